What follows belongs to an exercise in optimizing a design on an open flow for small area, a short achievable clock period and few clock cycles; a production flow would make more cautious choices.
Where RTL was checked, it was by simulation tests only, not by an equivalence proof against the original.
Order is by start time. A run may have started before the one above it ended, and the first run may already hold edits.
Some runs may be left out. An edit can pass the tests and still lose a function that they never use.
Function not checked in run 3: the RTL went through the layout flow alone.
Power figures rest on the tool's default switching activity, not on a simulated workload.

==> design/flow/design.v <==
package pkt_pkg;
   typedef enum logic [8-1:0] {
      CTRL_PAYLOAD = {8{1'b0}},
      CTRL_HDR     = {8{1'b1}}
   } pkt_ctrl_e;
   typedef struct packed {
      logic [64-33:0] unused;
      logic [15:0]                 src_port;
      logic [15:0]                 dst_ports;
   } pkt_hdr_t;
endpackage
package reg_pkg;
   typedef enum logic [3:0] {
      BLK_NONE = 4'd0,
      BLK_ARB  = 4'd1,
      BLK_LUT  = 4'd2,
      BLK_OQ   = 4'd3
   } reg_block_e;
   typedef enum logic {
      REG_WRITE = 1'b0,
      REG_READ  = 1'b1
   } reg_op_e;
   localparam logic [3:0] REG_PKT_COUNT = 4'd0;
   localparam logic [3:0] REG_LUT_MODE  = 4'd1;
   function automatic logic [3:0] reg_block(input logic [8-1:0] addr);
      reg_block = addr[8-1 -: 4];
   endfunction
   function automatic logic [3:0] reg_offset(input logic [8-1:0] addr);
      reg_offset = addr[3:0];
   endfunction
endpackage
module hdr_counter (
   input  logic                                          clk,
   input  logic                                          reset,
   input  logic [4-1:0]                     take,
   input  logic [4*8-1:0]     in_ctrl,
   output logic [32-1:0]                pkt_count
);
   logic [4-1:0] hdr_take;
   always_ff @(posedge clk)
   begin
      if (reset)
      begin
         hdr_take  <= '0;
         pkt_count <= '0;
      end
      else
      begin
         for (int p = 0; p < 4; p++)
            hdr_take[p] <= take[p] && in_ctrl[p*8 +: 8] == pkt_pkg::CTRL_HDR;
         pkt_count <= pkt_count + 32'(hdr_take[0]) + 32'(hdr_take[1])
                                 + 32'(hdr_take[2]) + 32'(hdr_take[3]);
      end
   end
endmodule
module out_stage #(
   parameter int Q  = 0,
   parameter int FW = 64 + 8
) (
   input  logic                       clk,
   input  logic                       reset,
   input  logic                       loopback,
   input  logic [FW-1:0]              same_head,
   input  logic                       same_empty,
   input  logic [FW-1:0]              pair_head,
   input  logic                       pair_empty,
   output logic                       load,
   output logic [64-1:0] out_data,
   output logic [8-1:0] out_ctrl,
   output logic                       out_wr,
   input  logic                       out_rdy
);
   logic [FW-1:0]     head;
   logic              empty;
   pkt_pkg::pkt_hdr_t hdr;
   logic              hold;
   assign head  = loopback ? same_head : pair_head;
   assign empty = loopback ? same_empty : pair_empty;
   assign load  = !empty && (!out_wr || out_rdy);
   assign hold  = out_wr && !out_rdy;
   always_comb
   begin
      hdr = head[64-1:0];
      if (head[FW-1 -: 8] == pkt_pkg::CTRL_HDR)
      begin
         hdr.src_port  = loopback ? 16'(Q) : 16'(Q ^ 1);
         hdr.dst_ports = 16'd1 << Q;
      end
   end
   always_ff @(posedge clk)
   begin
      if (reset)
         out_wr <= 1'b0;
      else
         out_wr <= load || hold;
   end
   always_ff @(posedge clk)
   begin
      if (!hold)
      begin
         out_data <= hdr;
         out_ctrl <= head[FW-1 -: 8];
      end
   end
endmodule
module pkt_queue #(
   parameter int DEPTH = 16 - 1,
   parameter int FW    = 64 + 8
) (
   input  logic          clk,
   input  logic          reset,
   input  logic [FW-1:0] in_word,
   input  logic          push,
   input  logic          pop,
   output logic          full,
   output logic          empty,
   output logic [FW-1:0] head
);
   localparam int AW = $clog2(DEPTH);
   logic [FW-1:0]    mem [DEPTH];
   logic [AW-1:0]    wr_ptr;
   logic [AW-1:0]    rd_ptr;
   logic [AW:0]      count;
   logic [DEPTH-1:0] wsel;
   always_comb
   begin
      for (int k = 0; k < DEPTH; k++)
         wsel[k] = !full && wr_ptr == AW'(k);
   end
   for (genvar k = 0; k < DEPTH; k++)
   begin : g_slot
      always_ff @(posedge clk)
      begin
         if (wsel[k])
            mem[k] <= in_word;
      end
   end
   assign head = mem[rd_ptr];
   always_ff @(posedge clk)
   begin
      if (reset)
      begin
         wr_ptr <= '0;
         rd_ptr <= '0;
         count  <= '0;
         full   <= 1'b0;
         empty  <= 1'b1;
      end
      else
      begin
         if (push)
            wr_ptr <= wr_ptr == AW'(DEPTH - 1) ? '0 : wr_ptr + 1'b1;
         if (pop)
            rd_ptr <= rd_ptr == AW'(DEPTH - 1) ? '0 : rd_ptr + 1'b1;
         count <= count + (AW + 1)'(push) - (AW + 1)'(pop);
         full  <= count + (AW + 1)'(push) - (AW + 1)'(pop) == (AW + 1)'(DEPTH);
         empty <= count + (AW + 1)'(push) - (AW + 1)'(pop) == '0;
      end
   end
endmodule
module udp_reg_master (
   input  logic                           clk,
   input  logic                           reset,
   input  logic                           reg_req,
   input  logic                           reg_rd_wr_l,
   input  logic [8-1:0] reg_addr,
   input  logic [32-1:0] reg_wr_data,
   output logic                           reg_ack,
   output logic [32-1:0] reg_rd_data,
   input  logic [32-1:0] pkt_count,
   output logic                           loopback
);
   logic [3:0] blk;
   logic [3:0] off;
   logic       is_cnt;
   logic       is_mode;
   logic       rd;
   assign blk     = reg_pkg::reg_block(reg_addr);
   assign off     = reg_pkg::reg_offset(reg_addr);
   assign is_cnt  = off == reg_pkg::REG_PKT_COUNT &&
                    (blk == reg_pkg::BLK_ARB || blk == reg_pkg::BLK_LUT || blk == reg_pkg::BLK_OQ);
   assign is_mode = off == reg_pkg::REG_LUT_MODE && blk == reg_pkg::BLK_LUT;
   assign rd      = reg_rd_wr_l == reg_pkg::REG_READ;
   always_ff @(posedge clk)
   begin
      if (reset)
      begin
         reg_ack  <= 1'b0;
         loopback <= 1'b0;
      end
      else
      begin
         reg_ack <= reg_req;
         if (reg_req && !rd && is_mode)
            loopback <= reg_wr_data[0];
      end
   end
   always_ff @(posedge clk)
   begin
      if (reg_req)
      begin
         if (!is_cnt && !is_mode)
            reg_rd_data <= 32'hffff_ffff;
         else if (!rd)
            reg_rd_data <= reg_wr_data;
         else if (is_mode)
            reg_rd_data <= 32'(loopback);
         else
            reg_rd_data <= pkt_count;
      end
   end
endmodule
module user_data_path (
   input  logic                                          clk,
   input  logic                                          reset,
   input  logic [4*64-1:0]     in_data,
   input  logic [4*8-1:0]     in_ctrl,
   input  logic [4-1:0]                     in_wr,
   output logic [4-1:0]                     in_rdy,
   output logic [4*64-1:0]     out_data,
   output logic [4*8-1:0]     out_ctrl,
   output logic [4-1:0]                     out_wr,
   input  logic [4-1:0]                     out_rdy,
   input  logic                                          reg_req,
   input  logic                                          reg_rd_wr_l,
   input  logic [8-1:0]                reg_addr,
   input  logic [32-1:0]                reg_wr_data,
   output logic                                          reg_ack,
   output logic [32-1:0]                reg_rd_data
);
   localparam int NP = 4;
   localparam int DW = 64;
   localparam int CW = 8;
   localparam int FW = DW + CW;
   logic                           loopback;
   logic [32-1:0] pkt_count;
   logic [NP-1:0]                  take;
   logic [NP-1:0]                  q_full;
   logic [NP-1:0]                  q_empty;
   logic [NP-1:0]                  q_pop;
   logic [NP-1:0][FW-1:0]          q_head;
   logic [NP-1:0]                  o_load;
   for (genvar p = 0; p < NP; p++)
   begin : g_in
      assign in_rdy[p] = !q_full[p];
      assign take[p]   = in_wr[p] && !q_full[p];
      assign q_pop[p]  = loopback ? o_load[p] : o_load[p ^ 1];
      pkt_queue i_queue (
         .clk     (clk),
         .reset   (reset),
         .in_word ({in_ctrl[p*CW +: CW], in_data[p*DW +: DW]}),
         .push    (take[p]),
         .pop     (q_pop[p]),
         .full    (q_full[p]),
         .empty   (q_empty[p]),
         .head    (q_head[p])
      );
   end
   for (genvar q = 0; q < NP; q++)
   begin : g_out
      out_stage #(.Q(q)) i_out (
         .clk        (clk),
         .reset      (reset),
         .loopback   (loopback),
         .same_head  (q_head[q]),
         .same_empty (q_empty[q]),
         .pair_head  (q_head[q ^ 1]),
         .pair_empty (q_empty[q ^ 1]),
         .load       (o_load[q]),
         .out_data   (out_data[q*DW +: DW]),
         .out_ctrl   (out_ctrl[q*CW +: CW]),
         .out_wr     (out_wr[q]),
         .out_rdy    (out_rdy[q])
      );
   end
   hdr_counter i_hdr_counter (
      .clk       (clk),
      .reset     (reset),
      .take      (take),
      .in_ctrl   (in_ctrl),
      .pkt_count (pkt_count)
   );
   udp_reg_master i_udp_reg_master (
      .clk         (clk),
      .reset       (reset),
      .reg_req     (reg_req),
      .reg_rd_wr_l (reg_rd_wr_l),
      .reg_addr    (reg_addr),
      .reg_wr_data (reg_wr_data),
      .reg_ack     (reg_ack),
      .reg_rd_data (reg_rd_data),
      .pkt_count   (pkt_count),
      .loopback    (loopback)
   );
endmodule
==> design/flow/run.sh <==
#!/bin/bash
# synth_recipe.tcl (not shown) runs the flow's synth.tcl, then flattens the netlist and writes it again
# the make line also repeats each setting of config.mk as NAME=value (left out here)
make -C /OpenROAD-flow-scripts/flow DESIGN_CONFIG=/design/flow/config.mk WORK_HOME=/design/flow/orfs CLKGATE_MAP_FILE= SYNTH_SCRIPT=/design/flow/synth_recipe.tcl finish
==> design/flow/config.mk <==
export PLATFORM = sky130hd
export DESIGN_NAME = user_data_path
export DESIGN_NICKNAME = user_data_path
export VERILOG_FILES = /design/flow/design.v
export SDC_FILE = /design/flow/constraint.sdc
export NUM_CORES = 4
export LEC_CHECK = 0
export CAP_MARGIN = 20
export CORE_MARGIN = 2
export CORE_UTILIZATION = 40
export PLACE_DENSITY = 0.6
export SLEW_MARGIN = 20
==> design/flow/constraint.sdc <==
create_clock -name core_clock -period 5.5 [get_ports {clk}]
set_input_delay 1.1000 -clock core_clock [delete_from_list [all_inputs] [get_ports {clk}]]
set_output_delay 1.1000 -clock core_clock [all_outputs]
set_load 0.01 [all_outputs]
==> reports/results.tsv, run 1 <==
metric	value	unit
final_antenna_net_count	0	
cts_resized	0	
worstMarginPinSlew	1.19	ns
reg2reg_depth	9	
hp-start	i_hdr_counter.pkt_count[13]$_SDFF_PP0_	
drt_iter0_drc	16100	
die_h	664	um
grt_max_degree	76	
cts_setup_buffers	0	
rsz0062_at_grt	false	
drv_slew	0	
max-cap-violations	0	
regArea	141000	um2
vias_per_cell	6.16	
arrival	5.08	ns
leakagePower	64.1	nW
hold-path-endpoint	i_hdr_counter.pkt_count[13]$_SDFF_PP0_	
drive_gt1_frac	0.112	
htreeDepth	5	
min_path_type	flop to flop	
multi_input_area	31200	um2
clock.fmax	229	MHz
ys_seq_elements	4742	
num_vias	105000	
ys_seq_area_frac	0.811	
clk_pin_slew	0.06	ns
path_common_cell	nor2_1	
yosysUniqueCellTypes	93	
cp_top_family	compound AO/OA/AOI/OAI gates	
powerDensity	439	nW/um2
cp_num_buf_inv	1	
syn_inst	9916	
status	finished clean	
cts_made_buffers	461	
synthArstFlopShare	0	
initial_core_util	0.402	
overflow	0	
ys_warn_count	8	
fp.coreArea	434000	um2
crit_path_cell_trace	nor2_1 -> a2bb2oi_4 -> nor2_1 -> a31oi_1 -> nand4bb_1 -> mux2_2 -> a21oi_4 -> buf_12 -> nor2_1	
routedWlPerCell	34.5	um
row_count	242	
pre_cts_slack	1.02	ns
placed_area	191000	um2
finalSetupViolCount	0	
slew_headroom	0.201	
critPathSlowestCell	dfxtp_2	
fillCellCount	36100	
final.setup.worst_slack	1.14	ns
final_nets	11100	
grt_pass1_wl	802	mm
reg2reg_slack	1.14	ns
clkLatencyLatePin	1.01	ns
root_buffer	clkbuf_16	
drc	0	
syn_to_final_growth	17.8	%
rr_endpoint	g_out[1].i_out.out_data[6]$_SDFFCE_PN0P_	
crit_type	flop to flop	
r2r_start	g_in[1].i_queue.rd_ptr[2]$_SDFFE_PP0P_	
final.setup_skew	0.0636	ns
max_stage_delay	0.96	ns
numPortBuffers	668	
hold_viol_final	0	
start_kind	flop	
cp-end-kind	flop	
pin_count	669	
drt_wl_total	585	mm
cts_hold_buf	0	
place_congestion	0.883	
dieArea	441000	um2
die_x	664	um
fin_crit_sh	0.792	
cts_tree	built	
dr.pass1.iters	9	
track_usage	0.256	
fin_crit	4.36	ns
hpwl	330	mm
synth_top_flop_cell	edfxtp_1	
synth_fp_nets	10300	
clk_path_buf_depth	4	
design_area	205000	um2
crit_fanout	47	
cp.required	6.22	ns
syn_area_per_cell	17.6	um2
syn_area	174000	um2
synth_edf_count	4640	
antenna_found_initial	153	
whs_path_depth	2	
vdd_drop_max	0.000328	V
clkSinkCount	4742	
grt_pass1_vias	100000	
[cell type report]
| type | instances | area share |
|---|---|---|
| clock inverter | 283 | 0.0128 |
| inverter | 78 | 0.00147 |
| clock buffer | 576 | 0.0589 |
| antenna | 63 | 0.000767 |
| tap | 5734 | 0.0349 |
| multi-input combinational | 4475 | 0.152 |
| sequential | 4742 | 0.688 |
| timing repair buffer | 1010 | 0.0511 |
[placed cells by master (no fill, tap or decap), types with 39 or more instances in the layout]
| master | instances |
|---|---|
| diode_2 | 63 |
| clkbuf_16 | 466 |
| edfxtp_1 | 4640 |
| clkinv_2 | 76 |
| clkinv_1 | 121 |
| nand3_1 | 260 |
| nor2b_1 | 52 |
| nand2b_1 | 39 |
| a22oi_1 | 1317 |
| mux2i_1 | 185 |
| bufinv_16 | 39 |
| mux2_2 | 104 |
| nand2_1 | 242 |
| nor2_4 | 75 |
| nand4_1 | 304 |
| clkbuf_1 | 108 |
| a21oi_1 | 342 |
| dfxtp_1 | 95 |
| buf_12 | 97 |
| o22ai_1 | 248 |
| a222oi_1 | 236 |
| nor2_1 | 418 |
| o21ai_0 | 116 |
| buf_4 | 242 |
| inv_1 | 74 |
| clkdlybuf4s50_1 | 665 |
[metal layers]
metal | vias to the layer above | routed length, um | global-route usage
li1 | 42800 | - | -
met1 | 54000 | 212000 | 0.330
met2 | 6558 | 281000 | 0.418
met3 | 1115 | 61700 | 0.0524
met4 | 70 | 29500 | 0.116
met5 | - | 478 | 0
[stage by stage]
stage	total power [mW]	cells	setup TNS (ns)	util	hold WS, ns
floorplan	49.9	9916	-277.76	-	0.467
global placement	59.5	16000	0	0.439	0.484
detailed placement	59.6	16000	0	0.439	0.492
CTS	90.3	16900	0	0.473	0.471
global route	92.4	16900	0	0.473	0.524
finish	90.1	17000	0	0.473	0.505
[logic make-up (layout without fill, tap and decap cells)]
kind of cell | after synthesis | after routing | synth area share
xor+xnor | 40 | 40 | 0.00201
simple gates | 1598 | 1598 | 0.0459
compound gates | 2515 | 2515 | 0.105
fa+ha+maj | 28 | 28 | 0.00231
buf+inv | 699 | 1947 | 0.0165
flops | 4742 | 4742 | 0.811
other cells | 0 | 63 | 0
mux | 294 | 294 | 0.0179
[report_power, final]
part,switching [mW],leakage [nW],total [mW],internal [mW]
logic,9.76,13.6,14.8,5.04
clock network,13.6,7.15,31.0,17.4
registers,1.89,43.3,44.3,42.4
[synth_stat cells, drive strengths merged (16+ instances only)]
| master | instances | share of area |
|---|---|---|
| nand3 | 260 | 0.0075 |
| nor3 | 53 | 0.0016 |
| a221oi | 23 | 0.0012 |
| nor2 | 493 | 0.011 |
| nand2b | 42 | 0.0015 |
| inv | 76 | 0.0016 |
| nand4 | 305 | 0.011 |
| nand2 | 242 | 0.0052 |
| a22o | 26 | 0.0013 |
| ha | 21 | 0.0015 |
| nor2b | 52 | 0.0019 |
| a22oi | 1317 | 0.057 |
| a32oi | 17 | 0.00085 |
| nand3b | 19 | 0.00082 |
| a21oi | 344 | 0.0099 |
| xor2 | 28 | 0.0014 |
| o21ai | 122 | 0.0035 |
| and3 | 24 | 0.00086 |
| a31oi | 27 | 0.00097 |
| dfxtp | 102 | 0.012 |
| o22ai | 253 | 0.0091 |
| a222oi | 236 | 0.014 |
| clkbuf | 372 | 0.0080 |
| mux2i | 185 | 0.011 |
| and4 | 16 | 0.00082 |
| mux2 | 106 | 0.0068 |
| edfxtp | 4640 | 0.80 |
| buf | 249 | 0.0068 |
[registers in the layout, summed over array words and instances (netlist names)]
name / flops
g_in.i_queue.full: 4
i_udp_reg_master.reg_rd_data: 32
i_udp_reg_master.reg_ack: 1
i_udp_reg_master.loopback: 1
g_out.i_out.out_data: 256
g_in.i_queue.rd_ptr: 16
g_out.i_out.out_ctrl: 32
i_hdr_counter.hdr_take: 4
g_in.i_queue.empty: 4
g_in.i_queue.mem: 4320
g_in.i_queue.count: 20
g_in.i_queue.wr_ptr: 16
i_hdr_counter.pkt_count: 32
g_out.i_out.out_wr: 4
[how the worst max path moves through the flow]
stage                                                to  cells past startpoint  slack (ns)                              startpoint
6_report       g_out[1].i_out.out_data[6]$_SDFFCE_PN0P_                      9        1.14  g_in[1].i_queue.rd_ptr[2]$_SDFFE_PP0P_
5_1_grt        g_out[1].i_out.out_data[2]$_SDFFCE_PN0P_                      9        0.95  g_in[1].i_queue.rd_ptr[2]$_SDFFE_PP0P_
4_1_cts        g_out[1].i_out.out_data[6]$_SDFFCE_PN0P_                      9        1.08  g_in[1].i_queue.rd_ptr[2]$_SDFFE_PP0P_
3_5_place_dp            g_in[2].i_queue.full$_SDFF_PP0_                     17        1.02                              out_rdy[3]
3_3_place_gp            g_in[0].i_queue.full$_SDFF_PP0_                     16        0.95                              out_rdy[1]
2_1_floorplan      g_in[3].i_queue.mem[14][0]$_DFFE_PP_                      3       -0.64  g_in[3].i_queue.wr_ptr[3]$_SDFFE_PP0P_
[worst min-delay path, cell delays in order (launching register included)]
cell     delay, ns
dfxtp_1       0.33
o21ai_0       0.07
a21oi_1       0.06
Testbench counts, summed over its fixed seeds: cycles 3,165.
==> run 2, diff against run 1 <==
--- a/design/flow/design.v
+++ b/design/flow/design.v
@@ -70,23 +70,16 @@
    output logic                       out_wr,
    input  logic                       out_rdy
 );
-   logic [FW-1:0]     head;
-   logic              empty;
-   pkt_pkg::pkt_hdr_t hdr;
-   logic              hold;
+   logic [FW-1:0]              head;
+   logic                       empty;
+   logic                       hold;
+   logic [64-1:0] word;
+   logic                       is_hdr;
+   pkt_pkg::pkt_hdr_t          hdr;
    assign head  = loopback ? same_head : pair_head;
    assign empty = loopback ? same_empty : pair_empty;
    assign load  = !empty && (!out_wr || out_rdy);
    assign hold  = out_wr && !out_rdy;
-   always_comb
-   begin
-      hdr = head[64-1:0];
-      if (head[FW-1 -: 8] == pkt_pkg::CTRL_HDR)
-      begin
-         hdr.src_port  = loopback ? 16'(Q) : 16'(Q ^ 1);
-         hdr.dst_ports = 16'd1 << Q;
-      end
-   end
    always_ff @(posedge clk)
    begin
       if (reset)
@@ -98,10 +91,21 @@
    begin
       if (!hold)
       begin
-         out_data <= hdr;
+         word     <= head[64-1:0];
          out_ctrl <= head[FW-1 -: 8];
+         is_hdr   <= head[FW-1 -: 8] == pkt_pkg::CTRL_HDR;
+      end
+   end
+   always_comb
+   begin
+      hdr = word;
+      if (is_hdr)
+      begin
+         hdr.src_port  = loopback ? 16'(Q) : 16'(Q ^ 1);
+         hdr.dst_ports = 16'd1 << Q;
       end
    end
+   assign out_data = hdr;
 endmodule
 module pkt_queue #(
    parameter int DEPTH = 16 - 1,
@@ -110,51 +114,77 @@
    input  logic          clk,
    input  logic          reset,
    input  logic [FW-1:0] in_word,
-   input  logic          push,
+   input  logic          in_wr,
+   output logic          in_rdy,
    input  logic          pop,
-   output logic          full,
    output logic          empty,
    output logic [FW-1:0] head
 );
-   localparam int AW = $clog2(DEPTH);
-   logic [FW-1:0]    mem [DEPTH];
-   logic [AW-1:0]    wr_ptr;
-   logic [AW-1:0]    rd_ptr;
-   logic [AW:0]      count;
-   logic [DEPTH-1:0] wsel;
+   localparam int AW = $clog2(DEPTH + 1);
+   logic [FW-1:0]    ring [DEPTH];
+   logic [DEPTH-1:0] hsel;       
+   logic [AW-1:0]    ts;         
+   logic [AW-1:0]    count;
+   logic             push;
+   logic             ts_last;
+   logic             cnt_one;
+   logic             cnt_last;
+   logic             cnt_full;
+   logic             empty_n;
+   logic             full_n;
+   logic             ts0_n;
+   assign push = in_wr && in_rdy;
+   always_ff @(posedge clk)
+   begin
+      ring[0] <= push ? in_word : ring[DEPTH-1];
+      for (int k = 1; k < DEPTH; k++)
+         ring[k] <= ring[k-1];
+   end
    always_comb
    begin
+      head = '0;
       for (int k = 0; k < DEPTH; k++)
-         wsel[k] = !full && wr_ptr == AW'(k);
+         head = head | (ring[k] & {FW{hsel[k]}});
    end
-   for (genvar k = 0; k < DEPTH; k++)
-   begin : g_slot
-      always_ff @(posedge clk)
-      begin
-         if (wsel[k])
-            mem[k] <= in_word;
-      end
+   assign ts_last  = ts == AW'(DEPTH - 1);
+   assign cnt_one  = count == AW'(1);
+   assign cnt_last = count == AW'(DEPTH - 1);
+   assign cnt_full = count == AW'(DEPTH);
+   always_comb
+   begin
+      case ({push, pop})
+         2'b10:   begin empty_n = 1'b0;    full_n = cnt_last; ts0_n = 1'b1;    end
+         2'b01:   begin empty_n = cnt_one; full_n = 1'b0;     ts0_n = ts_last; end
+         2'b11:   begin empty_n = 1'b0;    full_n = cnt_full; ts0_n = 1'b1;    end
+         default: begin empty_n = empty;   full_n = cnt_full; ts0_n = ts_last; end
+      endcase
    end
-   assign head = mem[rd_ptr];
    always_ff @(posedge clk)
    begin
       if (reset)
       begin
-         wr_ptr <= '0;
-         rd_ptr <= '0;
+         hsel   <= DEPTH'(1);
+         ts     <= '0;
          count  <= '0;
-         full   <= 1'b0;
          empty  <= 1'b1;
+         in_rdy <= 1'b1;
       end
       else
       begin
          if (push)
-            wr_ptr <= wr_ptr == AW'(DEPTH - 1) ? '0 : wr_ptr + 1'b1;
-         if (pop)
-            rd_ptr <= rd_ptr == AW'(DEPTH - 1) ? '0 : rd_ptr + 1'b1;
-         count <= count + (AW + 1)'(push) - (AW + 1)'(pop);
-         full  <= count + (AW + 1)'(push) - (AW + 1)'(pop) == (AW + 1)'(DEPTH);
-         empty <= count + (AW + 1)'(push) - (AW + 1)'(pop) == '0;
+            ts <= '0;
+         else
+            ts <= ts_last ? '0 : ts + 1'b1;
+         if (push && !pop)
+            count <= count + 1'b1;
+         else if (pop && !push)
+            count <= count - 1'b1;
+         empty  <= empty_n;
+         in_rdy <= empty_n || (ts0_n && !full_n);
+         if (empty)
+            hsel <= DEPTH'(1);
+         else if (!pop)
+            hsel <= {hsel[DEPTH-2:0], hsel[DEPTH-1]};
       end
    end
 endmodule
@@ -197,17 +227,14 @@
    end
    always_ff @(posedge clk)
    begin
-      if (reg_req)
-      begin
-         if (!is_cnt && !is_mode)
-            reg_rd_data <= 32'hffff_ffff;
-         else if (!rd)
-            reg_rd_data <= reg_wr_data;
-         else if (is_mode)
-            reg_rd_data <= 32'(loopback);
-         else
-            reg_rd_data <= pkt_count;
-      end
+      if (!is_cnt && !is_mode)
+         reg_rd_data <= 32'hffff_ffff;
+      else if (!rd)
+         reg_rd_data <= reg_wr_data;
+      else if (is_mode)
+         reg_rd_data <= 32'(loopback);
+      else
+         reg_rd_data <= pkt_count;
    end
 endmodule
 module user_data_path (
@@ -235,23 +262,21 @@
    logic                           loopback;
    logic [32-1:0] pkt_count;
    logic [NP-1:0]                  take;
-   logic [NP-1:0]                  q_full;
    logic [NP-1:0]                  q_empty;
    logic [NP-1:0]                  q_pop;
    logic [NP-1:0][FW-1:0]          q_head;
    logic [NP-1:0]                  o_load;
    for (genvar p = 0; p < NP; p++)
    begin : g_in
-      assign in_rdy[p] = !q_full[p];
-      assign take[p]   = in_wr[p] && !q_full[p];
+      assign take[p]   = in_wr[p] && in_rdy[p];
       assign q_pop[p]  = loopback ? o_load[p] : o_load[p ^ 1];
       pkt_queue i_queue (
          .clk     (clk),
          .reset   (reset),
          .in_word ({in_ctrl[p*CW +: CW], in_data[p*DW +: DW]}),
-         .push    (take[p]),
+         .in_wr   (in_wr[p]),
+         .in_rdy  (in_rdy[p]),
          .pop     (q_pop[p]),
-         .full    (q_full[p]),
          .empty   (q_empty[p]),
          .head    (q_head[p])
       );
--- a/design/flow/config.mk
+++ b/design/flow/config.mk
@@ -5,8 +5,10 @@
 export SDC_FILE = /design/flow/constraint.sdc
 export NUM_CORES = 4
 export LEC_CHECK = 0
+export ABC_CLOCK_PERIOD_IN_PS = 2000
 export CAP_MARGIN = 20
 export CORE_MARGIN = 2
 export CORE_UTILIZATION = 40
 export PLACE_DENSITY = 0.6
+export SETUP_SLACK_MARGIN = 3.4
 export SLEW_MARGIN = 20
==> run 2 against run 1 <==
Net effect: still clean; die area shrank 24%; clock skew rose by 0.033 ns; combinational power decreased by 63%; synthesized cell count down 0.32%; register-to-register slack better by 1.6 ns; maximum frequency increased by 24%; power decreased by 12%; non-clock buffer count up 45; final area decreased by 20%; final cell count shrank 9.2%; first-iteration DRC count shrank 36%; critical path depth is 4 lower; largest power group unchanged.
==> reports/results.tsv, run 2 <==
metric	value	unit
whs	0.261	ns
rsz0062_at_grt	true	
start_kind	flop	
die_x	581	um
grt_max_degree	83	
clkSinkCount	4786	
vias_per_cell	5.76	
drc	0	
fin_crit_sh	0.637	
synth_fp_nets	10300	
grt_pass1_wl	657	mm
p_clk_frac	0.392	
largest-register	g_in.i_queue.ring	
drv_slew	0	
multi_input_area	33000	um2
synth_top_area_frac	0.677	
syn_to_final_growth	24.3	%
initial_core_util	0.402	
drt_iter0_drc	10400	
clock.fmax	285	MHz
regArea	99000	um2
crit_fanout	5	
p_int	60.4	mW
syn_inst	9884	
numPortBuffers	668	
cts_hold_buf	0	
ys_seq_elements	4786	
synth-compound-area-share	0.134	
clk_pin_slew	0.07	ns
synth_fa_ha_area_frac	0.00431	
path_common_cell	buf_6	
row_count	211	
track_usage	0.266	
synth_edf_count	292	
fin_tns_setup	0	ns
cp-end-kind	primary output	
synthSimpleGateAreaFrac	0.0608	
cp_num_buf_inv	4	
place_congestion	0.851	
finalSetupViolCount	0	
synth_comb_area_leader	compound AO/OA/AOI/OAI gates	
syn_area	133000	um2
swShare	0.242	
die_h	581	um
htreeDepth	5	
synthTopCellsByArea	dfxtp_1 68%, a22oi_1 8.9%, edfxtp_1 6.6%	
largest_reg_flops	4320	
antenna_found_initial	77	
grt_pass1_vias	90700	
powerDensity	483	nW/um2
synthMostInstantiatedCell	dfxtp_1	
pin_count	669	
yosys.area_share.xor_xnor	0.00244	
cp_top_family	buffers and inverters	
worstMarginPinSlew	0.900	ns
ys_warn_count	8	
routedWlPerCell	30.6	um
synth_top_flop_cell	dfxtp_1	
p_seq_frac	0.540	
num_vias	88700	
fp.coreArea	331000	um2
min_path_type	flop to flop	
syn_area_per_cell	13.5	um2
final.setup_skew	0.0966	ns
status	finished clean	
yosysUniqueCellTypes	47	
overflow	0	
clkLatencyLatePin	1.00	ns
hold_viol_final	0	
p_switching	19.3	mW
final_cell_mix	4396 x dfxtp_1, 1582 x a22oi_1, 458 x clkbuf_16, 348 x nand4_1, 333 x clkdlybuf4s50_1	
synthMuxAreaShare	0.0297	
drive_gt1_frac	0.200	
synth_commonest_cells	4494 x dfxtp_1, 1582 x a22oi_1, 460 x clkbuf_1	
drt_wl_total	472	mm
crit_type	flop to primary output	
synthArstFlopShare	0	
fillCellCount	27800	
leakagePower	63.9	nW
ys_seq_area_frac	0.743	
top_regs	g_in.i_queue.ring: 4320 flops, g_out.i_out.word: 256 flops, g_in.i_queue.hsel: 60 flops	
p_comb_frac	0.068	
clk_path_buf_depth	4	
crit_path_cell_trace	buf_6 -> buf_12 -> buf_16 -> mux2_4 -> buf_6	
vdd_drop_max	0.000327	V
critPathSlowestCell	edfxtp_1	
fin_crit	3.50	ns
final_antenna_net_count	0	
dr.pass1.iters	12	
max_stage_delay	0.42	ns
synth_area_leader_cell	dfxtp_1	
root_buffer	clkbuf_16	
slew_headroom	0.400	
cts_made_buffers	441	
final_common_cell	dfxtp_1	
arrival	2.40	ns
final_nets	11000	
max-cap-violations	0	
hpwl	257	mm
cp.required	4.40	ns
dieArea	337000	um2
cts_tree	built	
==> run 2: stage by stage <==
step | cell area (um2) | cells | setup slack, ns | power [mW] | utilization
after floorplan | 134000 | 9884 | 2.26 | 45.0 | -
after global placement | 143000 | 14300 | 1.45 | 48.2 | 0.433
after detailed placement | 143000 | 14300 | 1.68 | 48.4 | 0.433
after CTS | 163000 | 15300 | 1.98 | 79.6 | 0.493
after global routing | 165000 | 15400 | 1.96 | 82.1 | 0.500
final | 165000 | 15400 | 2.00 | 79.7 | 0.500
==> run 2: final timing paths <==
| check | cells after the start | start | slack, ns | endpoint |
|---|---|---|---|---|
| hold reg to reg | 0 | g_in[3].i_queue.ring[1][12]$_DFF_P_ | 0.26 | g_in[3].i_queue.ring[2][12]$_DFF_P_ |
| setup reg to reg | 12 | i_hdr_counter.hdr_take[0]$_SDFF_PP0_ | 2.71 | i_hdr_counter.pkt_count[30]$_SDFF_PP0_ |
| hold / removal | 0 | g_in[3].i_queue.ring[1][12]$_DFF_P_ | 0.26 | g_in[3].i_queue.ring[2][12]$_DFF_P_ |
| setup / recovery | 5 | g_out[2].i_out.is_hdr$_DFFE_PN_ | 2.00 | out_data[144] |
==> run 2: power groups by stage <==
stage | Combinational, mW | Clock, mW | Sequential [mW]
2_1_floorplan | 2.61 | 0 | 42.4
3_3_place_gp | 4.71 | 0 | 43.5
3_5_place_dp | 4.75 | 0 | 43.6
4_1_cts | 5.08 | 31.5 | 43.0
5_1_grt | 5.68 | 32.9 | 43.5
6_report | 5.44 | 31.3 | 43.0
==> run 2: cell type report <==
type | instances | share of cell area
flip-flops and latches | 4786 | 0.599
inverters | 37 | 0.00121
repair buffers | 1055 | 0.0753
diodes | 23 | 0.000348
multi-input cells | 4300 | 0.200
clock buffers | 652 | 0.0786
well taps | 4366 | 0.0331
repair inverters | 3 | 0.000250
clock inverters | 172 | 0.0122
==> run 2: what timing repair did <==
action | 4_1_cts | 5_1_grt
gates resized for setup | 2081 | 319
pin swaps | 50 | 27
hold endpoints to repair | 0 | 0
cloned | 22 | 5
setup endpoints to repair | 1052 | 723
setup buffers | 183 | 77
==> run 2: kinds of logic after synthesis <==
kind of cell,count (synthesis)
DFF,4786
AOI/OAI and AO/OA,2344
and+or+nand+nor,1517
buffers and inverters,799
muxes,357
adders and majority gates,44
xor gates and xnor gates,37
==> run 2: routing by layer <==
layer | share of wire | GRT usage
met2 | 0.44 | 0.421
met4 | 0.068 | 0.157
met5 | 0.0011 | 0
met3 | 0.099 | 0.0638
met1 | 0.39 | 0.331
==> run 2: worst register-to-register path: stages (launching register included) <==
cell and delay (ns):
dfxtp_2 0.32, fa_1 0.55, fa_2 0.24, buf_6 0.11
inv_4 0.03, fa_2 0.38, nor2b_4 0.14, nand4bb_1 0.17
buf_12 0.19, buf_4 0.14, nor4_4 0.14, xnor2_1 0.16
nor2_1 0.05
Testbench counts for the RTL of run 2, summed over its fixed seeds: cycles 3,160.
==> run 3, diff against run 2 <==
--- a/design/flow/design.v
+++ b/design/flow/design.v
@@ -60,26 +60,18 @@
    input  logic                       clk,
    input  logic                       reset,
    input  logic                       loopback,
-   input  logic [FW-1:0]              same_head,
-   input  logic                       same_empty,
-   input  logic [FW-1:0]              pair_head,
-   input  logic                       pair_empty,
+   input  logic [FW-1:0]              head,
+   input  logic                       empty,
    output logic                       load,
    output logic [64-1:0] out_data,
    output logic [8-1:0] out_ctrl,
    output logic                       out_wr,
    input  logic                       out_rdy
 );
-   logic [FW-1:0]              head;
-   logic                       empty;
    logic                       hold;
-   logic [64-1:0] word;
-   logic                       is_hdr;
    pkt_pkg::pkt_hdr_t          hdr;
-   assign head  = loopback ? same_head : pair_head;
-   assign empty = loopback ? same_empty : pair_empty;
-   assign load  = !empty && (!out_wr || out_rdy);
-   assign hold  = out_wr && !out_rdy;
+   assign load = !empty && (!out_wr || out_rdy);
+   assign hold = out_wr && !out_rdy;
    always_ff @(posedge clk)
    begin
       if (reset)
@@ -87,25 +79,23 @@
       else
          out_wr <= load || hold;
    end
-   always_ff @(posedge clk)
+   always_comb
    begin
-      if (!hold)
+      hdr = head[64-1:0];
+      if (head[FW-1 -: 8] == pkt_pkg::CTRL_HDR)
       begin
-         word     <= head[64-1:0];
-         out_ctrl <= head[FW-1 -: 8];
-         is_hdr   <= head[FW-1 -: 8] == pkt_pkg::CTRL_HDR;
+         hdr.src_port  = loopback ? 16'(Q) : 16'(Q ^ 1);
+         hdr.dst_ports = 16'd1 << Q;
       end
    end
-   always_comb
+   always_ff @(posedge clk)
    begin
-      hdr = word;
-      if (is_hdr)
+      if (!hold)
       begin
-         hdr.src_port  = loopback ? 16'(Q) : 16'(Q ^ 1);
-         hdr.dst_ports = 16'd1 << Q;
+         out_data <= hdr;
+         out_ctrl <= head[FW-1 -: 8];
       end
    end
-   assign out_data = hdr;
 endmodule
 module pkt_queue #(
    parameter int DEPTH = 16 - 1,
@@ -113,9 +103,13 @@
 ) (
    input  logic          clk,
    input  logic          reset,
-   input  logic [FW-1:0] in_word,
-   input  logic          in_wr,
-   output logic          in_rdy,
+   input  logic          loopback,
+   input  logic          loopback_n,
+   input  logic [FW-1:0] same_word,
+   input  logic          same_wr,
+   input  logic [FW-1:0] pair_word,
+   input  logic          pair_wr,
+   output logic          rdy,
    input  logic          pop,
    output logic          empty,
    output logic [FW-1:0] head
@@ -125,18 +119,26 @@
    logic [DEPTH-1:0] hsel;       
    logic [AW-1:0]    ts;         
    logic [AW-1:0]    count;
+   logic             sel_same;   
+   logic             sel_pair;   
+   logic             sel_ring;   
    logic             push;
+   logic [AW-1:0]    ts_inc;
    logic             ts_last;
    logic             cnt_one;
    logic             cnt_last;
    logic             cnt_full;
+   logic             occ0;
+   logic             occ1;
    logic             empty_n;
    logic             full_n;
    logic             ts0_n;
-   assign push = in_wr && in_rdy;
+   logic             occ_n;
+   assign push = (loopback ? same_wr : pair_wr) && rdy;
    always_ff @(posedge clk)
    begin
-      ring[0] <= push ? in_word : ring[DEPTH-1];
+      ring[0] <= ({FW{sel_same}} & same_word) | ({FW{sel_pair}} & pair_word)
+               | ({FW{sel_ring}} & ring[DEPTH-1]);
       for (int k = 1; k < DEPTH; k++)
          ring[k] <= ring[k-1];
    end
@@ -147,40 +149,46 @@
          head = head | (ring[k] & {FW{hsel[k]}});
    end
    assign ts_last  = ts == AW'(DEPTH - 1);
+   assign ts_inc   = ts_last ? '0 : ts + 1'b1;
    assign cnt_one  = count == AW'(1);
    assign cnt_last = count == AW'(DEPTH - 1);
    assign cnt_full = count == AW'(DEPTH);
+   assign occ0     = int'(ts_inc) + int'(count) >= DEPTH;
+   assign occ1     = int'(ts_inc) + int'(count) >= DEPTH + 1;
    always_comb
    begin
       case ({push, pop})
-         2'b10:   begin empty_n = 1'b0;    full_n = cnt_last; ts0_n = 1'b1;    end
-         2'b01:   begin empty_n = cnt_one; full_n = 1'b0;     ts0_n = ts_last; end
-         2'b11:   begin empty_n = 1'b0;    full_n = cnt_full; ts0_n = 1'b1;    end
-         default: begin empty_n = empty;   full_n = cnt_full; ts0_n = ts_last; end
+         2'b10:   begin empty_n = 1'b0;    full_n = cnt_last; ts0_n = 1'b1;    occ_n = cnt_last; end
+         2'b01:   begin empty_n = cnt_one; full_n = 1'b0;     ts0_n = ts_last; occ_n = occ1;     end
+         2'b11:   begin empty_n = 1'b0;    full_n = cnt_full; ts0_n = 1'b1;    occ_n = 1'b0;     end
+         default: begin empty_n = empty;   full_n = cnt_full; ts0_n = ts_last; occ_n = occ0;     end
       endcase
    end
    always_ff @(posedge clk)
    begin
       if (reset)
       begin
-         hsel   <= DEPTH'(1);
-         ts     <= '0;
-         count  <= '0;
-         empty  <= 1'b1;
-         in_rdy <= 1'b1;
+         hsel     <= DEPTH'(1);
+         ts       <= '0;
+         count    <= '0;
+         empty    <= 1'b1;
+         rdy      <= 1'b1;
+         sel_same <= 1'b0;
+         sel_pair <= 1'b1;
+         sel_ring <= 1'b0;
       end
       else
       begin
-         if (push)
-            ts <= '0;
-         else
-            ts <= ts_last ? '0 : ts + 1'b1;
+         ts <= push ? '0 : ts_inc;
          if (push && !pop)
             count <= count + 1'b1;
          else if (pop && !push)
             count <= count - 1'b1;
-         empty  <= empty_n;
-         in_rdy <= empty_n || (ts0_n && !full_n);
+         empty    <= empty_n;
+         rdy      <= empty_n || (ts0_n && !full_n);
+         sel_same <= !occ_n && loopback_n;
+         sel_pair <= !occ_n && !loopback_n;
+         sel_ring <= occ_n;
          if (empty)
             hsel <= DEPTH'(1);
          else if (!pop)
@@ -198,7 +206,8 @@
    output logic                           reg_ack,
    output logic [32-1:0] reg_rd_data,
    input  logic [32-1:0] pkt_count,
-   output logic                           loopback
+   output logic                           loopback,
+   output logic                           loopback_n
 );
    logic [3:0] blk;
    logic [3:0] off;
@@ -211,19 +220,22 @@
                     (blk == reg_pkg::BLK_ARB || blk == reg_pkg::BLK_LUT || blk == reg_pkg::BLK_OQ);
    assign is_mode = off == reg_pkg::REG_LUT_MODE && blk == reg_pkg::BLK_LUT;
    assign rd      = reg_rd_wr_l == reg_pkg::REG_READ;
+   always_comb
+   begin
+      if (reset)
+         loopback_n = 1'b0;
+      else if (reg_req && !rd && is_mode)
+         loopback_n = reg_wr_data[0];
+      else
+         loopback_n = loopback;
+   end
    always_ff @(posedge clk)
    begin
+      loopback <= loopback_n;
       if (reset)
-      begin
-         reg_ack  <= 1'b0;
-         loopback <= 1'b0;
-      end
+         reg_ack <= 1'b0;
       else
-      begin
          reg_ack <= reg_req;
-         if (reg_req && !rd && is_mode)
-            loopback <= reg_wr_data[0];
-      end
    end
    always_ff @(posedge clk)
    begin
@@ -260,38 +272,41 @@
    localparam int CW = 8;
    localparam int FW = DW + CW;
    logic                           loopback;
+   logic                           loopback_n;
    logic [32-1:0] pkt_count;
    logic [NP-1:0]                  take;
+   logic [NP-1:0]                  q_rdy;
    logic [NP-1:0]                  q_empty;
    logic [NP-1:0]                  q_pop;
    logic [NP-1:0][FW-1:0]          q_head;
-   logic [NP-1:0]                  o_load;
    for (genvar p = 0; p < NP; p++)
    begin : g_in
+      assign in_rdy[p] = loopback ? q_rdy[p] : q_rdy[p ^ 1];
       assign take[p]   = in_wr[p] && in_rdy[p];
-      assign q_pop[p]  = loopback ? o_load[p] : o_load[p ^ 1];
-      pkt_queue i_queue (
-         .clk     (clk),
-         .reset   (reset),
-         .in_word ({in_ctrl[p*CW +: CW], in_data[p*DW +: DW]}),
-         .in_wr   (in_wr[p]),
-         .in_rdy  (in_rdy[p]),
-         .pop     (q_pop[p]),
-         .empty   (q_empty[p]),
-         .head    (q_head[p])
-      );
    end
    for (genvar q = 0; q < NP; q++)
    begin : g_out
+      pkt_queue i_queue (
+         .clk        (clk),
+         .reset      (reset),
+         .loopback   (loopback),
+         .loopback_n (loopback_n),
+         .same_word  ({in_ctrl[q*CW +: CW], in_data[q*DW +: DW]}),
+         .same_wr    (in_wr[q]),
+         .pair_word  ({in_ctrl[(q^1)*CW +: CW], in_data[(q^1)*DW +: DW]}),
+         .pair_wr    (in_wr[q ^ 1]),
+         .rdy        (q_rdy[q]),
+         .pop        (q_pop[q]),
+         .empty      (q_empty[q]),
+         .head       (q_head[q])
+      );
       out_stage #(.Q(q)) i_out (
          .clk        (clk),
          .reset      (reset),
          .loopback   (loopback),
-         .same_head  (q_head[q]),
-         .same_empty (q_empty[q]),
-         .pair_head  (q_head[q ^ 1]),
-         .pair_empty (q_empty[q ^ 1]),
-         .load       (o_load[q]),
+         .head       (q_head[q]),
+         .empty      (q_empty[q]),
+         .load       (q_pop[q]),
          .out_data   (out_data[q*DW +: DW]),
          .out_ctrl   (out_ctrl[q*CW +: CW]),
          .out_wr     (out_wr[q]),
@@ -315,6 +330,7 @@
       .reg_ack     (reg_ack),
       .reg_rd_data (reg_rd_data),
       .pkt_count   (pkt_count),
-      .loopback    (loopback)
+      .loopback    (loopback),
+      .loopback_n  (loopback_n)
    );
 endmodule
==> design/flow/config.mk (replaced) <==
export PLATFORM = sky130hd
export DESIGN_NAME = user_data_path
export DESIGN_NICKNAME = user_data_path
export VERILOG_FILES = /design/flow/design.v
export SDC_FILE = /design/flow/constraint.sdc
export NUM_CORES = 4
export LEC_CHECK = 0
export ABC_CLOCK_PERIOD_IN_PS = 2500
export CAP_MARGIN = 20
export CORE_MARGIN = 2
export CORE_UTILIZATION = 60
export CTS_CLUSTER_SIZE = 30
export PLACE_DENSITY = 0.7
export SETUP_SLACK_MARGIN = 2.9
export SLEW_MARGIN = 20
==> run 3 against run 2 <==
Net effect: still clean on timing, DRC and antenna; power is 7.9% lower; flip-flop and latch count is 8 higher; clock power hardly changed; synthesized cell count is 5.3% lower; critical endpoint is now in_rdy[0]; largest cell class unchanged.
==> reports/results.tsv, run 3 <==
metric	value	unit
syn_area_per_cell	14.0	um2
worstMarginPinSlew	1.18	ns
utilization	0.711	
start_kind	flop	
slew_headroom	0.212	
synth_edf_count	288	
final.setup_skew	0.0726	ns
die_h	471	um
whs	0.315	ns
rsz0062_at_grt	true	
clk_path_buf_depth	4	
clk_pin_slew	0.06	ns
synthMostInstantiatedCell	dfxtp_1	
final_cell_mix	4428 x dfxtp_1, 924 x a22oi_1, 576 x a222oi_1, 475 x clkbuf_16, 402 x a22o_1	
initial_core_util	0.603	
ys_seq_elements	4794	
final_nets	10400	
dieArea	221000	um2
final_common_cell	dfxtp_1	
clkLatencyLatePin	0.99	ns
track_usage	0.366	
drv_slew	0	
leakagePower	60.6	nW
vdd_drop_max	0.000445	V
drt_iter0_drc	13800	
whs_path_depth	0	
drt_wl_total	423	mm
row_count	171	
ys_seq_area_frac	0.757	
arrival	1.91	ns
cp.required	4.40	ns
hold_viol_final	0	
numPortBuffers	668	
grt_max_degree	73	
syn_inst	9360	
syn_area	131000	um2
synthTopCellsByArea	dfxtp_1 69%, edfxtp_1 6.6%, a22oi_1 5.3%	
synthArstFlopShare	0	
clock.fmax	333	MHz
cts_hold_buf	0	
synth_commonest_cells	4506 x dfxtp_1, 924 x a22oi_1, 576 x a222oi_1	
fin_tns_setup	0	ns
powerDensity	477	nW/um2
yosysUniqueCellTypes	55	
crit_type	flop to primary output	
status	finished clean	
cts_made_buffers	444	
antenna_found_initial	77	
cts_tree	built	
top_regs	g_out.i_queue.ring: 4320 flops, g_out.i_out.out_data: 256 flops, g_out.i_queue.hsel: 60 flops	
drive_gt1_frac	0.127	
largest-register	g_out.i_queue.ring	
max-cap-violations	0	
grt_pass1_wl	596	mm
fin_crit	3.01	ns
vias_per_cell	6.57	
crit_fanout	5	
root_buffer	clkbuf_16	
overflow	0	
place_congestion	0.974	
hpwl	256	mm
syn_to_final_growth	18.0	%
synth_top_area_frac	0.691	
routedWlPerCell	31.9	um
pin_count	669	
num_vias	87000	
fp.coreArea	217000	um2
synth_area_leader_cell	dfxtp_1	
htreeDepth	5	
synth_top_flop_cell	dfxtp_1	
drc	0	
die_x	471	um
min_path_type	flop to flop	
largest_reg_flops	4320	
reg2reg_depth	10	
clkSinkCount	4794	
grt_pass1_vias	84600	
final_antenna_net_count	0	
ys_warn_count	8	
finalSetupViolCount	0	
synth_fp_nets	9752	
fin_crit_sh	0.547	
dr.pass1.iters	13	
cp-end-kind	primary output	
## run 3: worst max-delay path: stages (launching register included)
cell and delay, ns:
dfxtp_4 0.42, buf_6 0.13, mux2_4 0.31, buf_6 0.12
## run 3: final cells by class
| class | instances | area (um2) |
|---|---|---|
| flip-flops and latches | 4794 | 99100 |
| multi-input cells | 3618 | 28100 |
| diodes | 55 | 138 |
| well taps | 2854 | 3570 |
| repair buffers | 811 | 6900 |
| inverters | 313 | 1200 |
| fillers | 14400 | 62600 |
| clock buffers | 654 | 13300 |
| clock inverters | 154 | 1810 |
## run 3: path summary, 6_finish.rpt
check,from,to,slack [ns]
worst max register to register,i_hdr_counter.hdr_take[0]$_SDFF_PP0_,i_hdr_counter.pkt_count[30]$_SDFF_PP0_,2.86
worst min register to register,g_out[2].i_queue.ring[9][63]$_DFF_P_,g_out[2].i_queue.ring[10][63]$_DFF_P_,0.31
worst min-delay path,g_out[2].i_queue.ring[9][63]$_DFF_P_,g_out[2].i_queue.ring[10][63]$_DFF_P_,0.31
worst max-delay path,i_udp_reg_master.loopback$_DFF_P_,in_rdy[0],2.49
## run 3: report_power, final
group / internal [mW] / switching, mW / total [mW]
combinational: 1.07 / 1.36 / 2.44
clock: 18.6 / 13.0 / 31.5
sequential: 37.7 / 1.79 / 39.5
## run 3: repair_timing
item	CTS	global route
setup buffers	22	15
setup endpoints to repair	504	449
endpoints found under the hold margin	0	0
pin swaps	3	7
resized for setup	1457	50
gates cloned	0	0
## run 3: kinds of logic (layout without fill, tap and decap cells)
kind of cell | Yosys count | in the layout | share of synthesized area
other | 0 | 55 | 0
xor gates and xnor gates | 50 | 50 | 0.00335
and+or+nand+nor | 937 | 937 | 0.0397
muxes | 22 | 22 | 0.00182
DFF | 4794 | 4794 | 0.757
adders and majority gates | 52 | 52 | 0.00538
buffers and inverters | 948 | 1932 | 0.0289
AOI/OAI and AO/OA | 2557 | 2557 | 0.164
## run 3: routing by layer
metal / up-vias / wire length, um / global-route usage
li1: 36900 / - / -
met1: 43200 / 170000 / 0.517
met2: 5932 / 172000 / 0.501
met3: 937 / 57400 / 0.120
met4: 28 / 22600 / 0.185
met5: - / 209 / 0
## run 3: metrics by stage
step,total power [mW],worst slack (ns),instances,area [um2]
floorplan,40.5,2.86,9360,131000
global placement,42.5,1.49,12400,139000
detailed placement,42.6,1.49,12400,139000
CTS,73.4,2.42,13200,154000
global route,75.3,2.44,13200,154000
finish,73.5,2.49,13300,154000
==> run 4, diff against run 3 <==
--- a/design/flow/design.v
+++ b/design/flow/design.v
@@ -36,20 +36,42 @@
    input  logic [4*8-1:0]     in_ctrl,
    output logic [32-1:0]                pkt_count
 );
-   logic [4-1:0] hdr_take;
+   logic [32-1:0] count;
+   localparam int CW = 32;
+   logic [2:0]      n_hdr;       
+   logic [4:0]      lo;
+   logic            carry;       
+   logic [CW/4-1:1] ones;        
+   logic [CW-1:4]   hi_next;
+   always_comb
+   begin
+      n_hdr = '0;
+      for (int p = 0; p < 4; p++)
+         n_hdr = n_hdr + 3'(take[p] && in_ctrl[p*8 +: 8] == pkt_pkg::CTRL_HDR);
+   end
+   assign lo      = {1'b0, count[3:0]} + {2'b0, n_hdr};
+   assign ones[1] = 1'b1;
+   for (genvar n = 1; n < CW / 4; n++)
+   begin : g_nib
+      if (n > 1)
+      begin : g_ones
+         assign ones[n] = &count[n*4-1:4];
+      end
+      assign hi_next[n*4 +: 4] = count[n*4 +: 4] + 4'(carry && ones[n]);
+   end
+   assign pkt_count = carry ? {count[CW-1:4], 4'hf} : count;
    always_ff @(posedge clk)
    begin
       if (reset)
       begin
-         hdr_take  <= '0;
-         pkt_count <= '0;
+         carry     <= 1'b0;
+         count <= '0;
       end
       else
       begin
-         for (int p = 0; p < 4; p++)
-            hdr_take[p] <= take[p] && in_ctrl[p*8 +: 8] == pkt_pkg::CTRL_HDR;
-         pkt_count <= pkt_count + 32'(hdr_take[0]) + 32'(hdr_take[1])
-                                 + 32'(hdr_take[2]) + 32'(hdr_take[3]);
+         carry          <= lo[4];
+         count[3:0] <= lo[3:0];
+         count[CW-1:4] <= hi_next;
       end
    end
 endmodule
@@ -60,29 +82,20 @@
    input  logic                       clk,
    input  logic                       reset,
    input  logic                       loopback,
-   input  logic [FW-1:0]              head,
-   input  logic                       empty,
-   output logic                       load,
+   input  logic [FW-1:0]              head_n,
+   input  logic                       empty_n,
+   output logic                       pop,
    output logic [64-1:0] out_data,
    output logic [8-1:0] out_ctrl,
    output logic                       out_wr,
    input  logic                       out_rdy
 );
-   logic                       hold;
-   pkt_pkg::pkt_hdr_t          hdr;
-   assign load = !empty && (!out_wr || out_rdy);
-   assign hold = out_wr && !out_rdy;
-   always_ff @(posedge clk)
-   begin
-      if (reset)
-         out_wr <= 1'b0;
-      else
-         out_wr <= load || hold;
-   end
+   pkt_pkg::pkt_hdr_t hdr;
+   assign pop = out_wr && out_rdy;
    always_comb
    begin
-      hdr = head[64-1:0];
-      if (head[FW-1 -: 8] == pkt_pkg::CTRL_HDR)
+      hdr = head_n[64-1:0];
+      if (head_n[FW-1 -: 8] == pkt_pkg::CTRL_HDR)
       begin
          hdr.src_port  = loopback ? 16'(Q) : 16'(Q ^ 1);
          hdr.dst_ports = 16'd1 << Q;
@@ -90,15 +103,19 @@
    end
    always_ff @(posedge clk)
    begin
-      if (!hold)
-      begin
-         out_data <= hdr;
-         out_ctrl <= head[FW-1 -: 8];
-      end
+      if (reset)
+         out_wr <= 1'b0;
+      else
+         out_wr <= !empty_n;
+   end
+   always_ff @(posedge clk)
+   begin
+      out_data <= hdr;
+      out_ctrl <= head_n[FW-1 -: 8];
    end
 endmodule
 module pkt_queue #(
-   parameter int DEPTH = 16 - 1,
+   parameter int DEPTH = 16,
    parameter int FW    = 64 + 8
 ) (
    input  logic          clk,
@@ -110,15 +127,19 @@
    input  logic [FW-1:0] pair_word,
    input  logic          pair_wr,
    output logic          rdy,
+   output logic          rdy_n,      
    input  logic          pop,
-   output logic          empty,
-   output logic [FW-1:0] head
+   output logic          empty_n,    
+   output logic [FW-1:0] head_n
 );
    localparam int AW = $clog2(DEPTH + 1);
    logic [FW-1:0]    ring [DEPTH];
+   logic [FW-1:0]    ring_d0;    
    logic [DEPTH-1:0] hsel;       
+   logic [DEPTH-1:0] hnext;      
    logic [AW-1:0]    ts;         
    logic [AW-1:0]    count;
+   logic             empty;
    logic             sel_same;   
    logic             sel_pair;   
    logic             sel_ring;   
@@ -130,23 +151,32 @@
    logic             cnt_full;
    logic             occ0;
    logic             occ1;
-   logic             empty_n;
    logic             full_n;
    logic             ts0_n;
    logic             occ_n;
    assign push = (loopback ? same_wr : pair_wr) && rdy;
+   assign ring_d0 = ({FW{sel_same}} & same_word) | ({FW{sel_pair}} & pair_word)
+                  | ({FW{sel_ring}} & ring[DEPTH-1]);
    always_ff @(posedge clk)
    begin
-      ring[0] <= ({FW{sel_same}} & same_word) | ({FW{sel_pair}} & pair_word)
-               | ({FW{sel_ring}} & ring[DEPTH-1]);
+      ring[0] <= ring_d0;
       for (int k = 1; k < DEPTH; k++)
          ring[k] <= ring[k-1];
    end
    always_comb
    begin
-      head = '0;
-      for (int k = 0; k < DEPTH; k++)
-         head = head | (ring[k] & {FW{hsel[k]}});
+      if (empty)
+         hnext = DEPTH'(1);
+      else if (pop)
+         hnext = hsel;
+      else
+         hnext = {hsel[DEPTH-2:0], hsel[DEPTH-1]};
+   end
+   always_comb
+   begin
+      head_n = {FW{hnext[0]}} & ring_d0;
+      for (int k = 1; k < DEPTH; k++)
+         head_n = head_n | ({FW{hnext[k]}} & ring[k-1]);
    end
    assign ts_last  = ts == AW'(DEPTH - 1);
    assign ts_inc   = ts_last ? '0 : ts + 1'b1;
@@ -164,6 +194,7 @@
          default: begin empty_n = empty;   full_n = cnt_full; ts0_n = ts_last; occ_n = occ0;     end
       endcase
    end
+   assign rdy_n = reset || empty_n || (ts0_n && !full_n);
    always_ff @(posedge clk)
    begin
       if (reset)
@@ -185,14 +216,11 @@
          else if (pop && !push)
             count <= count - 1'b1;
          empty    <= empty_n;
-         rdy      <= empty_n || (ts0_n && !full_n);
+         rdy      <= rdy_n;
          sel_same <= !occ_n && loopback_n;
          sel_pair <= !occ_n && !loopback_n;
          sel_ring <= occ_n;
-         if (empty)
-            hsel <= DEPTH'(1);
-         else if (!pop)
-            hsel <= {hsel[DEPTH-2:0], hsel[DEPTH-1]};
+         hsel     <= hnext;
       end
    end
 endmodule
@@ -276,13 +304,15 @@
    logic [32-1:0] pkt_count;
    logic [NP-1:0]                  take;
    logic [NP-1:0]                  q_rdy;
-   logic [NP-1:0]                  q_empty;
+   logic [NP-1:0]                  q_rdy_n;
+   logic [NP-1:0]                  q_empty_n;
    logic [NP-1:0]                  q_pop;
-   logic [NP-1:0][FW-1:0]          q_head;
+   logic [NP-1:0][FW-1:0]          q_head_n;
    for (genvar p = 0; p < NP; p++)
    begin : g_in
-      assign in_rdy[p] = loopback ? q_rdy[p] : q_rdy[p ^ 1];
-      assign take[p]   = in_wr[p] && in_rdy[p];
+      always_ff @(posedge clk)
+         in_rdy[p] <= loopback_n ? q_rdy_n[p] : q_rdy_n[p ^ 1];
+      assign take[p] = in_wr[p] && in_rdy[p];
    end
    for (genvar q = 0; q < NP; q++)
    begin : g_out
@@ -296,17 +326,18 @@
          .pair_word  ({in_ctrl[(q^1)*CW +: CW], in_data[(q^1)*DW +: DW]}),
          .pair_wr    (in_wr[q ^ 1]),
          .rdy        (q_rdy[q]),
+         .rdy_n      (q_rdy_n[q]),
          .pop        (q_pop[q]),
-         .empty      (q_empty[q]),
-         .head       (q_head[q])
+         .empty_n    (q_empty_n[q]),
+         .head_n     (q_head_n[q])
       );
       out_stage #(.Q(q)) i_out (
          .clk        (clk),
          .reset      (reset),
          .loopback   (loopback),
-         .head       (q_head[q]),
-         .empty      (q_empty[q]),
-         .load       (q_pop[q]),
+         .head_n     (q_head_n[q]),
+         .empty_n    (q_empty_n[q]),
+         .pop        (q_pop[q]),
          .out_data   (out_data[q*DW +: DW]),
          .out_ctrl   (out_ctrl[q*CW +: CW]),
          .out_wr     (out_wr[q]),
--- a/design/flow/config.mk
+++ b/design/flow/config.mk
@@ -8,8 +8,9 @@
 export ABC_CLOCK_PERIOD_IN_PS = 2500
 export CAP_MARGIN = 20
 export CORE_MARGIN = 2
-export CORE_UTILIZATION = 60
-export CTS_CLUSTER_SIZE = 30
-export PLACE_DENSITY = 0.7
-export SETUP_SLACK_MARGIN = 2.9
+export CORE_UTILIZATION = 65
+export CTS_CLUSTER_DIAMETER = 100
+export CTS_CLUSTER_SIZE = 28
+export PLACE_DENSITY = 0.75
+export SETUP_SLACK_MARGIN = 3.0
 export SLEW_MARGIN = 20
==> run 4 against run 3 <==
Net effect: final cell count grew 11%; maximum frequency shrank 0.51%; power shrank 8.0%; count of clock-buffer cells in the layout shrank 450; critical path type is now input port to flop; critical endpoint is now g_out[2].i_out.out_data[5]$_SDFF_PN0_.
==> reports/results.tsv, run 4 <==
metric	value	unit
power.total	67.6	mW
antenna_found_initial	89	
place_congestion	0.983	
placed_area	150000	um2
synth_top_area_frac	0.733	
grt_pass1_wl	661	mm
syn_to_final_growth	18.1	%
swShare	0.250	
cp-end-kind	flop	
finalSetupViolCount	0	
final_cell_mix	4804 x dfxtp_1, 1929 x a22oi_1, 919 x nand2_1, 346 x buf_6, 303 x buf_4	
ys_seq_area_frac	0.733	
status	finished clean	
fin_tns_setup	0	ns
p_switching	16.9	mW
reg2reg_depth	10	
dr.pass1.iters	7	
top_regs	g_out.i_queue.ring: 4608 flops, g_out.i_out.out_data: 256 flops, g_out.i_queue.hsel: 64 flops	
pre_cts_slack	0.427	ns
hold_viol_final	0	
synthTopCellsByArea	dfxtp_1 73%, a22oi_1 11%, nand2_1 2.5%	
final_common_cell	dfxtp_1	
synth_fp_nets	11500	
fin_crit	3.02	ns
ys_warn_count	9	
clk_pin_slew	0.10	ns
clk_path_buf_depth	3	
synthMostInstantiatedCell	dfxtp_1	
p_clk_frac	0.260	
pin_count	669	
grt_pass1_vias	94500	
clkSinkCount	5095	
largest-register	g_out.i_queue.ring	
drv_slew	0	
worstMarginPinSlew	1.09	ns
yosysUniqueCellTypes	59	
p_comb_frac	0.083	
ys_seq_elements	5095	
p_seq_frac	0.657	
syn_area_per_cell	12.6	um2
p_int	50.7	mW
cts_made_buffers	200	
crit_type	input port to flop	
drt_wl_total	479	mm
die_h	467	um
fp.coreArea	213000	um2
die_x	467	um
synth_top_flop_cell	dfxtp_1	
drc	0	
leakagePower	66.2	nW
grt_max_degree	97	
dp.cells	14000	
arrival	3.88	ns
drt_iter0_drc	13900	
root_buffer	clkbuf_16	
whs_path_depth	0	
synth_area_leader_cell	dfxtp_1	
initial_core_util	0.655	
largest_reg_flops	4608	
hpwl	276	mm
synthArstFlopShare	0	
clock.fmax	331	MHz
min_path_type	flop to flop	
cp.required	6.35	ns
synth_commonest_cells	5095 x dfxtp_1, 1952 x a22oi_1, 922 x nand2_1	
slew_headroom	0.272	
rsz0062_at_grt	true	
synth_edf_count	0	
cts_hold_buf	0	
routedWlPerCell	32.5	um
cts_tree	built	
fillCellCount	13100	
clkLatencyLatePin	0.93	ns
dieArea	218000	um2
syn_inst	11000	
syn_area	139000	um2
design_area	164000	um2
overflow	0	
fin_crit_sh	0.549	
powerDensity	411	nW/um2
row_count	169	
max-cap-violations	0	
final_antenna_net_count	0	
htreeDepth	4	
final.setup_skew	0.0307	ns
final_nets	12300	
vias_per_cell	6.67	
crit_fanout	7	
whs	0.331	ns
num_vias	98200	
drive_gt1_frac	0.173	
vdd_drop_max	0.000373	V
track_usage	0.416	
final.setup.worst_slack	2.48	ns
utilization	0.773	
start_kind	input port	
final_cells	14700	
numPortBuffers	668	
-- run 4: what timing repair did --
item,CTS,global route
cloned,50,28
endpoints found under the setup margin,656,456
gates resized for setup,2490,441
setup buffers,260,101
pin swaps,150,128
-- run 4: power by group through the flow --
| stage | Sequential (mW) | Clock (mW) | Combinational, mW |
|---|---|---|---|
| 4_1_cts | 44.3 | 17.5 | 5.06 |
| 3_5_place_dp | 44.9 | 0 | 4.50 |
| 5_1_grt | 44.8 | 18.8 | 5.82 |
| 6_report | 44.5 | 17.6 | 5.59 |
| 2_1_floorplan | 43.9 | 0 | 2.09 |
| 3_3_place_gp | 44.7 | 0 | 4.46 |
-- run 4: cell families after synthesis --
family | share of synthesized area
mux | 0.00153
buf+inv | 0.0222
simple gates | 0.0672
xor+xnor | 0.00271
fa+ha+maj | 0.00796
flops | 0.733
compound gates | 0.166
-- run 4: critical path: stages --
cell	delay, ns
clkdlybuf4s15_1	0.23
a222oi_1	0.93
inv_1	0.19
a22o_1	0.27
nor4_4	0.18
a31oi_1	0.15
and4_4	0.28
buf_6	0.16
buf_12	0.12
buf_16	0.16
nor2_4	0.09
-- run 4: routing by layer --
layer / GRT usage / up-vias / part of all wire
met5: 0 / - / 0.00059
met4: 0.189 / 42 / 0.050
met3: 0.144 / 1190 / 0.15
met2: 0.582 / 6867 / 0.41
met1: 0.580 / 48400 / 0.39
li1: - / 41800 / -
-- run 4: final timing paths --
path	start	to	slack, ns
worst min register to register	g_out[3].i_queue.ring[11][7]$_DFF_P_	g_out[3].i_queue.ring[12][7]$_DFF_P_	0.33
worst min-delay path	g_out[3].i_queue.ring[11][7]$_DFF_P_	g_out[3].i_queue.ring[12][7]$_DFF_P_	0.33
worst max register to register	g_out[2].i_queue.sel_same$_SDFF_PP0_	g_out[2].i_out.out_data[5]$_SDFF_PN0_	2.51
worst max-delay path	in_ctrl[18]	g_out[2].i_out.out_data[5]$_SDFF_PN0_	2.48
-- run 4: final cells by class --
type	instances	area, um2	share of cell area
inverters	148	596	0.00362
repair inverters	3	26.3	0.000160
multi-input cells	5142	38100	0.232
flip-flops and latches	5095	103000	0.624
well taps	2821	3530	0.0215
clock inverters	15	249	0.00151
diodes	60	150	0.000914
repair buffers	1235	14100	0.0856
clock buffers	204	5040	0.0307
Testbench counts for the RTL of run 4, summed over its fixed seeds: cycles 3,152.
==> run 5, diff against run 4 <==
--- a/design/flow/design.v
+++ b/design/flow/design.v
@@ -82,20 +82,29 @@
    input  logic                       clk,
    input  logic                       reset,
    input  logic                       loopback,
-   input  logic [FW-1:0]              head_n,
-   input  logic                       empty_n,
-   output logic                       pop,
+   input  logic [FW-1:0]              head,
+   input  logic                       empty,
+   output logic                       load,
    output logic [64-1:0] out_data,
    output logic [8-1:0] out_ctrl,
    output logic                       out_wr,
    input  logic                       out_rdy
 );
-   pkt_pkg::pkt_hdr_t hdr;
-   assign pop = out_wr && out_rdy;
+   logic                       hold;
+   pkt_pkg::pkt_hdr_t          hdr;
+   assign load = !empty && (!out_wr || out_rdy);
+   assign hold = out_wr && !out_rdy;
+   always_ff @(posedge clk)
+   begin
+      if (reset)
+         out_wr <= 1'b0;
+      else
+         out_wr <= load || hold;
+   end
    always_comb
    begin
-      hdr = head_n[64-1:0];
-      if (head_n[FW-1 -: 8] == pkt_pkg::CTRL_HDR)
+      hdr = head[64-1:0];
+      if (head[FW-1 -: 8] == pkt_pkg::CTRL_HDR)
       begin
          hdr.src_port  = loopback ? 16'(Q) : 16'(Q ^ 1);
          hdr.dst_ports = 16'd1 << Q;
@@ -103,19 +112,15 @@
    end
    always_ff @(posedge clk)
    begin
-      if (reset)
-         out_wr <= 1'b0;
-      else
-         out_wr <= !empty_n;
-   end
-   always_ff @(posedge clk)
-   begin
-      out_data <= hdr;
-      out_ctrl <= head_n[FW-1 -: 8];
+      if (!hold)
+      begin
+         out_data <= hdr;
+         out_ctrl <= head[FW-1 -: 8];
+      end
    end
 endmodule
 module pkt_queue #(
-   parameter int DEPTH = 16,
+   parameter int DEPTH = 16 - 1,
    parameter int FW    = 64 + 8
 ) (
    input  logic          clk,
@@ -129,17 +134,14 @@
    output logic          rdy,
    output logic          rdy_n,      
    input  logic          pop,
-   output logic          empty_n,    
-   output logic [FW-1:0] head_n
+   output logic          empty,
+   output logic [FW-1:0] head
 );
    localparam int AW = $clog2(DEPTH + 1);
    logic [FW-1:0]    ring [DEPTH];
-   logic [FW-1:0]    ring_d0;    
    logic [DEPTH-1:0] hsel;       
-   logic [DEPTH-1:0] hnext;      
    logic [AW-1:0]    ts;         
    logic [AW-1:0]    count;
-   logic             empty;
    logic             sel_same;   
    logic             sel_pair;   
    logic             sel_ring;   
@@ -151,32 +153,23 @@
    logic             cnt_full;
    logic             occ0;
    logic             occ1;
+   logic             empty_n;
    logic             full_n;
    logic             ts0_n;
    logic             occ_n;
    assign push = (loopback ? same_wr : pair_wr) && rdy;
-   assign ring_d0 = ({FW{sel_same}} & same_word) | ({FW{sel_pair}} & pair_word)
-                  | ({FW{sel_ring}} & ring[DEPTH-1]);
    always_ff @(posedge clk)
    begin
-      ring[0] <= ring_d0;
+      ring[0] <= ({FW{sel_same}} & same_word) | ({FW{sel_pair}} & pair_word)
+               | ({FW{sel_ring}} & ring[DEPTH-1]);
       for (int k = 1; k < DEPTH; k++)
          ring[k] <= ring[k-1];
    end
    always_comb
    begin
-      if (empty)
-         hnext = DEPTH'(1);
-      else if (pop)
-         hnext = hsel;
-      else
-         hnext = {hsel[DEPTH-2:0], hsel[DEPTH-1]};
-   end
-   always_comb
-   begin
-      head_n = {FW{hnext[0]}} & ring_d0;
-      for (int k = 1; k < DEPTH; k++)
-         head_n = head_n | ({FW{hnext[k]}} & ring[k-1]);
+      head = '0;
+      for (int k = 0; k < DEPTH; k++)
+         head = head | (ring[k] & {FW{hsel[k]}});
    end
    assign ts_last  = ts == AW'(DEPTH - 1);
    assign ts_inc   = ts_last ? '0 : ts + 1'b1;
@@ -220,7 +213,10 @@
          sel_same <= !occ_n && loopback_n;
          sel_pair <= !occ_n && !loopback_n;
          sel_ring <= occ_n;
-         hsel     <= hnext;
+         if (empty)
+            hsel <= DEPTH'(1);
+         else if (!pop)
+            hsel <= {hsel[DEPTH-2:0], hsel[DEPTH-1]};
       end
    end
 endmodule
@@ -305,9 +301,9 @@
    logic [NP-1:0]                  take;
    logic [NP-1:0]                  q_rdy;
    logic [NP-1:0]                  q_rdy_n;
-   logic [NP-1:0]                  q_empty_n;
+   logic [NP-1:0]                  q_empty;
    logic [NP-1:0]                  q_pop;
-   logic [NP-1:0][FW-1:0]          q_head_n;
+   logic [NP-1:0][FW-1:0]          q_head;
    for (genvar p = 0; p < NP; p++)
    begin : g_in
       always_ff @(posedge clk)
@@ -328,16 +324,16 @@
          .rdy        (q_rdy[q]),
          .rdy_n      (q_rdy_n[q]),
          .pop        (q_pop[q]),
-         .empty_n    (q_empty_n[q]),
-         .head_n     (q_head_n[q])
+         .empty      (q_empty[q]),
+         .head       (q_head[q])
       );
       out_stage #(.Q(q)) i_out (
          .clk        (clk),
          .reset      (reset),
          .loopback   (loopback),
-         .head_n     (q_head_n[q]),
-         .empty_n    (q_empty_n[q]),
-         .pop        (q_pop[q]),
+         .head       (q_head[q]),
+         .empty      (q_empty[q]),
+         .load       (q_pop[q]),
          .out_data   (out_data[q*DW +: DW]),
          .out_ctrl   (out_ctrl[q*CW +: CW]),
          .out_wr     (out_wr[q]),
--- a/design/flow/config.mk
+++ b/design/flow/config.mk
@@ -9,8 +9,8 @@
 export CAP_MARGIN = 20
 export CORE_MARGIN = 2
 export CORE_UTILIZATION = 65
-export CTS_CLUSTER_DIAMETER = 100
-export CTS_CLUSTER_SIZE = 28
+export CTS_CLUSTER_DIAMETER = 90
+export CTS_CLUSTER_SIZE = 24
 export PLACE_DENSITY = 0.75
 export SETUP_SLACK_MARGIN = 3.0
 export SLEW_MARGIN = 20
==> run 5 against run 4 <==
Net effect: still clean; clock skew increased by 0.0061 ns; worst hold slack gained 0.0087 ns; critical path depth decreased by 10; largest cell class unchanged.
==> reports/results.tsv, run 5 <==
metric	value	unit
arrival	1.69	ns
vias_per_cell	6.85	
status	finished clean	
final_common_cell	dfxtp_1	
finalSetupViolCount	0	
drv_slew	0	
ys_seq_elements	4795	
final_antenna_net_count	0	
drive_gt1_frac	0.100	
hp-start	g_out[3].i_queue.ring[4][30]$_DFF_P_	
fin_tns_setup	0	ns
min_path_type	flop to flop	
fin_crit_sh	0.508	
row_count	164	
synth_top_area_frac	0.693	
ys_seq_area_frac	0.759	
rr_endpoint	g_out[3].i_out.out_data[17]$_SDFFCE_PN1N_	
clkLatencyLatePin	0.91	ns
worstMarginPinSlew	1.30	ns
drt_wl_total	434	mm
antenna_found_initial	103	
r2r_start	g_out[3].i_queue.hsel[2]$_SDFFE_PP0N_	
track_usage	0.407	
overflow	0	
grt_max_degree	75	
hold_viol_final	0	
synth_top_flop_cell	dfxtp_1	
root_buffer	clkbuf_16	
crit_type	flop to primary output	
synthArstFlopShare	0	
crit_path_cell_trace	buf_2	
die_h	452	um
clkSinkCount	4795	
fin_crit	2.79	ns
cp.required	4.40	ns
drt_iter0_drc	15100	
clk_path_buf_depth	3	
powerDensity	410	nW/um2
synthTopCellsByArea	dfxtp_1 69%, edfxtp_1 6.6%, a22oi_1 5.3%	
final.setup_skew	0.0368	ns
critPathSlowestCell	edfxtp_1	
cp_num_buf_inv	1	
synth_edf_count	288	
crit_fanout	1	
hold-path-endpoint	g_out[3].i_queue.ring[5][30]$_DFF_P_	
num_vias	87200	
dieArea	204000	um2
route.met2.wl	175	mm
yosysUniqueCellTypes	50	
slew_headroom	0.136	
routedWlPerCell	34.1	um
synth_fp_nets	9760	
dr.pass1.iters	12	
routed-wl-met3	63.1	mm
met1_length	165	mm
vdd_drop_max	0.000348	V
max_stage_delay	0.58	ns
syn_area	130000	um2
grt_pass1_wl	601	mm
top_regs	g_out.i_queue.ring: 4320 flops, g_out.i_out.out_data: 256 flops, g_out.i_queue.hsel: 60 flops	
synthMostInstantiatedCell	dfxtp_1	
reg2reg_depth	8	
syn_to_final_growth	12.5	%
hpwl	270	mm
leakagePower	57.0	nW
synth_commonest_cells	4507 x dfxtp_1, 924 x a22oi_1, 576 x a222oi_1	
whs_path_depth	0	
multi_input_area	28100	um2
final_nets	10300	
syn_inst	9351	
largest-register	g_out.i_queue.ring	
cts_made_buffers	217	
pin_count	669	
die_x	452	um
final_cell_mix	4406 x dfxtp_1, 924 x a22oi_1, 576 x a222oi_1, 402 x a22o_1, 402 x a221oi_1	
grt_pass1_vias	82200	
largest_reg_flops	4320	
power.total	60.1	mW
dr.max_layer_used	met5	
cts_tree	built	
htreeDepth	4	
numPortBuffers	668	
initial_core_util	0.653	
rsz0062_at_grt	true	
place_congestion	1.08	
clk_pin_slew	0.09	ns
regArea	99200	um2
max-cap-violations	0	
cp-end-kind	primary output	
reg2reg_slack	2.84	ns
start_kind	flop	
drc	0	
cp_top_family	flip-flops	
ys_warn_count	9	
clock.fmax	358	MHz
syn_area_per_cell	13.9	um2
fillCellCount	13000	
fp.coreArea	199000	um2
cts_hold_buf	0	
synth_area_leader_cell	dfxtp_1	
==> run 5: cell types whose count changed after synthesis, moves of 92 or more <==
cell	before	now
a22oi_1	1952	924
nand2_1	922	223
dfxtp_1	5095	4507
a222oi_1	46	576
edfxtp_1	0	288
nor2_1	295	62
and3_1	89	288
o211ai_1	200	1
a221oi_1	205	402
inv_1	145	307
a22o_1	244	402
a31oi_1	20	126
nor3_1	109	17
==> run 5: metal layers <==
layer / GRT usage / vias up
met5: 0 / -
met4: 0.255 / 28
met3: 0.135 / 1137
met2: 0.545 / 6621
met1: 0.566 / 43000
li1: - / 36400
==> run 5: logic make-up (layout without fill, tap and decap cells) <==
| group | Yosys count | in the layout | synth area share |
|---|---|---|---|
| fa+ha+maj | 69 | 69 | 0.00698 |
| mux | 21 | 21 | 0.00175 |
| buf+inv | 946 | 1597 | 0.0275 |
| other cells | 0 | 74 | 0 |
| xor+xnor | 44 | 44 | 0.00296 |
| simple gates | 914 | 916 | 0.0382 |
| flops | 4795 | 4795 | 0.759 |
| compound gates | 2562 | 2562 | 0.163 |
==> run 5: how the worst max path moves through the flow <==
stage / start / end / slack [ns] / depth (start not counted)
finish: g_out[1].i_out.out_ctrl[1]$_DFFE_PN_ / out_ctrl[9] / 2.71 / 1
global route: g_out[1].i_out.out_ctrl[1]$_DFFE_PN_ / out_ctrl[9] / 2.70 / 1
CTS: g_out[3].i_out.out_data[24]$_SDFFCE_PN0N_ / out_data[216] / 2.69 / 1
detailed placement: in_ctrl[14] / i_hdr_counter.count[3]$_SDFF_PP0_ / 1.17 / 11
global placement: in_ctrl[14] / i_hdr_counter.count[3]$_SDFF_PP0_ / 1.11 / 11
floorplan: reg_addr[3] / in_rdy[0]$_DFF_P_ / 2.21 / 8
==> run 5: power by group <==
group          switching (mW)  internal [mW]
registers                1.78           37.7
clock network            10.5           7.53
logic                    1.45           1.11
==> run 5: final cells by class <==
| class | instances | share of cell area |
|---|---|---|
| clock inverter | 9 | 0.000752 |
| timing repair buffer | 920 | 0.0571 |
| antenna | 74 | 0.00126 |
| timing repair inverter | 3 | 0.000179 |
| multi-input combinational | 3612 | 0.192 |
| sequential | 4795 | 0.677 |
| clock buffer | 354 | 0.0410 |
| tap | 2656 | 0.0227 |
| inverter | 311 | 0.00828 |
==> run 5: repair_timing <==
item,CTS,global route
resized for setup,1652,57
hold endpoints to repair,0,0
endpoints found under the setup margin,517,435
pin swaps,21,39
setup buffers,53,68
gates cloned,7,3
==> run 5: metrics by stage <==
stage | worst slack [ns] | util | instance area, um2 | cells | hold slack [ns]
after detailed placement | 1.17 | 0.697 | 139000 | 12200 | 0.335
after global placement | 1.11 | 0.697 | 139000 | 12200 | 0.332
after CTS | 2.69 | 0.729 | 145000 | 12600 | 0.335
final | 2.71 | 0.735 | 147000 | 12700 | 0.340
after floorplan | 2.21 | - | 130000 | 9351 | 0.330
after global routing | 2.70 | 0.734 | 146000 | 12700 | 0.338
Testbench counts for the RTL of run 5, summed over its fixed seeds: cycles 3,160.
==> run 6, diff against run 5 <==
==> design/flow/flow/run.sh (new file) <==
#!/bin/bash
# The standard layout, with buf_1 cells as the port buffers instead of
# the larger default; ORFS's place step reads BUFFER_PORTS_ARGS.
set -euo pipefail
export BUFFER_PORTS_ARGS="-buffer_cell sky130_fd_sc_hd__buf_1"
bash standard.sh finish > standard.log 2>&1
==> design/flow/standard.sh (new file) <==
#!/bin/bash
# synth_recipe.tcl (not shown) runs the flow's synth.tcl, then flattens the netlist and writes it again
# the make line also repeats each setting of config.mk as NAME=value (left out here)
make -C /OpenROAD-flow-scripts/flow DESIGN_CONFIG=/design/flow/config.mk WORK_HOME=/design/flow/orfs CLKGATE_MAP_FILE= SYNTH_SCRIPT=/design/flow/synth_recipe.tcl "${@:-finish}"
removed: design/flow/run.sh
==> run 6 against run 5 <==
Net effect: worst hold slack lost 0.0089 ns; register-to-register slack gained 0.13 ns; non-clock buffer count shrank 33; sequential share of layout area grew 1.2 points; final cell count is essentially flat; wire length shrank 0.81%; largest cell class unchanged; core utilization shrank 1.3 points; global-route usage shrank 0.89 points.
==> reports/results.tsv, run 6 <==
metric	value	unit
p_int	46.1	mW
final.setup_skew	0.0320	ns
grt_max_degree	66	
place_congestion	1.13	
max-cap-violations	0	
largest_reg_flops	4320	
p_clk_frac	0.302	
pin_count	669	
hpwl	270	mm
clkLatencyLatePin	0.93	ns
drc	0	
clk_pin_slew	0.10	ns
rsz0062_at_grt	true	
clk_path_buf_depth	3	
yosysUniqueCellTypes	50	
drv_slew	0	
start_kind	flop	
synthTopCellsByArea	dfxtp_1 69%, edfxtp_1 6.6%, a22oi_1 5.3%	
min_path_type	flop to flop	
status	finished clean	
largest-register	g_out.i_queue.ring	
row_count	164	
syn_to_final_growth	10.6	%
dr.pass1.iters	13	
slew_headroom	0.110	
crit_type	flop to primary output	
synth_commonest_cells	4507 x dfxtp_1, 924 x a22oi_1, 576 x a222oi_1	
fillCellCount	13200	
track_usage	0.398	
ys_seq_elements	4795	
cp_num_buf_inv	1	
syn_area_per_cell	13.9	um2
cts_tree	built	
vias_per_cell	6.85	
p_comb_frac	0.040	
max_stage_delay	0.71	ns
numPortBuffers	668	
cts_made_buffers	217	
drt_iter0_drc	14800	
syn_inst	9351	
vdd_drop_max	0.000366	V
clock.fmax	336	MHz
grt_pass1_vias	81100	
ys_seq_area_frac	0.759	
synthMostInstantiatedCell	dfxtp_1	
fin_crit_sh	0.542	
final_common_cell	dfxtp_1	
root_buffer	clkbuf_16	
overflow	0	
synth_top_area_frac	0.693	
initial_core_util	0.653	
drt_wl_total	430	mm
die_h	452	um
fp.coreArea	199000	um2
synth_top_flop_cell	dfxtp_1	
final_antenna_net_count	0	
synth_edf_count	288	
crit_path_cell_trace	buf_2	
syn_area	130000	um2
synth_fp_nets	9760	
powerDensity	416	nW/um2
finalSetupViolCount	0	
swShare	0.231	
whs	0.331	ns
final_cell_mix	4404 x dfxtp_1, 924 x a22oi_1, 576 x a222oi_1, 402 x a22o_1, 402 x a221oi_1	
p_seq_frac	0.659	
leakagePower	55.7	nW
synth_area_leader_cell	dfxtp_1	
critPathSlowestCell	edfxtp_1	
die_x	452	um
clkSinkCount	4795	
fin_crit	2.98	ns
grt_pass1_wl	590	mm
routedWlPerCell	33.8	um
hold_viol_final	0	
htreeDepth	4	
cts_hold_buf	0	
p_switching	13.8	mW
final_nets	10200	
synthArstFlopShare	0	
cp-end-kind	primary output	
dieArea	204000	um2
ys_warn_count	9	
cp.required	4.40	ns
fin_tns_setup	0	ns
antenna_found_initial	110	
utilization	0.722	
cp_top_family	flip-flops	
worstMarginPinSlew	1.34	ns
top_regs	g_out.i_queue.ring: 4320 flops, g_out.i_out.out_data: 256 flops, g_out.i_queue.hsel: 60 flops	
arrival	1.88	ns
crit_fanout	1	
num_vias	87200	
drive_gt1_frac	0.0919	
## run 6: cell counts after synthesis
Identical to the previous run, type by type.
## run 6: layout make-up
type | instances | area (um2) | area share
multi-input combinational | 3612 | 28100 | 0.195
timing repair buffer | 887 | 5810 | 0.0403
sequential | 4795 | 99200 | 0.689
timing repair inverter | 1 | 5.00 | 0.0000348
tap | 2656 | 3320 | 0.0231
antenna | 99 | 248 | 0.00172
clock buffer | 347 | 5940 | 0.0413
inverter | 311 | 1230 | 0.00856
clock inverter | 15 | 203 | 0.00141
## run 6: metrics by stage
step                      power (mW)  std cells  area [um2]  worst slack, ns
after CTS                       59.6      12600      142000             2.63
after detailed placement        42.2      12200      135000             1.22
after global routing            61.4      12700      144000             2.54
final                           59.9      12700      144000             2.52
after global placement          42.1      12200      135000             1.21
after floorplan                 40.5       9351      130000             2.21
## run 6: what timing repair did
item | in CTS | in global routing
setup endpoints to repair | 486 | 427
setup buffers | 34 | 53
pin swaps | 11 | 17
endpoints found under the hold margin | 0 | 0
resized for setup | 344 | 208
cloned | 3 | 0
## run 6: cells by family after synthesis
| family | after synthesis | share of synthesized area |
|---|---|---|
| flops | 4795 | 0.759 |
| compound gates | 2562 | 0.163 |
| buf+inv | 946 | 0.0275 |
| simple gates | 914 | 0.0382 |
| fa+ha+maj | 69 | 0.00698 |
| xor+xnor | 44 | 0.00296 |
| mux | 21 | 0.00175 |
## run 6: worst paths after layout
check	cells past startpoint	startpoint	slack, ns	endpoint
setup / recovery	1	g_out[1].i_out.out_ctrl[5]$_DFFE_PN_	2.52	out_ctrl[13]
hold / removal	0	g_out[3].i_queue.ring[2][34]$_DFF_P_	0.33	g_out[3].i_queue.ring[3][34]$_DFF_P_
setup reg to reg	3	g_out[0].i_queue.sel_same$_SDFF_PP0_	2.97	g_out[0].i_queue.ring[0][71]$_DFF_P_
hold reg to reg	0	g_out[3].i_queue.ring[2][34]$_DFF_P_	0.33	g_out[3].i_queue.ring[3][34]$_DFF_P_
## run 6: layer usage
metal	up-vias	track usage	part of all wire
li1	36400	-	-
met1	43100	0.555	0.38
met2	6633	0.531	0.40
met3	1063	0.132	0.15
met4	26	0.250	0.071
met5	-	0.00536	0.00080
## run 6: power groups by stage
stage / Clock [mW] / Combinational (mW) / Sequential [mW]
after floorplan: 0 / 1.04 / 39.5
after global placement: 0 / 2.08 / 40.0
after detailed placement: 0 / 2.11 / 40.1
after CTS: 18.0 / 2.23 / 39.4
after global routing: 19.2 / 2.48 / 39.7
final: 18.1 / 2.39 / 39.5

separate check: timing with driven ports:
Ports are ideal in the flow. The routed layouts listed here were re-timed in OpenROAD. Step 1 (the two cells are an assumption about what drives the block):
set clk [get_ports {clk}]
set_driving_cell -lib_cell sky130_fd_sc_hd__clkbuf_16 $clk
set_driving_cell -lib_cell sky130_fd_sc_hd__buf_2 [delete_from_list [all_inputs] $clk]
Step 2 also shifts input and output timing later by t, the mid clock arrival at the registers, as if the neighbouring blocks saw the same clock. a / b / c = ideal ports / drivers / drivers and shift; a / b = the first two.
| run | t, ns | slack for setup (ns) | hold WS [ns] | pins driven straight from the clock port |
|---|---|---|---|---|
| run 1 | 1.095 | 1.142 / 1.142 / 0.941 | 0.505 / 0.490 / 0.505 | 1 |
| run 2 | 1.061 | 1.996 / 1.886 / 2.105 | 0.261 / 0.261 / 0.261 | 1 |
| run 3 | 1.058 | 2.494 / 2.393 / 1.949 | 0.315 / 0.315 / 0.315 | 1 |
| run 4 | 1.019 | 2.479 / 2.512 / 1.532 | 0.331 / 0.331 / 0.331 | 1 |
| run 5 | 0.978 | 2.707 / 2.616 / 1.812 | 0.340 / 0.340 / 0.340 | 1 |
| run 6 | 1.001 | 2.521 / 2.428 / 2.004 | 0.331 / 0.321 / 0.331 | 1 |
After both steps setup and hold are still met in every run listed. The setup slack of run 4, which loses most, moves by +0.033 ns with the drivers and by -0.947 ns with both steps.
